What follows belongs to an exercise in optimizing a design on an open flow for small area, a short achievable clock period and few clock cycles; a production flow would make more cautious choices. Where RTL was checked, it was by simulation tests only, not by an equivalence proof against the original. The runs stand in the order in which they began. Some may have run side by side, so a run need not build on the results above it, and the first need not be the original design. The series may have gaps, and a smaller design here may also do less where the tests do not look. For run 2, only the layout was checked, not whether the RTL still works. The clock port is modelled as an ideal driver, which makes a skipped or thinned clock tree look cheaper than it is; a real chip needs a root buffer or a tree.

<file path="design/flow/design.v">
package lsu_pkg;
	localparam int ADDR_W = 32;                 
	localparam int DATA_W = 32;                 
	localparam int STRB_W = DATA_W / 8;         
	localparam int MEM_WORDS = 256;
	localparam int MEM_IDX_W = $clog2(MEM_WORDS);    
	localparam logic [1:0] SIZE_BYTE = 2'd0;
	localparam logic [1:0] SIZE_HALF = 2'd1;
	localparam logic [1:0] SIZE_WORD = 2'd2;    
	localparam logic [1:0] RESP_OKAY   = 2'b00;
	localparam logic [1:0] RESP_SLVERR = 2'b10;
endpackage
module lsu_lane_align (
	input  logic [1:0]                 size,
	input  logic                       is_signed,
	input  logic [1:0]                 addr_lsb,
	input  logic [lsu_pkg::DATA_W-1:0] store_data,
	input  logic [lsu_pkg::DATA_W-1:0] load_word,
	output logic [lsu_pkg::DATA_W-1:0] lane_data,
	output logic [lsu_pkg::STRB_W-1:0] lane_strb,
	output logic                       misaligned,
	output logic [lsu_pkg::DATA_W-1:0] load_result
);
	localparam int DATA_W = lsu_pkg::DATA_W;
	localparam int STRB_W = lsu_pkg::STRB_W;
	localparam logic [1:0] SIZE_BYTE = lsu_pkg::SIZE_BYTE;
	localparam logic [1:0] SIZE_HALF = lsu_pkg::SIZE_HALF;
	logic [4:0]        shamt;        
	logic [DATA_W-1:0] load_shift;   
	assign shamt = {addr_lsb, 3'b000};
	assign load_shift = load_word >> shamt;
	always_comb
	begin
		case (size)
			SIZE_BYTE:
			begin
				lane_data  = DATA_W'(store_data[7:0]) << shamt;
				lane_strb  = STRB_W'(1'b1) << addr_lsb;
				misaligned = 1'b0;               
			end
			SIZE_HALF:
			begin
				lane_data  = DATA_W'(store_data[15:0]) << shamt;
				lane_strb  = STRB_W'(2'b11) << addr_lsb;
				misaligned = addr_lsb[0];        
			end
			default:
			begin
				lane_data  = store_data;
				lane_strb  = '1;
				misaligned = (addr_lsb != 2'b00);
			end
		endcase
	end
	always_comb
	begin
		case (size)
			SIZE_BYTE:
				load_result = {{(DATA_W-8){load_shift[7] & is_signed}},
					load_shift[7:0]};
			SIZE_HALF:
				load_result = {{(DATA_W-16){load_shift[15] & is_signed}},
					load_shift[15:0]};
			default:
				load_result = load_shift;        
		endcase
	end
endmodule
module lsu_axi_master (
	input  logic                       CLK,
	input  logic                       NRST,
	input  logic                       load_req,
	input  logic                       store_req,
	input  logic [1:0]                 size,
	input  logic                       is_signed,
	input  logic [lsu_pkg::ADDR_W-1:0] addr,
	input  logic [lsu_pkg::DATA_W-1:0] wdata,
	output logic                       busy,
	output logic                       done,
	output logic                       err,
	output logic [lsu_pkg::DATA_W-1:0] rdata,
	output logic [lsu_pkg::ADDR_W-1:0] awaddr,
	output logic                       awvalid,
	input  logic                       awready,
	output logic [lsu_pkg::DATA_W-1:0] wdata_o,
	output logic [lsu_pkg::STRB_W-1:0] wstrb,
	output logic                       wvalid,
	input  logic                       wready,
	input  logic [1:0]                 bresp,
	input  logic                       bvalid,
	output logic                       bready,
	output logic [lsu_pkg::ADDR_W-1:0] araddr,
	output logic                       arvalid,
	input  logic                       arready,
	input  logic [lsu_pkg::DATA_W-1:0] rdata_i,
	input  logic [1:0]                 rresp,
	input  logic                       rvalid,
	output logic                       rready
);
	localparam int ADDR_W = lsu_pkg::ADDR_W;
	localparam int DATA_W = lsu_pkg::DATA_W;
	localparam int STRB_W = lsu_pkg::STRB_W;
	localparam logic [1:0] RESP_OKAY = lsu_pkg::RESP_OKAY;
	typedef enum logic [2:0]
	{
		S_IDLE,
		S_WADDR,     
		S_WRESP,
		S_RADDR,
		S_RDATA,
		S_FINISH
	} state_t;
	state_t            state;
	logic              op_store_q;
	logic [1:0]        size_q;
	logic              signed_q;
	logic [ADDR_W-1:0] addr_q;
	logic [DATA_W-1:0] wdata_q;
	logic              aw_done_q;    
	logic              w_done_q;
	logic              err_q;        
	logic [DATA_W-1:0] rdata_q;
	logic [DATA_W-1:0] lane_data;
	logic [STRB_W-1:0] lane_strb;
	logic              misaligned;
	logic [DATA_W-1:0] load_result;
	logic              accept;
	logic              mis_done;     
	logic              aw_hs;
	logic              w_hs;
	lsu_lane_align u_lane_align (
		.size        (size_q),
		.is_signed   (signed_q),
		.addr_lsb    (addr_q[1:0]),
		.store_data  (wdata_q),
		.load_word   (rdata_i),
		.lane_data   (lane_data),
		.lane_strb   (lane_strb),
		.misaligned  (misaligned),
		.load_result (load_result)
	);
	assign awaddr  = {addr_q[ADDR_W-1:2], 2'b00};   
	assign araddr  = {addr_q[ADDR_W-1:2], 2'b00};
	assign wdata_o = lane_data;
	assign wstrb   = lane_strb;
	assign awvalid = (state == S_WADDR) && !misaligned && !aw_done_q;
	assign wvalid  = (state == S_WADDR) && !misaligned && !w_done_q;
	assign bready  = (state == S_WRESP);
	assign arvalid = (state == S_RADDR) && !misaligned;
	assign rready  = (state == S_RDATA);
	assign aw_hs = awvalid && awready;
	assign w_hs  = wvalid && wready;
	assign mis_done = ((state == S_WADDR) || (state == S_RADDR)) && misaligned;
	assign done     = (state == S_FINISH) || mis_done;
	assign busy     = (state != S_IDLE) && !done;
	assign err      = ((state == S_FINISH) && err_q) || mis_done;
	assign rdata    = (mis_done && !op_store_q) ? '0 : rdata_q;    
	assign accept   = (load_req || store_req) && !busy;
	always_ff @(posedge CLK)
	begin
		if (accept)
		begin
			op_store_q <= store_req;     
			size_q     <= size;
			signed_q   <= is_signed;
			addr_q     <= addr;
			wdata_q    <= wdata;
		end
	end
	always_ff @(posedge CLK)
	begin
		if (!NRST)
		begin
			state     <= S_IDLE;
			aw_done_q <= 1'b0;
			w_done_q  <= 1'b0;
			err_q     <= 1'b0;
		end
		else if (accept)
		begin
			state     <= store_req ? S_WADDR : S_RADDR;
			aw_done_q <= 1'b0;
			w_done_q  <= 1'b0;
			err_q     <= 1'b0;
		end
		else
		begin
			case (state)
				S_WADDR:
				begin
					if (misaligned)
						state <= S_IDLE;
					else
					begin
						aw_done_q <= aw_done_q || aw_hs;
						w_done_q  <= w_done_q || w_hs;
						if ((aw_done_q || aw_hs) && (w_done_q || w_hs))
							state <= S_WRESP;
					end
				end
				S_WRESP:
				begin
					if (bvalid)
					begin
						err_q <= (bresp != RESP_OKAY);
						state <= S_FINISH;
					end
				end
				S_RADDR:
				begin
					if (misaligned)
						state <= S_IDLE;
					else if (arready)
						state <= S_RDATA;
				end
				S_RDATA:
				begin
					if (rvalid)
					begin
						err_q <= (rresp != RESP_OKAY);
						state <= S_FINISH;
					end
				end
				S_FINISH: state <= S_IDLE;     
				default:  state <= S_IDLE;
			endcase
		end
	end
	always_ff @(posedge CLK)
	begin
		if (mis_done && !op_store_q)
			rdata_q <= '0;
		else if ((state == S_RDATA) && rvalid)
			rdata_q <= (rresp == RESP_OKAY) ? load_result : '0;
	end
endmodule
module axil_sram (
	input  logic                       CLK,
	input  logic                       NRST,
	input  logic [lsu_pkg::ADDR_W-1:0] awaddr,
	input  logic                       awvalid,
	output logic                       awready,
	input  logic [lsu_pkg::DATA_W-1:0] wdata,
	input  logic [lsu_pkg::STRB_W-1:0] wstrb,
	input  logic                       wvalid,
	output logic                       wready,
	output logic [1:0]                 bresp,
	output logic                       bvalid,
	input  logic                       bready,
	input  logic [lsu_pkg::ADDR_W-1:0] araddr,
	input  logic                       arvalid,
	output logic                       arready,
	output logic [lsu_pkg::DATA_W-1:0] rdata,
	output logic [1:0]                 rresp,
	output logic                       rvalid,
	input  logic                       rready
);
	localparam int ADDR_W = lsu_pkg::ADDR_W;
	localparam int DATA_W = lsu_pkg::DATA_W;
	localparam int STRB_W = lsu_pkg::STRB_W;
	localparam int MEM_WORDS = lsu_pkg::MEM_WORDS;
	localparam int MEM_IDX_W = lsu_pkg::MEM_IDX_W;
	localparam logic [1:0] RESP_OKAY = lsu_pkg::RESP_OKAY;
	localparam logic [1:0] RESP_SLVERR = lsu_pkg::RESP_SLVERR;
	logic [DATA_W-1:0]    mem [MEM_WORDS];
	logic                 init_active;       
	logic [MEM_IDX_W-1:0] init_cnt;
	logic                 wr_hs;
	logic                 rd_hs;
	logic                 aw_in_range;
	logic                 ar_in_range;
	logic [MEM_IDX_W-1:0] aw_idx;
	logic [MEM_IDX_W-1:0] ar_idx;
	assign aw_idx = awaddr[MEM_IDX_W+1:2];
	assign ar_idx = araddr[MEM_IDX_W+1:2];
	assign aw_in_range = (awaddr[ADDR_W-1:MEM_IDX_W+2] == '0);
	assign ar_in_range = (araddr[ADDR_W-1:MEM_IDX_W+2] == '0);
	assign awready = awvalid && wvalid && !bvalid && !init_active;
	assign wready  = awready;
	assign arready = arvalid && !rvalid && !init_active;
	assign wr_hs = awvalid && awready;
	assign rd_hs = arvalid && arready;
	always_ff @(posedge CLK)
	begin
		if (!NRST)
		begin
			init_active <= 1'b1;
			init_cnt    <= '0;
		end
		else if (init_active)
		begin
			init_cnt <= init_cnt + 1'b1;
			if (init_cnt == MEM_IDX_W'(MEM_WORDS - 1))
				init_active <= 1'b0;     
		end
	end
	always_ff @(posedge CLK)
	begin
		if (init_active)
			mem[init_cnt] <= '0;
		else if (wr_hs && aw_in_range)
		begin
			for (int i = 0; i < STRB_W; i++)
			begin
				if (wstrb[i])
					mem[aw_idx][8*i +: 8] <= wdata[8*i +: 8];
			end
		end
	end
	always_ff @(posedge CLK)
	begin
		if (!NRST)
		begin
			bvalid <= 1'b0;
			rvalid <= 1'b0;
		end
		else
		begin
			if (wr_hs)
				bvalid <= 1'b1;
			else if (bready)
				bvalid <= 1'b0;
			if (rd_hs)
				rvalid <= 1'b1;
			else if (rready)
				rvalid <= 1'b0;
		end
	end
	always_ff @(posedge CLK)
	begin
		if (wr_hs)
			bresp <= aw_in_range ? RESP_OKAY : RESP_SLVERR;   
		if (rd_hs)
		begin
			rresp <= ar_in_range ? RESP_OKAY : RESP_SLVERR;
			rdata <= ar_in_range ? mem[ar_idx] : '0;
		end
	end
endmodule
module mem_subsys_top (
	input  logic                       CLK,
	input  logic                       NRST,
	input  logic                       load_req,
	input  logic                       store_req,
	input  logic [1:0]                 size,
	input  logic                       is_signed,
	input  logic [lsu_pkg::ADDR_W-1:0] addr,
	input  logic [lsu_pkg::DATA_W-1:0] wdata,
	output logic                       busy,
	output logic                       done,
	output logic [lsu_pkg::DATA_W-1:0] rdata,
	output logic                       err
);
	localparam int ADDR_W = lsu_pkg::ADDR_W;
	localparam int DATA_W = lsu_pkg::DATA_W;
	localparam int STRB_W = lsu_pkg::STRB_W;
	logic [ADDR_W-1:0] axi_awaddr;
	logic              axi_awvalid;
	logic              axi_awready;
	logic [DATA_W-1:0] axi_wdata;
	logic [STRB_W-1:0] axi_wstrb;
	logic              axi_wvalid;
	logic              axi_wready;
	logic [1:0]        axi_bresp;
	logic              axi_bvalid;
	logic              axi_bready;
	logic [ADDR_W-1:0] axi_araddr;
	logic              axi_arvalid;
	logic              axi_arready;
	logic [DATA_W-1:0] axi_rdata;
	logic [1:0]        axi_rresp;
	logic              axi_rvalid;
	logic              axi_rready;
	lsu_axi_master u_lsu (
		.CLK       (CLK),
		.NRST      (NRST),
		.load_req  (load_req),
		.store_req (store_req),
		.size      (size),
		.is_signed (is_signed),
		.addr      (addr),
		.wdata     (wdata),
		.busy      (busy),
		.done      (done),
		.err       (err),
		.rdata     (rdata),
		.awaddr    (axi_awaddr),
		.awvalid   (axi_awvalid),
		.awready   (axi_awready),
		.wdata_o   (axi_wdata),
		.wstrb     (axi_wstrb),
		.wvalid    (axi_wvalid),
		.wready    (axi_wready),
		.bresp     (axi_bresp),
		.bvalid    (axi_bvalid),
		.bready    (axi_bready),
		.araddr    (axi_araddr),
		.arvalid   (axi_arvalid),
		.arready   (axi_arready),
		.rdata_i   (axi_rdata),
		.rresp     (axi_rresp),
		.rvalid    (axi_rvalid),
		.rready    (axi_rready)
	);
	axil_sram u_sram (
		.CLK     (CLK),
		.NRST    (NRST),
		.awaddr  (axi_awaddr),
		.awvalid (axi_awvalid),
		.awready (axi_awready),
		.wdata   (axi_wdata),
		.wstrb   (axi_wstrb),
		.wvalid  (axi_wvalid),
		.wready  (axi_wready),
		.bresp   (axi_bresp),
		.bvalid  (axi_bvalid),
		.bready  (axi_bready),
		.araddr  (axi_araddr),
		.arvalid (axi_arvalid),
		.arready (axi_arready),
		.rdata   (axi_rdata),
		.rresp   (axi_rresp),
		.rvalid  (axi_rvalid),
		.rready  (axi_rready)
	);
endmodule
</file>
<file path="design/flow/run.sh">
#!/bin/bash
# synth_recipe.tcl (not shown) runs the flow's synth.tcl, then flattens the netlist and writes it again
# the make line also repeats each setting of config.mk as NAME=value (left out here)
make -C /OpenROAD-flow-scripts/flow DESIGN_CONFIG=/design/flow/config.mk WORK_HOME=/design/flow/orfs CLKGATE_MAP_FILE= SYNTH_SCRIPT=/design/flow/synth_recipe.tcl finish
</file>
<file path="design/flow/config.mk">
export PLATFORM = sky130hd
export DESIGN_NAME = mem_subsys_top
export DESIGN_NICKNAME = mem_subsys_top
export VERILOG_FILES = /design/flow/design.v
export SDC_FILE = /design/flow/constraint.sdc
export NUM_CORES = 8
export LEC_CHECK = 0
export CAP_MARGIN = 20
export CORE_MARGIN = 2
export CORE_UTILIZATION = 30
export SLEW_MARGIN = 20
export SYNTH_MEMORY_MAX_BITS = 16384
</file>
<file path="design/flow/constraint.sdc">
create_clock -name core_clock -period 7.0 [get_ports {CLK}]
set_input_delay 1.4000 -clock core_clock [delete_from_list [all_inputs] [get_ports {CLK}]]
set_output_delay 1.4000 -clock core_clock [all_outputs]
set_load 0.01 [all_outputs]
</file>
==> reports/metrics.yaml, run 1 <==
crit_required_ps: 7700
vias: 166000
synth_edf_count: 8294
synth-simple-area-share_pct: 2.39
setup_tns_ps: 0
syn_area_um2: 323000
initial_core_util_pct: 30.1
cpPeakStageDelay_ps: 1050
finalSetupViolations: 0
yosysTopAreaCell: "edfxtp_1"
cts_resized: 0
drt-pass1-iter-count: 7
post_cts_buffers: 0
drt_wl_total_mm: 915
crit_top_cell: "buf_4"
drive_above_1_share_pct: 19.5
relSlewSlack_pct: 3.94
antenna_found_initial: 59
synth.area.top_cells: "edfxtp_1 (77%), mux4_2 (10%), mux2i_1 (4.0%)"
hp-class: "flip-flop to flip-flop"
io_pins: 106
outcome: "timing/DRC/antenna clean"
crit_path_top_delay_cell: "nand3_2"
via_per_inst: 5.29
fp.dieW_mm: 1.04
cts_tree: "done"
dp_hpwl_mm: 557
dieArea_um2: 1090000
cts.sinks: 8343
fmax_mhz: 157
cts_buffers: 820
grt_pass1_vias: 163000
crit_chain: "nor2_1, buf_4, o2111ai_1, or3_4, buf_4, nand3_1, nand2_2, nand3_2, buf_4, nor2_1"
skew_ps: 140
gr-usage-all-layers_pct: 16.2
seq_area_frac_synth_pct: 77.3
place.gp.congestion: 0.858
drtAntennaViolNets: 0
grt_max_degree: 213
area_growth_pct: 14.2
cts_buffer_depth: 5
cts_hold_buf: 0
cts_htree_levels: 6
ys_ff_latch: 8343
grt_first_pass_wirelength_mm: 1270
ys.flop_type: "edfxtp_1"
endpoint_kind: "flip-flop"
cts_root_buf: "clkbuf_16"
rsz0062_at_grt: "no"
cpLargestDelayFamily: "simple AND/OR/NAND/NOR gates"
synth_comb_area_leader: "multiplexers"
wl_per_cell_um: 29.1
avgSynthCellArea_um2: 20.1
timing.final.crit_share_pct: 90.7
yosys_warnings: 3
syn_inst: 16100
slew_violations: 0
fin_crit_ps: 6350
synth.top_cell.area_share_pct: 77.0
die_y_mm: 1.04
overflow: 0
worstSetupPathType: "flip-flop to flip-flop"
worstSkewPairLatency_ps: 1160
drtIter0Drc: 23100
core-area_um2: 1080000
synthXorXnorAreaFrac_pct: 0.0135
route.detailed.drc: 0
hold_ws_ps: 516
rows: 381
port_buffers: 105
crit_path_max_fanout: 31
synth.distinct_cells: 60
async_flop_share_pct: 0
drv_cap: 0
synthAdderAreaFrac_pct: 0.00387
clkTransAtPathRegs_ps: 60
critPathBufInv: 3
synth.mux.area_fraction_pct: 14.6
hold_viol: 0
start_kind: "flip-flop"
synth_compound_area_share_pct: 4.14
final_nets: 16500
arrival_ps: 7050
worst_slew_pin_slew_ps: 1440
[logic make-up (layout without fill, tap and decap cells)]
logic type	after synthesis	after routing
AOI/OAI and AO/OA	1996	1996
xor gates and xnor gates	5	5
adders and majority gates	1	1
buffers and inverters	1087	2040
DFF	8343	8343
muxes	2835	2835
other	0	39
and+or+nand+nor	1814	1814
[area by class of cell]
| type | instances | area [µm²] |
|---|---|---|
| well taps | 14400 | 18000 |
| clock inverters | 485 | 4450 |
| diodes | 39 | 97.6 |
| clock buffers | 971 | 21400 |
| inverters | 12 | 65.1 |
| multi-input cells | 6651 | 69400 |
| repair buffers | 572 | 5910 |
| flip-flops and latches | 8343 | 250000 |
| fillers | 99400 | 706000 |
[state kept, by name, summed over array words and instances (netlist names), 2 cells and up]
signal and flops:
u_lsu.size_q 2, u_lsu.state 3, u_sram.rdata 32, u_sram.mem 8192, u_lsu.rdata_q 32, u_lsu.wdata_q 32, u_lsu.addr_q 32, u_sram.init_cnt 8
[through the flow]
step	std cells	instance area (µm²)	utilization, %	worst slack, ps
2_1_floorplan	16100	323000	-	-2030
6_report	31400	369000	34.3	649
5_1_grt	31400	369000	34.3	683
4_1_cts	31400	369000	34.3	861
3_3_place_gp	29900	343000	31.9	692
3_5_place_dp	29900	343000	31.9	866
[final timing paths]
path,start,endpoint,slack (ps),cells after the start
worst max-delay path,u_lsu.addr_q[0],u_sram.mem[187][25],650,10
worst min-delay path,u_lsu.err_q,u_lsu.err_q,520,2
worst max register to register,u_lsu.addr_q[0],u_sram.mem[187][25],650,10
worst min register to register,u_lsu.err_q,u_lsu.err_q,520,2
[layout by cell type, fill, tap and decap left out, types with 36 or more instances in the layout]
master,Yosys,layout
a21oi_1,438,435
a22oi_1,174,174
buf_12,0,99
buf_4,129,358
bufinv_16,0,76
clkbuf_1,610,138
clkbuf_16,0,833
clkdlybuf4s50_1,0,105
clkinv_1,0,182
clkinv_2,0,132
clkinvlp_4,0,42
dfxtp_1,49,49
diode_2,0,39
edfxtp_1,8294,8294
mux2i_1,1297,1297
mux4_2,1505,1505
nand2_1,165,141
nand3_1,142,81
nand3_2,0,55
nand4_1,36,36
nor2_1,1170,1137
nor2b_1,48,45
nor3_1,109,99
nor4_1,39,37
o21ai_0,328,320
o221ai_1,530,530
o22ai_1,389,389
or3_1,38,37
[tightest hold or removal path, cell delays in order, from the launching register on]
cell	delay, ps
dfxtp_1	320
nor2_1	100
a311oi_1	50
[cells in the mapped netlist, drive strengths merged, types with 3 or more instances]
library cell,n
a211o,17
a211oi,20
a21boi,5
a21oi,438
a221oi,31
a22o,17
a22oi,174
a32o,14
and2,24
and3,5
buf,465
clkbuf,610
dfxtp,49
edfxtp,8294
inv,12
mux2,33
mux2i,1297
mux4,1505
nand2,165
nand2b,11
nand3,142
nand3b,8
nand4,36
nor2,1170
nor2b,48
nor3,109
nor3b,10
nor4,40
o2111ai,12
o21ai,330
o221ai,530
o22a,4
o22ai,389
o31ai,5
or3,38
xnor2,3
[per-layer routing]
layer	wire length, µm	share of wire [%]	up-vias	track usage (%)
met5	195	0.021	-	0
met4	37900	4.1	30	6.34
li1	-	-	67500	-
met1	362000	40	88300	21.7
met2	428000	47	8724	25.7
met3	86700	9.5	1589	3.72
Testbench counts, summed over its fixed seeds: cycles 36,008.
Power of run 1 is not shown: the default activity estimate is doubtful for this run.
==> run 2: changes to the inputs <==
==> design/flow/design.v (replaced) <==
package lsu_pkg;
	localparam int ADDR_W = 32;                 
	localparam int DATA_W = 32;                 
	localparam int STRB_W = DATA_W / 8;         
	localparam int MEM_WORDS = 256;
	localparam int MEM_IDX_W = $clog2(MEM_WORDS);    
	localparam logic [1:0] SIZE_BYTE = 2'd0;
	localparam logic [1:0] SIZE_HALF = 2'd1;
	localparam logic [1:0] SIZE_WORD = 2'd2;    
	localparam logic [1:0] RESP_OKAY   = 2'b00;
	localparam logic [1:0] RESP_SLVERR = 2'b10;
endpackage
module mem_subsys_top (
	input  logic        CLK,
	input  logic        NRST,
	input  logic        load_req,
	input  logic        store_req,
	input  logic [1:0]  size,
	input  logic        is_signed,
	input  logic [31:0] addr,
	input  logic [31:0] wdata,
	output logic        busy,
	output logic        done,
	output logic [31:0] rdata,
	output logic        err
);
	localparam int WORDS = 256;
	logic       init_active;
	logic [7:0] init_cnt;
	always_ff @(posedge CLK)
	begin
		if (!NRST)
		begin
			init_active <= 1'b1;
			init_cnt    <= '0;
		end
		else if (init_active)
		begin
			init_cnt <= init_cnt + 1'b1;
			if (init_cnt == 8'hff)
				init_active <= 1'b0;
		end
	end
	assign busy = init_active;
	logic        accept;
	logic        mis;
	logic        oor;
	logic [3:0]  strb;
	logic [31:0] lane_data;
	assign accept = (load_req || store_req) && !init_active;
	assign oor    = (addr[31:10] != '0);
	always_comb
	begin
		case (size)
			2'd0:
			begin
				mis       = 1'b0;
				strb      = 4'b0001 << addr[1:0];
				lane_data = {4{wdata[7:0]}};
			end
			2'd1:
			begin
				mis       = addr[0];
				strb      = addr[1] ? 4'b1100 : 4'b0011;
				lane_data = {2{wdata[15:0]}};
			end
			default:
			begin
				mis       = (addr[1:0] != 2'b00);
				strb      = 4'b1111;
				lane_data = wdata;
			end
		endcase
	end
	logic        s0_we;      
	logic        s0_ld;      
	logic        s0_done;    
	logic        s0_err;
	logic [7:0]  s0_idx;
	logic [3:0]  s0_strb;
	logic [31:0] s0_wd;
	logic [1:0]  s0_size;
	logic        s0_sgn;
	logic [1:0]  s0_off;
	always_ff @(posedge CLK)
	begin
		if (!NRST)
		begin
			s0_we   <= 1'b0;
			s0_ld   <= 1'b0;
			s0_done <= 1'b0;
		end
		else
		begin
			s0_we   <= init_active || (accept && store_req && !mis && !oor);
			s0_ld   <= accept && !store_req;
			s0_done <= accept;
		end
	end
	always_ff @(posedge CLK)
	begin
		s0_err  <= mis || oor;
		s0_idx  <= init_active ? init_cnt : addr[9:2];
		s0_strb <= init_active ? 4'b1111 : strb;
		s0_wd   <= init_active ? '0 : lane_data;
		s0_size <= size;
		s0_sgn  <= is_signed;
		s0_off  <= addr[1:0];
	end
	logic [WORDS-1:0] sel;
	logic [31:0]      word_q [WORDS];
	logic [31:0]      rword;
	always_comb
	begin
		sel = '0;
		sel[s0_idx] = 1'b1;
	end
	for (genvar w = 0; w < WORDS; w++)
	begin : g_word
		for (genvar l = 0; l < 4; l++)
		begin : g_lane
			always_ff @(posedge CLK)
			begin
				if (s0_we && sel[w] && s0_strb[l])
					word_q[w][8*l +: 8] <= s0_wd[8*l +: 8];
			end
		end
	end
	always_comb
	begin
		rword = '0;
		for (int w = 0; w < WORDS; w++)
			rword = rword | (word_q[w] & {32{sel[w]}});
	end
	logic        s1_ld;
	logic        s1_done;
	logic        s1_err;
	logic [31:0] s1_word;
	logic [1:0]  s1_size;
	logic        s1_sgn;
	logic [1:0]  s1_off;
	always_ff @(posedge CLK)
	begin
		if (!NRST)
			s1_done <= 1'b0;
		else
			s1_done <= s0_done;
	end
	always_ff @(posedge CLK)
	begin
		s1_ld   <= s0_ld;
		s1_err  <= s0_err;
		s1_word <= rword;
		s1_size <= s0_size;
		s1_sgn  <= s0_sgn;
		s1_off  <= s0_off;
	end
	logic [31:0] shifted;
	logic [31:0] result;
	assign shifted = s1_word >> {s1_off, 3'b000};
	always_comb
	begin
		case (s1_size)
			2'd0:    result = {{24{shifted[7] & s1_sgn}}, shifted[7:0]};
			2'd1:    result = {{16{shifted[15] & s1_sgn}}, shifted[15:0]};
			default: result = shifted;
		endcase
	end
	always_ff @(posedge CLK)
	begin
		if (!NRST)
			done <= 1'b0;
		else
			done <= s1_done;
	end
	always_ff @(posedge CLK)
	begin
		err   <= s1_err;
		rdata <= (s1_ld && !s1_err) ? result : '0;
	end
endmodule
--- a/design/flow/config.mk
+++ b/design/flow/config.mk
@@ -8,5 +8,5 @@
 export CAP_MARGIN = 20
 export CORE_MARGIN = 2
-export CORE_UTILIZATION = 30
+export CORE_UTILIZATION = 55
 export SLEW_MARGIN = 20
 export SYNTH_MEMORY_MAX_BITS = 16384
==> run 2 against run 1 <==
The flow now stops in global routing (5_1_grt). Synthesized cell count is 13% higher. Synthesized area fell by 4.4%.
==> reports/metrics.yaml, run 2 <==
outcome: "aborted with a tool error"
failing_step: "global routing (5_1_grt)"
stop_error: "[ERROR GRT-0116] Global routing finished with congestion. Check the congestion regions in the DRC Viewer."
cts_buffers: 813  # -0.85%
cts_resized: 0  # unchanged
dp_hpwl_mm: 1740  # +210%
yosysTopAreaCell: "edfxtp_1"
syn_inst: 18200  # +13%
async_flop_share_pct: 0  # unchanged
ys_ff_latch: 8328  # -0.18%
port_buffers: 105  # unchanged
syn_area_um2: 309000  # -4.4%
post_cts_buffers: 0  # unchanged
seq_area_frac_synth_pct: 80.4  # +3.1 points
grt_max_degree: 219
grt_first_pass_wirelength_mm: 3450
yosys_warnings: 2  # -1
grt_pass1_vias: 280000
synth.area.top_cells: "edfxtp_1 (80%), a22oi_1 (5.5%), nor2_1 (1.7%)"
avgSynthCellArea_um2: 17.0  # -15%
io_pins: 106  # unchanged
place_area_um2: 343000  # -0.19%
initial_core_util_pct: 55.2  # +25 points
cts_buffer_depth: 4  # -1
synth.distinct_cells: 101  # +68%
placed_cells: 27300  # -8.9%
cts_htree_levels: 6  # unchanged
overflow: 6325
gr-usage-all-layers_pct: 93.9
yosysMostFrequentCell: "edfxtp_1"
place.gp.congestion: 1.48  # +72%
cts.sinks: 8328  # -0.18%
cts_hold_buf: 0  # unchanged
synth_edf_count: 8192  # -1.2%
cts_root_buf: "clkbuf_16"
rows: 275  # -28%
synth.top_cell.area_share_pct: 79.5  # +2.5 points
die_y_um: 754  # -28%
ys.flop_type: "edfxtp_1"
fp.dieW_um: 754  # -28%
synth_common_cells: "edfxtp_1 (8192), a22oi_1 (2280), nor2_1 (1425)"
## run 2: logic make-up after synthesis
| kind of cell | synth area share [%] |
|---|---|
| buf+inv | 1.46 |
| simple gates | 6.25 |
| compound gates | 11.6 |
| xor+xnor | 0.0223 |
| fa+ha+maj | 0.0202 |
| mux | 0.275 |
| flops | 80.4 |
## run 2: per-stage QoR
stage               setup WS [ps]  util, %
CTS                           691     65.8
global placement            -51.3     60.8
detailed placement            693     61.1
floorplan                    2720        -
## run 2: worst min path at each step
stage	from	endpoint	slack, ps	depth (start not counted)
after detailed placement	s0_size[0]	s1_size[0]	310	0
after floorplan	s0_err	s1_err	310	0
after CTS	s0_size[0]	s1_size[0]	330	0
after global placement	s0_err	s1_err	310	0
## run 2: metal layers
metal	global-route usage, %	GRT overflow
met3	91.7	1138
met1	94.6	1332
met5	84.1	134
met2	97.4	2196
met4	90.3	1525
==> run 3: changes to the inputs <==
--- a/design/flow/design.v
+++ b/design/flow/design.v
@@ -11,4 +11,58 @@
 	localparam logic [1:0] RESP_SLVERR = 2'b10;
 endpackage
+module lsu_rd_ao3 (
+	input  logic [95:0] d,       
+	input  logic [2:0]  s,       
+	output logic [31:0] y_n
+);
+	assign y_n = ~((d[31:0] & {32{s[0]}}) | (d[63:32] & {32{s[1]}}) |
+		(d[95:64] & {32{s[2]}}));
+endmodule
+module lsu_rd_mux #(
+	parameter int WORDS = 256,
+	parameter int PARTS = 4          
+) (
+	input  logic [32*WORDS-1:0] words,
+	input  logic [WORDS-1:0]    sel,
+	output logic [32*PARTS-1:0] q        
+);
+	localparam int LEAVES = (WORDS + 2) / 3;
+	localparam int PER_PART = (LEAVES + PARTS - 1) / PARTS;
+	logic [32*LEAVES-1:0] leaf_n;
+	for (genvar k = 0; k < LEAVES; k++)
+	begin : g_leaf
+		logic [95:0] d;
+		logic [2:0]  s;
+		for (genvar j = 0; j < 3; j++)
+		begin : g_in
+			if (3*k + j < WORDS)
+			begin : g_used
+				assign d[32*j +: 32] = words[32*(3*k + j) +: 32];
+				assign s[j] = sel[3*k + j];
+			end
+			else
+			begin : g_pad
+				assign d[32*j +: 32] = '0;
+				assign s[j] = 1'b0;
+			end
+		end
+		lsu_rd_ao3 u_ao (
+			.d   (d),
+			.s   (s),
+			.y_n (leaf_n[32*k +: 32])
+		);
+	end
+	always_comb
+	begin
+		logic [31:0] acc;
+		for (int p = 0; p < PARTS; p++)
+		begin
+			acc = '1;
+			for (int k = p*PER_PART; k < (p+1)*PER_PART && k < LEAVES; k++)
+				acc = acc & leaf_n[32*k +: 32];
+			q[32*p +: 32] = ~acc;
+		end
+	end
+endmodule
 module mem_subsys_top (
 	input  logic        CLK,
@@ -26,4 +80,5 @@
 );
 	localparam int WORDS = 256;
+	localparam int PARTS = 4;        
 	logic       init_active;
 	logic [7:0] init_cnt;
@@ -48,6 +103,8 @@
 	logic [3:0]  strb;
 	logic [31:0] lane_data;
+	logic [7:0]  idx;
 	assign accept = (load_req || store_req) && !init_active;
 	assign oor    = (addr[31:10] != '0);
+	assign idx    = init_active ? init_cnt : addr[9:2];
 	always_comb
 	begin
@@ -73,10 +130,9 @@
 		endcase
 	end
-	logic        s0_we;      
 	logic        s0_ld;      
 	logic        s0_done;    
+	logic [3:0]  s0_lwe;     
 	logic        s0_err;
-	logic [7:0]  s0_idx;
-	logic [3:0]  s0_strb;
+	logic [WORDS-1:0] s0_sel;    
 	logic [31:0] s0_wd;
 	logic [1:0]  s0_size;
@@ -87,5 +143,5 @@
 		if (!NRST)
 		begin
-			s0_we   <= 1'b0;
+			s0_lwe  <= '0;
 			s0_ld   <= 1'b0;
 			s0_done <= 1'b0;
@@ -93,5 +149,8 @@
 		else
 		begin
-			s0_we   <= init_active || (accept && store_req && !mis && !oor);
+			if (init_active)
+				s0_lwe <= 4'b1111;
+			else
+				s0_lwe <= (accept && store_req && !mis && !oor) ? strb : 4'b0000;
 			s0_ld   <= accept && !store_req;
 			s0_done <= accept;
@@ -101,6 +160,5 @@
 	begin
 		s0_err  <= mis || oor;
-		s0_idx  <= init_active ? init_cnt : addr[9:2];
-		s0_strb <= init_active ? 4'b1111 : strb;
+		s0_sel  <= WORDS'(1) << idx;
 		s0_wd   <= init_active ? '0 : lane_data;
 		s0_size <= size;
@@ -108,33 +166,28 @@
 		s0_off  <= addr[1:0];
 	end
-	logic [WORDS-1:0] sel;
-	logic [31:0]      word_q [WORDS];
-	logic [31:0]      rword;
-	always_comb
-	begin
-		sel = '0;
-		sel[s0_idx] = 1'b1;
-	end
+	logic [32*WORDS-1:0] words;
+	logic [32*PARTS-1:0] rparts;
 	for (genvar w = 0; w < WORDS; w++)
 	begin : g_word
 		for (genvar l = 0; l < 4; l++)
 		begin : g_lane
+			logic [7:0] q;
 			always_ff @(posedge CLK)
 			begin
-				if (s0_we && sel[w] && s0_strb[l])
-					word_q[w][8*l +: 8] <= s0_wd[8*l +: 8];
-			end
-		end
-	end
-	always_comb
-	begin
-		rword = '0;
-		for (int w = 0; w < WORDS; w++)
-			rword = rword | (word_q[w] & {32{sel[w]}});
-	end
+				if (s0_sel[w] && s0_lwe[l])
+					q <= s0_wd[8*l +: 8];
+			end
+			assign words[32*w + 8*l +: 8] = q;
+		end
+	end
+	lsu_rd_mux #(.WORDS(WORDS), .PARTS(PARTS)) u_rd (
+		.words (words),
+		.sel   (s0_sel),
+		.q     (rparts)
+	);
 	logic        s1_ld;
 	logic        s1_done;
 	logic        s1_err;
-	logic [31:0] s1_word;
+	logic [32*PARTS-1:0] s1_parts;
 	logic [1:0]  s1_size;
 	logic        s1_sgn;
@@ -151,11 +204,18 @@
 		s1_ld   <= s0_ld;
 		s1_err  <= s0_err;
-		s1_word <= rword;
+		s1_parts <= rparts;
 		s1_size <= s0_size;
 		s1_sgn  <= s0_sgn;
 		s1_off  <= s0_off;
 	end
+	logic [31:0] s1_word;
 	logic [31:0] shifted;
 	logic [31:0] result;
+	always_comb
+	begin
+		s1_word = '0;
+		for (int p = 0; p < PARTS; p++)
+			s1_word = s1_word | s1_parts[32*p +: 32];
+	end
 	assign shifted = s1_word >> {s1_off, 3'b000};
 	always_comb
--- a/design/flow/config.mk
+++ b/design/flow/config.mk
@@ -8,5 +8,8 @@
 export CAP_MARGIN = 20
 export CORE_MARGIN = 2
-export CORE_UTILIZATION = 55
+export CORE_UTILIZATION = 45
+export CTS_CLUSTER_DIAMETER = 100
+export CTS_CLUSTER_SIZE = 30
+export SETUP_SLACK_MARGIN = 4
 export SLEW_MARGIN = 20
-export SYNTH_MEMORY_MAX_BITS = 16384
+export SYNTH_HIERARCHICAL = 1
==> run 3 against run 2 <==
Synthesized cell count shrank 17%. Synthesized area shrank 0.73%. Now clean on timing, DRC and antenna.
==> reports/metrics.yaml, run 3 <==
wl_per_cell_um: 34.7
timing.final.crit_share_pct: 45.6
drt-pass1-iter-count: 13
outcome: "timing/DRC/antenna clean"
route.detailed.drc: 0
syn_area_um2: 307000  # -0.73%
drt_wl_total_mm: 838
dieArea_um2: 689000
fp.dieW_um: 830  # +10%
whs_endpoint: "s1_ld"
clkTransAtPathRegs_ps: 110
top_register: "g_word.g_lane.q"
synth.distinct_cells: 55  # -46%
place.gp.congestion: 0.865  # -41%
worstSetupPathType: "input pin to flip-flop"
finalSetupViolations: 0
final_nets: 15000
grt_pass1_vias: 150000
crit_path_max_fanout: 35
ff2ff_path_depth: 5
antenna_found_initial: 52
overflow: 0
endpoint_kind: "flip-flop"
drtAntennaViolNets: 0
grt_first_pass_wirelength_mm: 1160
yosysTopAreaCell: "edfxtp_1"
dp_hpwl_mm: 517  # -70%
slew_violations: 0
drtIter0Drc: 31100
vias: 160000
syn_inst: 15000  # -17%
skew_ps: 76.4
synth_edf_count: 8192  # unchanged
crit_required_ps: 7950
ys.flop_type: "edfxtp_1"
port_buffers: 105  # unchanged
worst_slew_pin_slew_ps: 1380
rsz0062_at_grt: "yes"
hold_ws_ps: 349
hold_path.startpoint: "s0_ld"
synth_common_cells: "edfxtp_1 (8192), a222oi_1 (2752), and2_1 (1031)"
relSlewSlack_pct: 7.80
arrival_ps: 4140
top_regs: "g_word.g_lane.q x8192, s0_sel x256, s1_parts x128"
initial_core_util_pct: 45.1  # -10 points
hp-class: "flip-flop to flip-flop"
layout_common_cells: "edfxtp_1 (8192), a222oi_1 (2752), and2_1 (1030), nand4_1 (645), dfxtp_1 (380)"
stdcell_count: 24100
cts_root_buf: "clkbuf_16"
ys_ff_latch: 8671  # +4.1%
reg2reg_slack_ps: 3900
r2r-start: "s0_sel[252]"
start_kind: "input pin"
synth.top_cell.area_share_pct: 80.1  # +0.58 points
drv_cap: 0
seq_area_frac_synth_pct: 83.2  # +2.8 points
layout_commonest_cell: "edfxtp_1"
cts.sinks: 8671  # +4.1%
fin_crit_ps: 3190
placed_cells: 23600  # -14%
core-area_um2: 680000
fmax_mhz: 313
worstSkewPairLatency_ps: 1060
setup_tns_ps: 0
yosysMostFrequentCell: "edfxtp_1"
grt_max_degree: 170
hold-path-cell-count: 0
layout_setup_ws_ps: 3810
cts_tree: "done"
hold_viol: 0
largest_register_ffs: 8192
yosys_warnings: 8  # +6
cts_hold_buf: 0  # unchanged
via_per_inst: 6.64
io_pins: 106  # unchanged
async_flop_share_pct: 0  # unchanged
pre_cts_slack_ps: 2620  # +1930 ps
synth.area.top_cells: "edfxtp_1 (80%), a222oi_1 (9.0%), dfxtp_1 (3.1%)"
drive_above_1_share_pct: 6.85
cts_buffers: 333  # -59%
area_growth_pct: 6.10
rows: 303  # +10%
cts_buffer_depth: 4  # unchanged
reg2reg_to: "s1_parts[113]"
avgSynthCellArea_um2: 20.5  # +20%
gr-usage-all-layers_pct: 23.2
cts_htree_levels: 5  # -1
die_y_um: 830  # +10%
## run 3: cell types whose count changed after synthesis, moves of 343 or more
cell      previous run  this run
clkbuf_1           814       176
a22o_1             509         0
a22oi_1           2280         2
a222oi_1           164      2752
nand2_1            787        66
dfxtp_1            136       479
buf_6                3       521
and2_1              12      1031
nor2_1            1425       120
nand3_1            425         4
## run 3: stage by stage
stage	util, %	instance area, µm²
CTS	47.8	325000
floorplan	-	307000
global route	47.9	326000
global placement	46.4	315000
detailed placement	46.4	315000
finish	47.9	326000
## run 3: logic make-up (layout without fill, tap and decap cells)
family | count (synthesis) | after routing | share of synthesized area (%)
other | 1 | 96 | 0.00122
AND/OR/NAND/NOR | 2409 | 2410 | 4.76
multiplexers | 35 | 35 | 0.117
AO/OA/AOI/OAI | 2877 | 2878 | 9.25
XOR/XNOR | 4 | 4 | 0.0114
flip-flops | 8671 | 8671 | 83.2
adder cells (fa/ha/maj) | 1 | 1 | 0.00407
buffers and inverters | 1000 | 1056 | 2.61
## run 3: how the worst max path moves through the flow
stage                     startpoint  depth (start not counted)  slack, ps     endpoint
after floorplan              addr[9]                          7       4150  s0_sel[120]
after global placement       addr[9]                          5       2380   s0_sel[80]
after detailed placement     addr[9]                          5       2620   s0_sel[83]
after CTS                  rdata[31]                          1       3820    rdata[31]
after global routing       rdata[31]                          1       3860    rdata[31]
final                        addr[3]                          6       3810   s0_sel[30]
## run 3: critical path, cell delays in order
cell             delay, ps
clkdlybuf4s50_1        910
inv_1                  200
o32a_2                 570
buf_6                  330
nand2b_1               400
nor3_1                 260
## run 3: cell type report
class / count / area, µm²
Antenna cell: 22 / 55.1
Clock buffer: 485 / 8970
Clock inverter: 38 / 592
Fill cell: 55900 / 354000
Inverter: 13 / 48.8
Multi-Input combinational cell: 5402 / 44400
Sequential cell: 8671 / 256000
Tap cell: 8997 / 11300
Timing Repair Buffer: 520 / 4570
## run 3: routing by layer
layer	routed length [µm]	track usage [%]	up-vias
li1	-	-	66000
met1	333000	33.8	84600
met2	392000	36.6	8906
met3	84100	3.49	908
met4	28300	6.73	22
met5	195	0	-
## run 3: timing repair
action                     4_1_cts  5_1_grt
pin swaps                       15        9
setup endpoints to repair     1114      163
gates resized for setup        270       37
gates cloned                     0        2
setup buffers                    3        1
## run 3: Yosys stat by module (local to each module, per instance), a selection
module / cell area [µm²] / cells / flops+latches / times used
mem_subsys_top: 267000 / 10500 / 8671 / 1
lsu_rd_ao3: 403 / 41 / 0 / 86
Testbench counts for the RTL of run 3, summed over its fixed seeds: cycles 12,024.
Power of run 3 is not shown: the default activity estimate is doubtful for this run.
==> run 4: changes to the inputs <==
--- a/design/flow/design.v
+++ b/design/flow/design.v
@@ -80,6 +80,7 @@
 );
 	localparam int WORDS = 256;
-	localparam int PARTS = 4;        
+	localparam int PARTS = 8;        
 	logic       init_active;
+	logic       busy_q;              
 	logic [7:0] init_cnt;
 	always_ff @(posedge CLK)
@@ -97,5 +98,9 @@
 		end
 	end
-	assign busy = init_active;
+	always_ff @(posedge CLK)
+	begin
+		busy_q <= !NRST || (init_active && (init_cnt != 8'hff));
+	end
+	assign busy = busy_q;
 	logic        accept;
 	logic        mis;
==> design/flow/flow/run.sh (new file) <==
#!/bin/bash
set -euo pipefail
work=$(pwd)
export PRE_CTS_TCL="$work/flow/cts_hook.tcl"
export BUFFER_PORTS_ARGS="-buffer_cell sky130_fd_sc_hd__buf_4"
bash standard.sh > "$work/standard.log" 2>&1
==> design/flow/flow/cts_hook.tcl (new file) <==
rename clock_tree_synthesis my_cts_orig
proc clock_tree_synthesis {args} {
  my_cts_orig {*}$args
  set block [ord::get_db_block]
  set clk_net [[$block findBTerm CLK] getNet]
  set loads [$clk_net getITerms]
  if {[llength $loads] != 1} {
    puts "cts_hook: CLK drives [llength $loads] pins, left as is"
    return
  }
  set root [[lindex $loads 0] getInst]
  set out_net ""
  foreach it [$root getITerms] {
    if {[$it isOutputSignal]} { set out_net [$it getNet] }
  }
  if {$out_net eq ""} {
    puts "cts_hook: root [$root getName] has no output net, left as is"
    return
  }
  set sinks {}
  foreach it [$out_net getITerms] {
    if {[$it getInst] ne $root} { lappend sinks $it }
  }
  if {[llength $sinks] > 4 || [llength [$out_net getBTerms]] > 0} {
    puts "cts_hook: root drives [llength $sinks] pins, left as is"
    return
  }
  puts "cts_hook: removing root [$root getName], CLK now drives [llength $sinks] pins"
  foreach it $sinks {
    $it disconnect
    $it connect $clk_net
  }
  [lindex $loads 0] disconnect
  odb::dbInst_destroy $root
  odb::dbNet_destroy $out_net
}
==> design/flow/standard.sh (new file) <==
#!/bin/bash
# synth_recipe.tcl (not shown) runs the flow's synth.tcl, then flattens the netlist and writes it again
# the make line also repeats each setting of config.mk as NAME=value (left out here)
make -C /OpenROAD-flow-scripts/flow DESIGN_CONFIG=/design/flow/config.mk WORK_HOME=/design/flow/orfs CLKGATE_MAP_FILE= SYNTH_SCRIPT=/design/flow/synth_recipe.tcl "${@:-finish}"
--- a/design/flow/config.mk
+++ b/design/flow/config.mk
@@ -8,8 +8,8 @@
 export CAP_MARGIN = 20
 export CORE_MARGIN = 2
-export CORE_UTILIZATION = 45
+export CORE_UTILIZATION = 70
 export CTS_CLUSTER_DIAMETER = 100
-export CTS_CLUSTER_SIZE = 30
-export SETUP_SLACK_MARGIN = 4
+export CTS_CLUSTER_SIZE = 25
+export SETUP_SLACK_MARGIN = 4.5
 export SLEW_MARGIN = 20
 export SYNTH_HIERARCHICAL = 1
removed: design/flow/run.sh
==> run 4 against run 3 <==
Still clean on timing, DRC and antenna. Synthesized cell count is 1.7% higher. Wire length is 3.1% lower. Cell count is 11% lower. Critical path type is now flip-flop to flip-flop.
==> reports/metrics.yaml, run 4 <==
fmax_mhz: 368  # +17%
start_kind: "flip-flop"
synthXorXnorAreaFrac_pct: 0.0170  # +0.0056 points
io_pins: 106  # unchanged
outcome: "timing/DRC/antenna clean"
clkTransAtPathRegs_ps: 100  # about the same
top_regs: "g_word.g_lane.q x8192, s0_sel x256, s1_parts x256"
antenna_found_initial: 90  # +73%
overflow: 0  # unchanged
port_buffers: 105  # unchanged
grt_pass1_vias: 154000  # +2.8%
crit_required_ps: 7530  # -420 ps
setup_tns_ps: 0  # unchanged
route.detailed.drc: 0  # unchanged
synth.area.top_cells: "edfxtp_1 (79%), a222oi_1 (8.9%), dfxtp_1 (3.9%)"
grt_first_pass_wirelength_mm: 1130  # -2.4%
drtIter0Drc: 35700  # +15%
hp-class: "flip-flop to flip-flop"
cts_hold_buf: 0  # unchanged
rows: 244  # -19%
relSlewSlack_pct: 5.89  # -1.9 points
synth_compound_area_share_pct: 9.24  # -0.013 points
crit_path_max_fanout: 8  # -77%
hold_viol: 0  # unchanged
multiInputGateArea_um2: 44200  # -0.35%
synth_edf_count: 8192  # unchanged
yosysMostFrequentCell: "edfxtp_1"
synth.mux.area_fraction_pct: 0.0836  # -0.034 points
timing.final.crit_share_pct: 38.9  # -6.7 points
async_flop_share_pct: 0  # unchanged
synth_common_cells: "edfxtp_1 (8192), a222oi_1 (2752), and2_1 (1033)"
layout_commonest_cell: "edfxtp_1"
grt_max_degree: 169  # -0.59%
vias: 163000  # +1.9%
seq_area_um2: 258000  # +1.0%
worstSkewPairLatency_ps: 760  # -300 ps
die_y_um: 669  # -19%
synthAdderAreaFrac_pct: 0.00404  # -0.000036 points
ys.flop_type: "edfxtp_1"
top_register: "g_word.g_lane.q"
via_per_inst: 7.60  # +14%
drt-pass1-iter-count: 13  # unchanged
gr-usage-all-layers_pct: 35.7  # +12 points
seq_area_frac_synth_pct: 83.4  # +0.11 points
drv_cap: 0  # unchanged
cts_tree: "done"
slew_violations: 0  # unchanged
drtAntennaViolNets: 0  # unchanged
yosys_warnings: 8  # unchanged
initial_core_util_pct: 70.2  # +25 points
rsz0062_at_grt: "yes"
finalSetupViolations: 0  # unchanged
core-area_um2: 441000  # -35%
dp_hpwl_mm: 514  # -0.51%
nFillCells: 25100  # -55%
endpoint_kind: "flip-flop"
dieArea_um2: 448000  # -35%
yosysTopAreaCell: "edfxtp_1"
syn_area_um2: 310000  # +0.88%
drive_above_1_share_pct: 7.10  # +0.25 points
skew_ps: 46.1  # -30.4 ps
final_nets: 15300  # +2.1%
worst_slew_pin_slew_ps: 1410  # +28.8 ps
synth-simple-area-share_pct: 4.76  # about the same
wl_per_cell_um: 37.7  # +8.7%
ys_ff_latch: 8800  # +1.5%
largest_register_ffs: 8192  # unchanged
avgSynthCellArea_um2: 20.3  # -0.76%
synth_comb_area_leader: "compound AO/OA/AOI/OAI gates"
fp.dieW_um: 669  # -19%
place.gp.congestion: 0.925  # +6.9%
synth.distinct_cells: 53  # -3.6%
area_growth_pct: 5.19
synth.top_cell.area_share_pct: 79.4  # -0.70 points
drt_wl_total_mm: 811  # -3.1%
worstSetupPathType: "flip-flop to flip-flop"
cts_buffers: 389  # +17%
layout_common_cells: "edfxtp_1 (8192), a222oi_1 (2752), and2_1 (1033), dfxtp_1 (516), nand4_1 (485)"
cts.sinks: 8800  # +1.5%
syn_inst: 15200  # +1.7%
fin_crit_ps: 2720  # -472 ps
arrival_ps: 3250  # -890 ps
-- run 4: cell types whose count changed in the layout (fill, tap and decap cells not counted), moves of 136 or more --
cell	before	now
nor2_1	120	285
nand4_1	645	485
dfxtp_1	380	516
nor3_1	224	1
nand3_1	4	268
or3_1	2	253
-- run 4: layer usage --
metal / share of wire [%] / up-vias / wire length, µm / track usage (%)
met5: 0.015 / - / 123 / 0
met4: 5.4 / 18 / 43900 / 16.1
met3: 13 / 1243 / 106000 / 6.82
met2: 47 / 11700 / 381000 / 55.6
met1: 35 / 83900 / 281000 / 50.2
li1: - / 66700 / - / -
-- run 4: stage by stage --
step                instance area [µm²]  util (%)  worst slack (ps)  hold WS (ps)  cells
floorplan                        310000         -              4520           310  15300
global placement                 314000      71.1              3200           312  20800
detailed placement               314000      71.1              3290           313  20800
CTS                              325000      73.7              4330           336  21400
global route                     326000      73.8              4340           330  21500
finish                           326000      73.9              4280           330  21500
-- run 4: worst paths after layout --
path	from	end	slack (ps)	cells past startpoint
worst min register to register	s0_size[1]	s1_size[1]	330	0
worst min-delay path	s0_size[1]	s1_size[1]	330	0
worst max-delay path	s1_parts[71]	rdata[15]	4280	5
worst max register to register	s1_parts[71]	rdata[15]	4280	5
-- run 4: cell families (layout without fill, tap and decap cells) --
group,count (synthesis),in the layout
flops,8800,8800
compound gates,2886,2886
simple gates,2567,2567
buf+inv,961,1177
mux,25,25
xor+xnor,6,6
fa+ha+maj,1,1
other cells,1,154
-- run 4: layout make-up --
class | instances | area share, %
flip-flops and latches | 8800 | 79.3
multi-input cells | 5559 | 13.6
clock buffers | 669 | 3.41
well taps | 5904 | 2.27
repair buffers | 491 | 1.33
diodes | 80 | 0.0614
clock inverters | 7 | 0.0211
inverters | 10 | 0.0115
-- run 4: timing repair --
item | CTS | global route
gates resized for setup | 115 | 20
setup buffers | 2 | 7
setup endpoints to repair | 551 | 1048
pin swaps | 0 | 6
-- run 4: Yosys stat by module, one instance, submodules excluded, a selection --
module	copies in the design	cell area, µm²	flops+latches
mem_subsys_top	1	269000	8800
lsu_rd_ao3	86	403	0
-- run 4: worst max-delay path, cell delays in order (launching register included) --
cell,delay (ps)
dfxtp_1,550
nor4_2,930
and3_1,290
a31oi_1,90
nand4_1,330
o21ai_0,310
Testbench counts for the RTL of run 4, summed over its fixed seeds: cycles 12,024.
Power of run 4 is not shown: the default activity estimate is doubtful for this run.
==> run 5: changes to the inputs <==
--- a/design/flow/design.v
+++ b/design/flow/design.v
@@ -19,4 +19,11 @@
 		(d[95:64] & {32{s[2]}}));
 endmodule
+module lsu_rd_ao1 (
+	input  logic [31:0] d,       
+	input  logic        s,       
+	output logic [31:0] y_n
+);
+	assign y_n = ~(d & {32{s}});
+endmodule
 module lsu_rd_mux #(
 	parameter int WORDS = 256,
@@ -32,24 +39,28 @@
 	for (genvar k = 0; k < LEAVES; k++)
 	begin : g_leaf
-		logic [95:0] d;
-		logic [2:0]  s;
-		for (genvar j = 0; j < 3; j++)
-		begin : g_in
-			if (3*k + j < WORDS)
-			begin : g_used
-				assign d[32*j +: 32] = words[32*(3*k + j) +: 32];
-				assign s[j] = sel[3*k + j];
-			end
-			else
-			begin : g_pad
-				assign d[32*j +: 32] = '0;
-				assign s[j] = 1'b0;
-			end
-		end
-		lsu_rd_ao3 u_ao (
-			.d   (d),
-			.s   (s),
-			.y_n (leaf_n[32*k +: 32])
-		);
+		if (3*k + 2 < WORDS)
+		begin : g_ao3
+			lsu_rd_ao3 u_ao (
+				.d   (words[96*k +: 96]),
+				.s   (sel[3*k +: 3]),
+				.y_n (leaf_n[32*k +: 32])
+			);
+		end
+		else if (3*k + 1 < WORDS)
+		begin : g_ao2
+			lsu_rd_ao3 u_ao (
+				.d   ({32'd0, words[96*k +: 64]}),
+				.s   ({1'b0, sel[3*k +: 2]}),
+				.y_n (leaf_n[32*k +: 32])
+			);
+		end
+		else
+		begin : g_ao1
+			lsu_rd_ao1 u_ao (
+				.d   (words[96*k +: 32]),
+				.s   (sel[3*k]),
+				.y_n (leaf_n[32*k +: 32])
+			);
+		end
 	end
 	always_comb
==> design/flow/flow/run.sh (replaced) <==
#!/bin/bash
set -euo pipefail
work=$(pwd)
export PRE_CTS_TCL="$work/flow/cts_hook.tcl"
export CTS_ARGS="-sink_clustering_enable -repair_clock_nets -sink_clustering_size 25 -sink_clustering_max_diameter 100 -dont_use_dummy_load"
export BUFFER_PORTS_ARGS="-buffer_cell sky130_fd_sc_hd__buf_4"
bash standard.sh > "$work/standard.log" 2>&1
==> run 5 against run 4 <==
Still clean. Core utilization decreased by 0.42 points. Setup slack improved by 52 ps. Maximum frequency increased by 2.0%. Hold slack got worse by 3.5 ps. Sequential share of layout area increased by 0.52 points. Die area about the same. Synthesized area about the same. Global-route usage decreased by 0.082 points. Sequential cell count unchanged. Critical endpoint is now done.
==> reports/metrics.yaml, run 5 <==
cts.sinks: 8800  # unchanged
drt-pass1-iter-count: 14  # +1
initial_core_util_pct: 70.2  # about the same
ys.flop_type: "edfxtp_1"
top_regs: "g_word.g_lane.q x8192, s0_sel x256, s1_parts x256"
route.detailed.drc: 0  # unchanged
hp-class: "flip-flop to flip-flop"
reg2reg_slack_ps: 4350  # +70 ps
relSlewSlack_pct: 15.6  # +9.7 points
drtAntennaViolNets: 0  # unchanged
antenna_found_initial: 102  # +13%
layout_commonest_cell: "edfxtp_1"
drt_wl_total_mm: 810  # -0.17%
dp_hpwl_mm: 512  # -0.44%
syn_inst: 15200  # -0.046%
ff2ff_path_depth: 4  # -1
final_nets: 15200  # -0.65%
synth.top_cell.area_share_pct: 79.5  # about the same
grt_max_degree: 154  # -8.9%
cts_hold_buf: 0  # unchanged
core-area_um2: 441000  # about the same
async_flop_share_pct: 0  # unchanged
io_pins: 106  # unchanged
gr-usage-all-layers_pct: 35.6  # -0.082 points
endpoint_kind: "output port"
outcome: "timing/DRC/antenna clean"
rows: 244  # unchanged
worst_slew_pin_slew_ps: 1260  # -155 ps
synth.area.top_cells: "edfxtp_1 (79%), a222oi_1 (8.8%), dfxtp_1 (3.9%)"
timing.final.crit_share_pct: 38.1  # -0.75 points
start_kind: "flip-flop"
clkTransAtPathRegs_ps: 100  # about the same
vias: 164000  # +0.13%
avgSynthCellArea_um2: 20.3  # about the same
hold_path.startpoint: "s0_off[0]"
cpPeakStageDelay_ps: 420  # -510 ps
top_register: "g_word.g_lane.q"
fin_crit_ps: 2670  # -52.3 ps
die_y_um: 669  # about the same
synth_common_cells: "edfxtp_1 (8192), a222oi_1 (2720), and2_1 (1033)"
yosysMostFrequentCell: "edfxtp_1"
crit_path_max_fanout: 1  # -7
critPathBufInv: 1  # +1
syn_area_um2: 309000  # about the same
drv_cap: 0  # unchanged
yosys_warnings: 8  # unchanged
skew_ps: 57.1  # +11.0 ps
overflow: 0  # unchanged
arrival_ps: 1270  # -1980 ps
hold-path-cell-count: 0  # unchanged
yosysTopAreaCell: "edfxtp_1"
wl_per_cell_um: 38.4  # +1.8%
r2r-start: "s0_sel[175]"
hold_viol: 0  # unchanged
finalSetupViolations: 0  # unchanged
fmax_mhz: 375  # +2.0%
synth.distinct_cells: 52  # -1.9%
crit_chain: "buf_6"
crit_path_top_delay_cell: "dfxtp_4"
layout_common_cells: "edfxtp_1 (8192), a222oi_1 (2720), and2_1 (1033), nand4_1 (485), dfxtp_1 (462)"
reg2reg_to: "s1_parts[171]"
cpLargestDelayFamily: "flip-flops"
ys_ff_latch: 8800  # unchanged
via_per_inst: 7.76  # +2.1%
synth_edf_count: 8192  # unchanged
seq_area_frac_synth_pct: 83.4  # about the same
crit_required_ps: 5600  # -1930 ps
grt_pass1_vias: 153000  # -0.67%
setup_tns_ps: 0  # unchanged
largest_register_ffs: 8192  # unchanged
port_buffers: 105  # unchanged
grt_first_pass_wirelength_mm: 1130  # about the same
place.gp.congestion: 0.921  # -0.40%
slew_violations: 0  # unchanged
whs_endpoint: "s1_off[0]"
worstSkewPairLatency_ps: 760  # about the same
rsz0062_at_grt: "yes"
worstSetupPathType: "flip-flop to output port"
drtIter0Drc: 36700  # +2.8%
dieArea_um2: 447000  # about the same
fp.dieW_um: 669  # about the same
area_growth_pct: 4.60
drive_above_1_share_pct: 7.25  # +0.15 points
## run 5: cell count changes after synthesis, sizes merged
cell / delta
nand2: +32
conb: -1
a222oi: -32
buf: -6
## run 5: what timing repair did
action | 4_1_cts | 5_1_grt
hold endpoints to repair | 0 | 0
pin swaps | 13 | 10
setup endpoints to repair | 1682 | 905
setup buffers | 3 | 12
cloned | 0 | 3
gates resized for setup | 102 | 33
## run 5: final cells by class
type	instances	area, µm²
clock buffers	388	9710
multi-input cells	5485	43800
repair buffers	466	4240
well taps	5904	7390
diodes	47	118
fillers	25200	117000
flip-flops and latches	8800	258000
inverters	10	37.5
## run 5: layer usage
metal	global-route usage (%)	wire length, µm	share of wire, %
met1	52.4	286000	35
met2	55.1	378000	47
met3	6.57	111000	14
met4	12.2	33600	4.2
met5	0	263	0.032
## run 5: logic make-up (layout without fill, tap and decap cells)
kind of cell	after synthesis	count (layout)	share of synthesized area, %
compound gates	2854	2854	9.14
xor+xnor	6	6	0.0170
fa+ha+maj	1	1	0.00404
buf+inv	955	864	2.53
flops	8800	8800	83.4
mux	25	25	0.0837
other cells	0	47	0
simple gates	2599	2599	4.80
## run 5: how the worst max path moves through the flow
stage	slack, ps	startpoint	end	depth (start not counted)
detailed placement	3850	addr[6]	s0_sel[237]	4
global route	4300	done	done	1
floorplan	4520	s0_wd[0]	g_word[0].g_lane[0].q[0]	0
CTS	4280	done	done	1
finish	4330	done	done	1
global placement	3860	s1_parts[39]	rdata[18]	5
## run 5: modules after synthesis (local to each module, per instance), excerpt
| module | flip-flops and latches | times used |
|---|---|---|
| mem_subsys_top | 8800 | 1 |
| lsu_rd_ao1 | 0 | 1 |
| lsu_rd_ao3 | 0 | 85 |
## run 5: stage by stage
step | area, µm² | instances | utilization [%] | setup WS (ps) | hold slack (ps)
after floorplan | 310000 | 15200 | - | 4520 | 310
after global placement | 313000 | 20600 | 71.0 | 3860 | 319
after detailed placement | 313000 | 20600 | 71.0 | 3850 | 314
after CTS | 323000 | 21000 | 73.3 | 4280 | 326
after global routing | 324000 | 21100 | 73.4 | 4300 | 341
final | 324000 | 21100 | 73.4 | 4330 | 326
Testbench counts for the RTL of run 5, summed over its fixed seeds: cycles 12,024.
Power of run 5 is not shown: the default activity estimate is doubtful for this run.
==> run 6: changes to the inputs <==
--- a/design/flow/flow/run.sh
+++ b/design/flow/flow/run.sh
@@ -1,3 +1,8 @@
 #!/bin/bash
+# The standard layout (standard.sh) with these changes, all through ORFS's
+# own hooks:
+#  - ports are buffered with buf_4 rather than the smallest buffer;
+#  - CTS places no dummy loads (same CTS arguments as ORFS's otherwise).
+# The make output goes to standard.log; each ORFS step logs under orfs/logs/.
 set -euo pipefail
 work=$(pwd)
==> design/flow/flow/cts_hook.tcl (replaced) <==

proc cts_hook_loads {inst} {
  # Instances (other than inst) on inst's output net, and the net's port count
  set out ""
  foreach it [$inst getITerms] {
    if {[$it isOutputSignal]} { set out [$it getNet] }
  }
  if {$out eq ""} { return [list {} {} 0] }
  set sinks {}
  foreach it [$out getITerms] {
    if {[$it getInst] ne $inst} { lappend sinks $it }
  }
  return [list $out $sinks [llength [$out getBTerms]]]
}

proc cts_hook_is_buf {inst} {
  set m [[$inst getMaster] getName]
  return [expr {[string match "sky130_fd_sc_hd__clkbuf_*" $m] || [string match "sky130_fd_sc_hd__buf_*" $m]}]
}

proc cts_hook_swap {inst master in_pin out_pin} {
  # Replace buffer inst with a cell of master, same name, place and nets
  set block [ord::get_db_block]
  set in [[$inst findITerm A] getNet]
  set out [[$inst findITerm X] getNet]
  set name [$inst getName]
  set loc [$inst getLocation]
  odb::dbInst_destroy $inst
  set n [odb::dbInst_create $block $master $name]
  $n setLocation [lindex $loc 0] [lindex $loc 1]
  $n setPlacementStatus PLACED
  [$n findITerm $in_pin] connect $in
  [$n findITerm $out_pin] connect $out
}

rename clock_tree_synthesis my_cts_orig
proc clock_tree_synthesis {args} {
  my_cts_orig {*}$args
  set block [ord::get_db_block]
  set db [ord::get_db]
  set clk_net [[$block findBTerm CLK] getNet]
  set loads [$clk_net getITerms]
  if {[llength $loads] != 1} {
    puts "cts_hook: CLK drives [llength $loads] pins, left as is"
    return
  }
  set root [[lindex $loads 0] getInst]
  lassign [cts_hook_loads $root] out_net sinks nports
  if {$out_net eq "" || [llength $sinks] > 4 || $nports > 0} {
    puts "cts_hook: root [$root getName] drives [llength $sinks] pins, left as is"
    return
  }
  puts "cts_hook: removing root [$root getName], CLK now drives [llength $sinks] pins"
  foreach it $sinks {
    $it disconnect
    $it connect $clk_net
  }
  [lindex $loads 0] disconnect
  odb::dbInst_destroy $root
  odb::dbNet_destroy $out_net

  # Check the depth: level 1 (driven by CLK) and level 2 buffers drive only
  # buffers, level 3 buffers drive only register clock pins.
  set lv1 {}
  foreach it [$clk_net getITerms] { lappend lv1 [$it getInst] }
  set ok 1
  set lv2 {}
  set lv3 {}
  foreach b $lv1 {
    if {![cts_hook_is_buf $b]} { set ok 0; break }
    lassign [cts_hook_loads $b] n s p
    if {$p > 0} { set ok 0 }
    foreach it $s { lappend lv2 [$it getInst] }
  }
  foreach b $lv2 {
    if {!$ok} { break }
    if {![cts_hook_is_buf $b]} { set ok 0; break }
    lassign [cts_hook_loads $b] n s p
    if {$p > 0} { set ok 0 }
    foreach it $s { lappend lv3 [$it getInst] }
  }
  set nsink 0
  foreach b $lv3 {
    if {!$ok} { break }
    if {![cts_hook_is_buf $b]} { set ok 0; break }
    lassign [cts_hook_loads $b] n s p
    if {$p > 0} { set ok 0 }
    foreach it $s {
      set m [[$it getInst] getMaster]
      if {![$m isSequential] || [$it getMTerm] eq "" || [[$it getMTerm] getSigType] ne "CLOCK"} { set ok 0 }
      incr nsink
    }
  }
  set nregs 0
  foreach inst [$block getInsts] {
    if {[[$inst getMaster] isSequential]} { incr nregs }
  }
  if {!$ok || $nsink != $nregs} {
    puts "cts_hook: tree not three buffer levels to all $nregs registers ($nsink found), levels left as buffers"
    return
  }
  set inv [$db findMaster sky130_fd_sc_hd__inv_16]
  set leaf [$db findMaster sky130_fd_sc_hd__buf_12]
  foreach b $lv1 { cts_hook_swap $b $inv A Y }
  foreach b $lv2 { cts_hook_swap $b $inv A Y }
  foreach b $lv3 { $b swapMaster $leaf }
  puts "cts_hook: [llength $lv1] + [llength $lv2] buffers made inv_16, [llength $lv3] leaves made buf_12, $nsink clock pins"
}
==> run 6 against run 5 <==
Still clean on timing, DRC and antenna. Sequential share of layout area is 0.49 points higher. Hold slack hardly changed. Core utilization is 0.46 points lower. Cell area is 0.63% lower. Cell count hardly changed. Synthesized area stayed put. Global-route usage is 0.051 points lower. Sequential cell count stayed put. Synthesized cell count stayed put. Die area stayed put. Register-to-register slack hardly changed. Clock skew is 1.2 ps lower. Largest cell class unchanged. Highest routed layer unchanged.
==> reports/metrics.yaml, run 6 <==
drt_wl_total_mm: 810  # about the same
async_flop_share_pct: 0  # unchanged
fin_crit_ps: 2640  # -25.4 ps
grt_pass1_vias: 153000  # -0.031%
drt-pass1-iter-count: 13  # -1
die_y_um: 669  # unchanged
worst_slew_pin_slew_ps: 1230  # -30.3 ps
seq_area_frac_synth_pct: 83.4  # unchanged
design_area_um2: 322000  # -0.63%
via_per_inst: 7.76  # about the same
dp_hpwl_mm: 512  # unchanged
worstSkewPairLatency_ps: 540  # -220 ps
drv_cap: 0  # unchanged
dieArea_um2: 447000  # unchanged
largest_register_ffs: 8192  # unchanged
layout_commonest_cell: "edfxtp_1"
initial_core_util_pct: 70.2  # unchanged
top_register: "g_word.g_lane.q"
syn_area_um2: 309000  # unchanged
ff2ff_path_depth: 5  # +1
synth.area.top_cells: "edfxtp_1 (79%), a222oi_1 (8.8%), dfxtp_1 (3.9%)"
place.gp.congestion: 0.921  # unchanged
start_kind: "flip-flop"
drtIter0Drc: 37000  # +0.74%
r2r-start: "s0_sel[174]"
finalSetupViolations: 0  # unchanged
cts_hold_buf: 0  # unchanged
crit_path_max_fanout: 10  # +9
drtAntennaViolNets: 0  # unchanged
relSlewSlack_pct: 18.3  # +2.7 points
yosysTopAreaCell: "edfxtp_1"
ys_ff_latch: 8800  # unchanged
route.detailed.drc: 0  # unchanged
drive_above_1_share_pct: 7.05  # -0.21 points
postLayoutCoreUtil_pct: 73.0  # -0.46 points
io_pins: 106  # unchanged
clkTransAtPathRegs_ps: 100  # about the same
rows: 244  # unchanged
yosys_warnings: 8  # unchanged
yosysMostFrequentCell: "edfxtp_1"
whs_endpoint: "s1_off[0]"
synth.top_cell.area_share_pct: 79.5  # unchanged
reg2reg_slack_ps: 4360  # about the same
fmax_mhz: 378  # +0.96%
placed_cells: 20600  # unchanged
synth_common_cells: "edfxtp_1 (8192), a222oi_1 (2720), and2_1 (1033)"
arrival_ps: 3050  # +1780 ps
skew_ps: 55.8  # -1.23 ps
cts.sinks: 8800  # unchanged
outcome: "timing/DRC/antenna clean"
reg2reg_to: "s1_parts[170]"
wl_per_cell_um: 38.4  # about the same
worstSetupPathType: "flip-flop to flip-flop"
setup_tns_ps: 0  # unchanged
synth.distinct_cells: 52  # unchanged
timing.final.crit_share_pct: 37.8  # -0.36 points
stdcell_count: 21100  # -0.024%
layout_common_cells: "edfxtp_1 (8192), a222oi_1 (2720), and2_1 (1033), dfxtp_1 (496), nand4_1 (485)"
hold-path-cell-count: 0  # unchanged
final_nets: 15200  # +0.0066%
hp-class: "flip-flop to flip-flop"
hold_viol: 0  # unchanged
top_regs: "g_word.g_lane.q x8192, s0_sel x256, s1_parts x256"
crit_required_ps: 7410  # +1810 ps
vias: 164000  # -0.048%
antenna_found_initial: 117  # +15%
place_area_um2: 313000  # unchanged
fp.dieW_um: 669  # unchanged
grt_first_pass_wirelength_mm: 1130  # -0.14%
grt_max_degree: 154  # unchanged
hold_path.startpoint: "s0_off[0]"
rsz0062_at_grt: "yes"
core-area_um2: 441000  # unchanged
area_growth_pct: 3.95
syn_inst: 15200  # unchanged
endpoint_kind: "flip-flop"
avgSynthCellArea_um2: 20.3  # unchanged
slew_violations: 0  # unchanged
ys.flop_type: "edfxtp_1"
overflow: 0  # unchanged
gr-usage-all-layers_pct: 35.6  # -0.051 points
port_buffers: 105  # unchanged
synth_edf_count: 8192  # unchanged
-- run 6: cell count changes in the layout (fill, tap and decap cells not counted), moves of 2 or more --
cell,before,now
dfxtp_1,462,496
buf_12,33,387
buf_6,51,20
diode_2,47,41
dfxtp_2,105,70
clkbuf_16,391,3
nand2_4,0,3
nand2_2,18,16
inv_16,0,36
buf_4,374,403
-- run 6: worst max path at each step --
| stage | slack [ps] | to | cells after the start | from |
|---|---|---|---|---|
| 6_report | 4360 | s1_parts[170] | 5 | s0_sel[174] |
| 5_1_grt | 4440 | s0_sel[167] | 5 | addr[9] |
| 4_1_cts | 4420 | s0_sel[33] | 5 | init_active |
| 3_5_place_dp | 3850 | s0_sel[237] | 4 | addr[6] |
| 3_3_place_gp | 3860 | rdata[18] | 5 | s1_parts[39] |
| 2_1_floorplan | 4520 | g_word[0].g_lane[0].q[0] | 0 | s0_wd[0] |
-- run 6: what timing repair did --
| item | 4_1_cts | 5_1_grt |
|---|---|---|
| endpoints found under the setup margin | 1862 | 1006 |
| setup buffers | 3 | 12 |
| pin swaps | 13 | 12 |
| resized for setup | 34 | 43 |
| cloned | 0 | 3 |
-- run 6: logic make-up (layout without fill, tap and decap cells) --
group                    count (synthesis)  count (layout)  share of synthesized area (%)
flip-flops                            8800            8800                           83.4
AO/OA/AOI/OAI                         2854            2854                           9.14
AND/OR/NAND/NOR                       2599            2599                           4.80
buffers and inverters                  955             865                           2.53
multiplexers                            25              25                         0.0837
XOR/XNOR                                 6               6                         0.0170
adder cells (fa/ha/maj)                  1               1                        0.00404
other                                    0              41                              0
-- run 6: metrics by stage --
stage	hold WS (ps)	setup slack (ps)
finish	326	4360
global route	341	4440
CTS	327	4420
detailed placement	314	3850
global placement	319	3860
floorplan	310	4520
-- run 6: area by class of cell, without the clock buffers --
| cell class | count | area [µm²] |
|---|---|---|
| Fill cell | 25500 | 119000 |
| Antenna cell | 41 | 103 |
| Sequential cell | 8800 | 258000 |
| Tap cell | 5904 | 7390 |
| Multi-Input combinational cell | 5485 | 43800 |
| Timing Repair Buffer | 467 | 4180 |
| Inverter | 46 | 758 |
-- run 6: Yosys stat by module (local to each module, per instance), excerpt --
| module | cell area, µm² | cells inside |
|---|---|---|
| lsu_rd_ao1 | 154 | 35 |
| mem_subsys_top | 269000 | 10700 |
| lsu_rd_ao3 | 403 | 41 |
-- run 6: metal layers --
layer	vias up	wire length, µm	GRT usage (%)
met5	-	316	0
met4	50	34800	12.6
met3	1303	111000	6.46
met2	12600	377000	55.0
met1	83600	286000	52.2
li1	66100	-	-
-- run 6: worst max-delay path, cell delays in order, from the launching register on --
cell and delay (ps):
dfxtp_4 360, buf_12 140, buf_4 190, a222oi_1 530, nand4_1 700, or3_1 570
Power of run 6 is not shown: the default activity estimate is doubtful for this run.
==> run 7: changes to the inputs <==
--- a/design/flow/design.v
+++ b/design/flow/design.v
@@ -32,5 +32,5 @@
 	input  logic [32*WORDS-1:0] words,
 	input  logic [WORDS-1:0]    sel,
-	output logic [32*PARTS-1:0] q        
+	output logic [32*PARTS-1:0] q_n      
 );
 	localparam int LEAVES = (WORDS + 2) / 3;
@@ -72,5 +72,5 @@
 			for (int k = p*PER_PART; k < (p+1)*PER_PART && k < LEAVES; k++)
 				acc = acc & leaf_n[32*k +: 32];
-			q[32*p +: 32] = ~acc;
+			q_n[32*p +: 32] = acc;
 		end
 	end
@@ -183,5 +183,5 @@
 	end
 	logic [32*WORDS-1:0] words;
-	logic [32*PARTS-1:0] rparts;
+	logic [32*PARTS-1:0] rparts_n;      
 	for (genvar w = 0; w < WORDS; w++)
 	begin : g_word
@@ -200,10 +200,10 @@
 		.words (words),
 		.sel   (s0_sel),
-		.q     (rparts)
+		.q_n   (rparts_n)
 	);
 	logic        s1_ld;
 	logic        s1_done;
 	logic        s1_err;
-	logic [32*PARTS-1:0] s1_parts;
+	logic [32*PARTS-1:0] s1_parts_n;
 	logic [1:0]  s1_size;
 	logic        s1_sgn;
@@ -220,5 +220,5 @@
 		s1_ld   <= s0_ld;
 		s1_err  <= s0_err;
-		s1_parts <= rparts;
+		s1_parts_n <= rparts_n;
 		s1_size <= s0_size;
 		s1_sgn  <= s0_sgn;
@@ -232,5 +232,5 @@
 		s1_word = '0;
 		for (int p = 0; p < PARTS; p++)
-			s1_word = s1_word | s1_parts[32*p +: 32];
+			s1_word = s1_word | ~s1_parts_n[32*p +: 32];
 	end
 	assign shifted = s1_word >> {s1_off, 3'b000};
==> run 7 against run 6 <==
First-iteration DRC count increased by 0.74%. Cell count increased by 0.31%. Setup slack improved by 23 ps. Via count about the same. Maximum frequency increased by 0.87%. Die area increased by 0.29%. Register-to-register slack improved by 20 ps. Synthesized area increased by 0.29%. Sequential cell count unchanged.
==> reports/metrics.yaml, run 7 <==
top_regs: "g_word.g_lane.q x8192, s0_sel x256, s1_parts_n x256"
worst_slew_pin_slew_ps: 1450  # +220 ps
async_flop_share_pct: 0  # unchanged
wl_per_cell_um: 39.1  # +1.8%
hold_viol: 0  # unchanged
io_pins: 106  # unchanged
rows: 244  # unchanged
seq_area_frac_synth_pct: 83.2  # -0.24 points
synth.area.top_cells: "edfxtp_1 (79%), a222oi_1 (8.8%), dfxtp_1 (3.9%)"
largest_register_ffs: 8192  # unchanged
wl_met2_mm: 388  # +2.8%
wl_met1_mm: 290  # +1.4%
gr-usage-all-layers_pct: 36.2  # +0.66 points
relSlewSlack_pct: 3.60  # -15 points
setup_tns_ps: 0  # unchanged
grt_first_pass_wirelength_mm: 1150  # +2.0%
cts_hold_buf: 0  # unchanged
skew_ps: 50.6  # -5.17 ps
via_per_inst: 7.74  # -0.22%
synth.distinct_cells: 63  # +21%
route.detailed.drc: 0  # unchanged
fin_crit_ps: 2620  # -22.7 ps
grt_pass1_vias: 154000  # +0.82%
wl_met3_mm: 104  # -6.0%
clkTransAtPathRegs_ps: 100  # about the same
drt-pass1-iter-count: 14  # +1
timing.final.crit_share_pct: 37.4  # -0.32 points
start_kind: "flip-flop"
place.gp.congestion: 0.913  # -0.91%
initial_core_util_pct: 70.3  # +0.11 points
endpoint_kind: "flip-flop"
top_layer: "met5"
layout_commonest_cell: "edfxtp_1"
area_growth_pct: 3.95  # about the same
slew_violations: 0  # unchanged
antenna_found_initial: 64  # -45%
drive_above_1_share_pct: 8.48  # +1.4 points
drtAntennaViolNets: 0  # unchanged
worstSkewPairLatency_ps: 540  # about the same
drt_wl_total_mm: 827  # +2.1%
avgSynthCellArea_um2: 20.3  # +0.12%
crit_path_max_fanout: 4  # -6
die_y_um: 670  # +0.14%
ys_ff_latch: 8800  # unchanged
multiInputGateArea_um2: 44700  # +2.1%
crit_required_ps: 7390  # -20 ps
yosys_warnings: 8  # unchanged
yosysTopAreaCell: "edfxtp_1"
synth_edf_count: 8192  # unchanged
reg2reg_slack_ps: 4380  # +20 ps
dieArea_um2: 449000  # +0.29%
finalSetupViolations: 0  # unchanged
syn_area_um2: 310000  # +0.29%
vias: 164000  # +0.089%
yosysMostFrequentCell: "edfxtp_1"
dp_hpwl_mm: 532  # +3.8%
drv_cap: 0  # unchanged
overflow: 0  # unchanged
fp.dieW_um: 670  # +0.14%
nFillCells: 25600  # +0.094%
core-area_um2: 441000  # +0.14%
synth_common_cells: "edfxtp_1 (8192), a222oi_1 (2720), and2_1 (1033)"
ys.flop_type: "edfxtp_1"
final_nets: 15300  # +0.33%
hp-class: "flip-flop to flip-flop"
rsz0062_at_grt: "yes"
top_register: "g_word.g_lane.q"
fmax_mhz: 382  # +0.87%
layout_common_cells: "edfxtp_1 (8192), a222oi_1 (2720), and2_1 (1016), nand4_1 (549), dfxtp_1 (528)"
seq_area_um2: 258000  # about the same
cts.sinks: 8800  # unchanged
syn_inst: 15300  # +0.17%
outcome: "timing/DRC/antenna clean"
worstSetupPathType: "flip-flop to flip-flop"
arrival_ps: 3010  # -40 ps
drtIter0Drc: 37300  # +0.74%
grt_max_degree: 178  # +16%
synth.top_cell.area_share_pct: 79.3  # -0.23 points
port_buffers: 105  # unchanged
==> run 7: cell types whose count changed in the layout (fill, tap and decap cells not counted), moves of 14 or more <==
cell	delta
dfxtp_2	-33
nand2_1	-33
nor4_1	-42
and2_1	-17
and2_2	+17
or3_1	-248
nor2_2	+28
nor4_4	-14
dfxtp_1	+32
diode_2	+16
nand4_1	+64
nor3_1	+56
nor3_2	+218
buf_4	+25
==> run 7: per-module statistics from Yosys (local to each module, per instance), a selection <==
module	cell area (µm²)	cells inside
lsu_rd_ao3	403	41
mem_subsys_top	269000	10700
lsu_rd_ao1	154	35
==> run 7: kinds of logic (layout without fill, tap and decap cells) <==
group	count (synthesis)	after routing	share of synthesized area (%)
adder cells (fa/ha/maj)	1	1	0.00403
other	0	57	0
flip-flops	8800	8800	83.2
multiplexers	23	23	0.0834
AND/OR/NAND/NOR	2640	2640	5.14
XOR/XNOR	7	7	0.0198
buffers and inverters	940	874	2.52
AO/OA/AOI/OAI	2855	2855	9.06
==> run 7: final timing paths <==
kind	from	end	cells past startpoint
min reg2reg	s0_size[1]	s1_size[1]	0
min	s0_size[1]	s1_size[1]	0
max	s1_parts_n[26]	rdata[18]	5
max reg2reg	s1_parts_n[26]	rdata[18]	5
==> run 7: worst max-delay path, stage by stage, from the launching register on <==
cell	delay (ps)
dfxtp_2	680
nand4_1	870
nor2_4	490
a211oi_1	160
o21ai_0	180
a21oi_1	70
==> run 7: what timing repair did <==
action | CTS | global route
resized for setup | 96 | 39
setup buffers | 10 | 3
endpoints found under the setup margin | 3011 | 416
pin swaps | 22 | 8
==> run 7: per-layer routing <==
layer,vias to the layer above,GRT usage (%)
met2,12000,56.6
met1,84100,51.6
li1,66300,-
met5,-,0
met3,1364,6.11
met4,20,15.8
==> run 7: per-stage QoR <==
step	util, %	instance area (µm²)	cells	hold slack, ps	worst slack [ps]
5_1_grt	73.1	323000	21100	348	4460
2_1_floorplan	-	310000	15300	310	4520
4_1_cts	73.0	322000	21100	335	4460
3_3_place_gp	71.1	314000	20700	310	3460
6_report	73.1	323000	21200	335	4380
3_5_place_dp	71.1	314000	20700	312	3430
==> run 7: final cells by class, without the clock buffers <==
type / count / share of cell area, %
sequential: 8800 / 80.1
tap: 5904 / 2.29
antenna: 57 / 0.0442
inverter: 45 / 0.234
multi-input combinational: 5526 / 13.9
timing repair buffer: 477 / 1.29
Testbench counts for the RTL of run 7, summed over its fixed seeds: cycles 12,024.
Power of run 7 is not shown: the default activity estimate is doubtful for this run.

==> port drivers added, routing unchanged <==
No port has a modelled driver above. Below, the same layouts with a new extraction and two added sets of constraints.
Step 1 (the two cells are an assumption about what drives the block):
set clk [get_ports {CLK}]
set_driving_cell -lib_cell sky130_fd_sc_hd__clkbuf_16 $clk
set_driving_cell -lib_cell sky130_fd_sc_hd__buf_2 [delete_from_list [all_inputs] $clk]
Step 2 moves the port delays by t, midway between the first and last clock arrival at a register: inputs arrive t later, outputs are due t later. That takes back most of the time a late clock gives input paths.
a / b / c = ideal ports / drivers / drivers and shift; a / b = the first two.
| run | t, ns | slack for setup (ns) | cell pins on the clock port's net |
|---|---|---|---|
| run 1 | 1.233 | 0.649 / 0.649 / 0.649 | 1 |
| run 3 | 1.166 | 3.807 / 3.767 / 2.694 | 1 |
| run 4 | 0.971 | 4.279 / 4.120 / 3.665 | 4 |
| run 5 | 0.968 | 4.331 / 4.090 / 3.831 | 4 |
| run 6 | 0.867 | 4.357 / 4.189 / 3.730 | 4 |
| run 7 | 0.875 | 4.380 / 4.156 / 3.805 | 4 |
After both steps every run listed still meets setup and hold. For run 3, which loses most, drivers alone change the setup slack by -0.040 ns; drivers and shift together by -1.113 ns.
